This design comes from an exercise in tuning for small area on the open sky130 flow, not from production work.
Function was checked by simulation only, so behaviour that the tests miss may differ from the original.
Order is by start time. A run may have started before the one above it ended, and the first run may already hold edits.
Some runs may be left out. An edit can pass the tests and still lose a function that they never use.
Power and IR drop assume default switching activity.

[flow/run.sh]
#!/bin/bash
# synth_recipe.tcl (not shown) runs the flow's synth.tcl, then flattens the netlist and writes it again
# the make line also repeats each setting of config.mk as NAME=value (left out here)
make -C /OpenROAD-flow-scripts/flow DESIGN_CONFIG=/design/flow/config.mk WORK_HOME=/design/flow/orfs CLKGATE_MAP_FILE= SYNTH_SCRIPT=/design/flow/synth_recipe.tcl finish
[flow/config.mk]
export PLATFORM = sky130hd
export DESIGN_NAME = conv_in_top
export DESIGN_NICKNAME = conv_in_top
export VERILOG_FILES = /design/flow/design.v
export SDC_FILE = /design/flow/constraint.sdc
export NUM_CORES = 4
export LEC_CHECK = 0
export CAP_MARGIN = 20
export CORE_MARGIN = 2
export CORE_UTILIZATION = 40
export SLEW_MARGIN = 20
[flow/constraint.sdc]
create_clock -name core_clock -period 5.0 [get_ports {clk}]
set_input_delay 1.0000 -clock core_clock [delete_from_list [all_inputs] [get_ports {clk}]]
set_output_delay 1.0000 -clock core_clock [all_outputs]
set_load 0.01 [all_outputs]
[flow/design.v]
`timescale 1ns/1ps
module conv_in_ctrl (
	input  logic                        clk,
	input  logic                        rst_n,
	input  logic                        enable,
	input  logic [1:0]                  cmd,
	output logic [1:0]                  ack,
	output logic [8-1:0] rom_addr,
	output logic [5-1:0]       bank_op,
	output logic [6-1:0]        win_op
);
	localparam int SLOT_W = $clog2(8);
	localparam int ROW_W = $clog2(3);
	localparam int RCNT_W = $clog2(3 + 1);
	localparam int OFF_W = $clog2(3);
	logic [2:0] state;
	logic [2:0] state_d;
	logic [1:0] ack_d;
	logic [5-1:0] bank_op_d;
	logic [5-1:0] fill_op;
	logic [6-1:0] win_op_d;
	logic [6-1:0] step_op;
	logic [SLOT_W-1:0] slot_cnt;
	logic [SLOT_W-1:0] slot_d;
	logic [RCNT_W-1:0] row_cnt;
	logic [RCNT_W-1:0] row_cnt_d;
	logic [OFF_W-1:0] off_cnt;
	logic [OFF_W-1:0] off_d;
	logic [ROW_W-1:0] cur_row;
	logic slot_last;
	logic off_last;
	logic addr_clr;
	assign slot_last = (slot_cnt == SLOT_W'(8 - 1));
	assign off_last = (off_cnt == OFF_W'(3 - 1));
	assign fill_op = {1'b1, (slot_cnt == '0), slot_cnt};
	always_comb begin
		case (state)
			3'd3: cur_row = ROW_W'(1);
			3'd4: cur_row = ROW_W'(2);
			default: cur_row = '0;
		endcase
	end
	assign step_op = {(off_cnt == '0), (off_cnt != '0), 1'b0, 1'b0, cur_row};
	always_comb begin
		state_d = state;
		ack_d = 2'd0;
		bank_op_d = '0;
		win_op_d = '0;
		row_cnt_d = row_cnt;
		addr_clr = 1'b0;
		case (state)
			3'd0: begin
				case (cmd)
					2'd1: begin
						state_d = 3'd1;
						addr_clr = 1'b1;
						bank_op_d = fill_op;
					end
					2'd3: begin
						state_d = 3'd6;
						bank_op_d = fill_op;
					end
					2'd2: begin
						state_d = 3'd2;
						win_op_d = step_op;
					end
					default: ;
				endcase
			end
			3'd1: begin
				if (row_cnt == RCNT_W'(3)) begin
					ack_d = 2'd1;
					state_d = 3'd0;
					row_cnt_d = '0;
				end else begin
					bank_op_d = fill_op;
					if (slot_last) begin
						row_cnt_d = row_cnt + 1'b1;
					end
				end
			end
			3'd6: begin
				if (slot_cnt == '0) begin
					ack_d = 2'd3;
					state_d = 3'd0;
				end else begin
					bank_op_d = fill_op;
				end
			end
			3'd2, 3'd3, 3'd4: begin
				win_op_d = step_op;
				if (off_last) begin
					state_d = state + 3'd1;
				end
			end
			3'd5: begin
				if (off_cnt == '0) begin
					win_op_d[3] = 1'b1;
				end else begin
					win_op_d[2] = 1'b1;
					ack_d = 2'd2;
					state_d = 3'd0;
				end
			end
			default: state_d = 3'd0;
		endcase
	end
	assign slot_d = !bank_op_d[4] ? slot_cnt : (slot_last ? '0 : slot_cnt + 1'b1);
	always_comb begin
		off_d = off_cnt;
		if (win_op_d[2]) begin
			off_d = '0;
		end else if (win_op_d != '0) begin
			off_d = off_last ? '0 : off_cnt + 1'b1;
		end
	end
	always_ff @(posedge clk or negedge rst_n) begin
		if (!rst_n) begin
			state <= 3'd0;
			ack <= 2'd0;
			bank_op <= '0;
			win_op <= '0;
			slot_cnt <= '0;
			row_cnt <= '0;
			off_cnt <= '0;
			rom_addr <= '0;
		end else if (enable) begin
			state <= state_d;
			ack <= ack_d;
			bank_op <= bank_op_d;
			win_op <= win_op_d;
			slot_cnt <= slot_d;
			row_cnt <= row_cnt_d;
			off_cnt <= off_d;
			if (addr_clr) begin
				rom_addr <= '0;
			end else if (bank_op[4]) begin
				rom_addr <= rom_addr + 1'b1;
			end
		end
	end
endmodule
`timescale 1ns/1ps
module row_bank (
	input  logic                       clk,
	input  logic                       rst_n,
	input  logic                       enable,
	input  logic [5-1:0]      bank_op,
	input  logic [32-1:0] pixel_in,
	output logic [(3 * 8 * 32)-1:0]         rows
);
	localparam int PW = 32;
	localparam int RW = 8 * 32;
	logic op_write;
	logic op_roll;
	logic [2:0] op_slot;
	assign op_write = bank_op[4];
	assign op_roll = bank_op[3];
	assign op_slot = bank_op[2:0];
	always_ff @(posedge clk or negedge rst_n) begin
		if (!rst_n) begin
			rows <= '0;
		end else if (enable) begin
			if (op_roll) begin
				for (int i = 0; i < 3 - 1; i++) begin
					rows[i*RW +: RW] <= rows[(i+1)*RW +: RW];
				end
			end
			if (op_write) begin
				rows[(3-1)*RW + op_slot*PW +: PW] <= pixel_in;
			end
		end
	end
endmodule
`timescale 1ns/1ps
module window_shifter (
	input  logic                   clk,
	input  logic                   rst_n,
	input  logic                   enable,
	input  logic [6-1:0]   win_op,
	input  logic [(3 * 8 * 32)-1:0]     rows,
	output logic [(2 + 6 * 32)-1:0]   window
);
	localparam int PW = 32;
	localparam int RW = 8 * 32;
	logic op_load;
	logic op_shift;
	logic op_bias;
	logic op_clear;
	logic [1:0] op_row;
	assign op_load = win_op[5];
	assign op_shift = win_op[4];
	assign op_bias = win_op[3];
	assign op_clear = win_op[2];
	assign op_row = win_op[1:0];
	logic [RW-1:0] pix;
	logic valid_q;
	logic bias_q;
	always_ff @(posedge clk or negedge rst_n) begin
		if (!rst_n) begin
			pix <= '0;
			valid_q <= 1'b0;
			bias_q <= 1'b0;
		end else if (enable) begin
			if (op_clear) begin
				pix <= '0;
				valid_q <= 1'b0;
				bias_q <= 1'b0;
			end else if (op_bias) begin
				pix <= {8{32'h3F800000}};
				valid_q <= 1'b0;
				bias_q <= 1'b1;
			end else if (op_load) begin
				pix <= rows[op_row*RW +: RW];
				valid_q <= 1'b1;
				bias_q <= 1'b0;
			end else if (op_shift) begin
				pix <= {PW'(0), pix[RW-1:PW]};
				valid_q <= 1'b1;
				bias_q <= 1'b0;
			end
		end
	end
	assign window = {valid_q, bias_q, pix[6*PW-1:0]};
endmodule
`timescale 1ns/1ps
module conv_in_top (
	input  logic                        clk,
	input  logic                        rst_n,
	input  logic                        enable,
	input  logic [1:0]                  cmd,
	input  logic [32-1:0]  pixel_in,
	output logic [1:0]                  ack,
	output logic [8-1:0] rom_addr,
	output logic [(2 + 6 * 32)-1:0]        window
);
	logic [5-1:0] bank_op;
	logic [6-1:0] win_op;
	logic [(3 * 8 * 32)-1:0] rows;
	conv_in_ctrl u_ctrl (
		.clk      (clk),
		.rst_n    (rst_n),
		.enable   (enable),
		.cmd      (cmd),
		.ack      (ack),
		.rom_addr (rom_addr),
		.bank_op  (bank_op),
		.win_op   (win_op)
	);
	row_bank u_bank (
		.clk      (clk),
		.rst_n    (rst_n),
		.enable   (enable),
		.bank_op  (bank_op),
		.pixel_in (pixel_in),
		.rows     (rows)
	);
	window_shifter u_win (
		.clk    (clk),
		.rst_n  (rst_n),
		.enable (enable),
		.win_op (win_op),
		.rows   (rows),
		.window (window)
	);
endmodule
==> impl_metrics.tcl, run 1 <==
set metrics [dict create \
    wire_per_inst_um 27.3 \
    synth_flop_cell "dfrtp_1" \
    post_drt_via_cell_ratio 6.32 \
    combinationalPowerShare_pct 35.2 \
    ys_types 61 \
    ys_seq_area_share_pct 52.6 \
    max_cap_viol_count 0 \
    power.share.switching_pct 37.1 \
    tns_ps 0 \
    placed_area_um2 53000 \
    cp.buffers_inverters 3 \
    synth_top_area_share_pct 52.6 \
    synth_edf_count 0 \
    worstSkewPairLatency_ps 740 \
    synthArstFlopShare_pct 100 \
    ant_nets 0 \
    min_period_ps 3800 \
    drt_iter0_drc 4376 \
    cts_buffers 114 \
    gp_congestion 0.829 \
    cts_root_buffer "clkbuf_16" \
    fin_crit_sh_pct 76.0 \
    netlist_area_um2 50300 \
    grt_util_all_layers_pct 25.8 \
    path_class "register to register" \
    portBuffers 240 \
    fill_cells 11499 \
    leakagePower_nw 25.3 \
    syn_nets 4679 \
    slowest_stage "dfrtp_1" \
    powerDensity_nw_per_um2 605 \
    start_util_pct 40.2 \
    wl_um 169000 \
    cp_common_cell "buf_4" \
    regArea_um2 26500 \
    p_int_mw 21.6 \
    grt_pass1_vias 37343 \
    worstPathCellList "inv_2 -> ha_1 -> ha_2 -> buf_4 -> nand2_1 -> nor2_4 -> buf_4 -> and3_1 -> a221o_1" \
    path_max_fanout 96 \
    rows 130 \
    finalClockSkew_ps 23.7 \
    ys_seq_elements 1057 \
    clock_path_buffers 3 \
    cts_setup_buffers 0 \
    yosys_warnings 3 \
    hold_path.class "primary input to async pin" \
    worstPathRequired_ps 5650 \
    grt_remaining_overflow 0 \
    die_h_um 359 \
    syn_avg_cell_area_um2 10.9 \
    synth_area_leader_cell "dfrtp_1" \
    first_pass_iters 6 \
    finish.utilization_pct 45.3 \
    syn_inst 4621 \
    status "no timing/DRC/antenna violations" \
    power_frac_seq_pct 39.8 \
    hpwl_um 102000 \
    pin_count 241 \
    power.switching_mw 12.7 \
    ir_worst_vdd_uv 394 \
    die_x_um 359 \
    grt_max_degree 152 \
    fmax_ghz 0.263 \
    cts_num_sinks 1057 \
    setup_violations 0 \
    syn_to_final_growth_pct 12.8 \
    cts.repair.resized 0 \
    slew_violations 0 \
    crit_path_start_kind "register" \
    crit_family "buffers and inverters" \
    multiInputGateArea_um2 20700 \
    cts_tree "done" \
    grt_pass1_wl_um 254000 \
    coreArea_um2 125000 \
    maxSlewHeadroom_pct 26.0 \
    power_frac_clock_pct 25.0 \
    num_vias 39159 \
    synthTopCellsByArea "dfrtp_1 53%, a221o_1 6.4%, mux2i_1 5.8%" \
    cts_hold_buffers 0 \
    final_net_count 4514 \
    dieArea_um2 129000 \
    antenna_found_initial 5 \
    rsz0062_at_grt "no" \
    critPathMaxStageDelay_ps 810 \
    drive_gt1_share_pct 12.4 \
    ctsHtreeMaxLevel 3 \
    clkTransAtPathRegs_ps 60 \
    tightest_slew_ps 1110 \
    drc 0 \
    endpoint_kind "register" \
    fin_area_um2 56800 \
    final_hold_viol_count 0 \
    arrival_ps 4450 \
]
-- power by group through the flow --
stage | Combinational (mW) | Clock [mW] | Sequential (mW)
after global placement | 11.8 | 0 | 13.7
after floorplan | 8.71 | 0 | 12.7
final | 12.1 | 8.57 | 13.7
after global routing | 13.1 | 9.02 | 14.0
after CTS | 12.1 | 8.70 | 13.6
after detailed placement | 12.1 | 0 | 13.7
-- cells by family (layout without fill, tap and decap cells) --
| group | Yosys count | after routing | share of synthesized area [%] |
|---|---|---|---|
| AO/OA/AOI/OAI | 1561 | 1561 | 24.2 |
| flip-flops | 1057 | 1057 | 52.6 |
| AND/OR/NAND/NOR | 1000 | 1000 | 9.68 |
| buffers and inverters | 683 | 607 | 7.12 |
| multiplexers | 298 | 298 | 5.94 |
| adder cells (fa/ha/maj) | 21 | 21 | 0.522 |
| XOR/XNOR | 1 | 1 | 0.0174 |
| other | 0 | 4 | 0 |
-- placed cells by master, fill, tap and decap left out, types with 4 or more instances in the layout --
cell                n
a211oi_1           50
a21oi_1           295
a221o_1           320
a22o_1            267
a31oi_4            14
a32o_1            275
a41oi_4             5
and2_1              5
and3_1            196
buf_12             24
buf_4             120
bufinv_16           6
clkbuf_1           28
clkbuf_16         114
clkbuf_8           29
clkdlybuf4s50_1   238
clkinv_2           17
dfrtp_1          1054
diode_2             4
ha_1               20
inv_1              14
inv_6               9
mux2_2              6
mux2i_1           292
nand2_1           362
nand2b_1            8
nand3_1            14
nor2_1            195
nor2_2              5
nor2_4              4
nor2b_1             4
nor3_4              4
o21ai_0           247
o21ai_1            27
o22ai_1            33
o32ai_1             4
or2_2             175
-- routing by layer --
metal / global-route usage, % / share of wire [%]
met5: 0 / 0.015
met4: 7.91 / 2.4
met3: 4.46 / 7.7
met2: 38.4 / 45
met1: 38.2 / 45
-- layout make-up --
type	instances	share of cell area, %
diodes	4	0.0176
clock buffers	171	5.91
clock inverters	34	0.654
inverters	18	0.128
multi-input cells	2881	36.4
flip-flops and latches	1057	46.6
well taps	1650	3.64
repair buffers	384	6.66
-- registers in the layout (all words and copies together), names as in the netlist, named ones only --
| signal | count |
|---|---|
| u_win.valid_q | 1 |
| u_ctrl.ack | 2 |
| u_ctrl.off_cnt | 2 |
| u_win.bias_q | 1 |
| u_ctrl.bank_op | 5 |
| u_bank.rows | 736 |
| u_ctrl.row_cnt | 2 |
| u_ctrl.rom_addr | 8 |
| u_win.pix | 256 |
| u_ctrl.slot_cnt | 3 |
| u_ctrl.state | 3 |
| u_ctrl.win_op | 6 |
-- synthesized netlist by cell type, drive strengths merged (7+ instances only) --
cell type and count:
dfrtp 1057, buf 434, nand2 365, a221o 320, a21oi 297, mux2i 292, o21ai 276, a32o 275
a22o 267, clkbuf 231, nor2 204, and3 197, or2 175, a211oi 51, o22ai 33, ha 21
inv 18, a31oi 16, nand3 14, nand2b 8, nor3 8, and2 7
-- worst paths after layout --
check	from	to	slack, ps	depth (start not counted)
max	u_ctrl.bank_op[0]	u_bank.rows[70]	1200	9
min	rst_n	u_ctrl.win_op[2]	250	1
max reg2reg	u_ctrl.bank_op[0]	u_bank.rows[70]	1200	9
min reg2reg	register	register	470	2
max in group asynchronous	rst_n	u_win.pix[72]	3460	2
min in group core_clock	register	register	470	2
-- stage by stage --
step / setup slack, ps / std cells / total power, mW / hold WS, ps
floorplan: 2560 / 4621 / 21.4 / 445
global placement: 1390 / 5990 / 25.5 / 457
detailed placement: 1300 / 5990 / 25.8 / 461
CTS: 1250 / 6195 / 34.4 / 251
global route: 1010 / 6198 / 36.0 / 292
finish: 1200 / 6199 / 34.3 / 249
==> inputs of run 2 (changes only) <==
==> flow/design.v (replaced) <==
`timescale 1ns/1ps
module conv_in_top (
	input  logic                        clk,
	input  logic                        rst_n,
	input  logic                        enable,
	input  logic [1:0]                  cmd,
	input  logic [32-1:0]  pixel_in,
	output logic [1:0]                  ack,
	output logic [8-1:0] rom_addr,
	output logic [(2 + 6 * 32)-1:0]        window
);
	localparam int PW = 32;
	localparam int NP = 3 * 8;
	localparam logic [1:0] M_IDLE = 2'd0;
	localparam logic [1:0] M_PRE = 2'd1;
	localparam logic [1:0] M_SHIFT = 2'd2;
	localparam logic [1:0] M_LOAD = 2'd3;
	logic [1:0] mode;
	logic [3:0] cnt;
	logic [2:0] row_ok;
	logic bias_q;
	logic [NP*PW-1:0] pix;
	logic idle;
	logic fetch;
	logic rotate;
	logic [2:0] show;
	assign idle = (mode == M_IDLE);
	assign fetch = (mode == M_PRE) || (mode == M_LOAD);
	assign rotate = (mode == M_SHIFT) && (cnt != 4'd0) && (cnt != 4'd9);
	always_ff @(posedge clk or negedge rst_n) begin
		if (!rst_n) begin
			mode <= M_IDLE;
			cnt <= '0;
			row_ok <= '0;
			bias_q <= 1'b0;
			ack <= 2'd0;
			rom_addr <= '0;
		end else if (enable) begin
			ack <= 2'd0;
			bias_q <= 1'b0;
			cnt <= cnt + 4'd1;
			case (mode)
				M_IDLE: begin
					cnt <= '0;
					case (cmd)
						2'd1: begin
							mode <= M_PRE;
							rom_addr <= '0;
							row_ok <= 3'b111;
						end
						2'd3: begin
							mode <= M_LOAD;
							row_ok <= {1'b1, row_ok[2:1]};
						end
						2'd2: mode <= M_SHIFT;
						default: ;
					endcase
				end
				M_PRE: begin
					rom_addr <= rom_addr + 1'b1;
					if (rom_addr == 8'd23) begin
						mode <= M_IDLE;
						ack <= 2'd1;
					end
				end
				M_LOAD: begin
					rom_addr <= rom_addr + 1'b1;
					if (cnt == 4'd7) begin
						mode <= M_IDLE;
						ack <= 2'd3;
					end
				end
				default: begin
					if (cnt == 4'd9) begin
						mode <= M_IDLE;
						ack <= 2'd2;
						bias_q <= 1'b1;
					end
				end
			endcase
		end
	end
	always_ff @(posedge clk) begin
		if (enable) begin
			for (int i = 0; i < NP; i++) begin
				if (i % 8 != 8 - 1) begin
					if (fetch || rotate) pix[i*PW +: PW] <= pix[(i+1)*PW +: PW];
				end else if (fetch) begin
					pix[i*PW +: PW] <= (i == NP - 1) ? pixel_in : pix[(i+1)*PW +: PW];
				end else if (rotate) begin
					pix[i*PW +: PW] <= pix[(i-8+1)*PW +: PW];
				end
			end
		end
	end
	assign show[0] = (mode == M_SHIFT) && (cnt >= 4'd1) && (cnt <= 4'd3) && row_ok[0];
	assign show[1] = (mode == M_SHIFT) && (cnt >= 4'd4) && (cnt <= 4'd6) && row_ok[1];
	assign show[2] = (mode == M_SHIFT) && (cnt >= 4'd7) && (cnt <= 4'd9) && row_ok[2];
	assign window[(2 + 6 * 32)-1] = (mode == M_SHIFT) && (cnt != 4'd0);
	assign window[(2 + 6 * 32)-2] = bias_q;
	for (genvar j = 0; j < 6; j++) begin : g_lane
		assign window[j*PW +: PW] = ({PW{bias_q}} & 32'h3F800000)
			| ({PW{show[0]}} & pix[(0*8 + j)*PW +: PW])
			| ({PW{show[1]}} & pix[(1*8 + (j + 5) % 8)*PW +: PW])
			| ({PW{show[2]}} & pix[(2*8 + (j + 2) % 8)*PW +: PW]);
	end
endmodule
==> run 2 against run 1 <==
- critical path depth down 2
- area after synthesis is 40% lower
- highest routed layer is now met4
- sequential power down 27%
- fmax decreased by 17%
- sequential share of layout area rose by 18 points
- synthesized cell count fell by 64%
- still clean
- register-to-register slack improved by 1000 ps
==> impl_metrics.tcl, run 2 <==
set metrics [dict create \
    yosys_warnings 1 \
    gp_congestion 0.783 \
    maxSlewHeadroom_pct 34.0 \
    drc 0 \
    synth.most_common_cell "edfxtp_1" \
    wire_per_inst_um 20.3 \
    final_common_cell "edfxtp_1" \
    first_pass_iters 7 \
    rows 100 \
    synth_area_leader_cell "edfxtp_1" \
    endpoint_kind "primary output" \
    ys_types 51 \
    syn_avg_cell_area_um2 18.2 \
    power_mw 18.4 \
    grt_max_degree 146 \
    hold_path.class "register to register" \
    synthArstFlopShare_pct 2.54 \
    pin_count 241 \
    start_util_pct 40.4 \
    fmax_ghz 0.219 \
    cts_num_sinks 788 \
    reg.largest.list "pix x768, rom_addr x8, cnt x4" \
    fill_cells 6232 \
    final_net_count 1969 \
    ctsHtreeMaxLevel 3 \
    slew_violations 0 \
    cts_buffers 85 \
    syn_to_final_growth_pct 20.8 \
    netlist_area_um2 30000 \
    hpwl_um 36300 \
    whs_ps 413 \
    cts_hold_buffers 0 \
    synth_flop_cell "edfxtp_1" \
    portBuffers 240 \
    synth_edf_count 768 \
    path_max_fanout 20 \
    final_hold_viol_count 0 \
    regMostFlops "pix" \
    mostFrequentLayoutCells "768 x edfxtp_1, 240 x clkdlybuf4s50_1, 199 x inv_1, 100 x o21ai_2, 96 x mux2_2" \
    fin_crit_sh_pct 91.2 \
    finalClockSkew_ps 18.5 \
    powerDensity_nw_per_um2 508 \
    worstPathRequired_ps 4000 \
    post_drt_via_cell_ratio 5.13 \
    grt_pass1_wl_um 91300 \
    syn_inst 1649 \
    cts.repair.resized 0 \
    ys_seq_elements 788 \
    finish.utilization_pct 48.8 \
    die_h_um 278 \
    path_class "register to primary output" \
    max_cap_viol_count 0 \
    grt_util_all_layers_pct 15.3 \
    antenna_found_initial 0 \
    multiInputGateArea_um2 5120 \
    setup_violations 0 \
    num_vias 15196 \
    ys_seq_area_share_pct 78.5 \
    dieArea_um2 77300 \
    synth_commonest_cells "768 x edfxtp_1, 200 x inv_1, 100 x o21ai_2, 96 x mux2_2, 81 x o21ai_1" \
    coreArea_um2 74300 \
    largest_register_ffs 768 \
    rsz0062_at_grt "no" \
    grt_remaining_overflow 0 \
    ir_worst_vdd_uv 262 \
    drt_iter0_drc 1577 \
    cts_tree "done" \
    ant_nets 0 \
    clkTransAtPathRegs_ps 60 \
    clock_path_buffers 3 \
    instances_no_fill 2964 \
    wl_um 60100 \
    worstSkewPairLatency_ps 630 \
    cts_setup_buffers 0 \
    synthTopCellsByArea "edfxtp_1 77%, mux2_2 3.6%, a22oi_2 2.9%" \
    regArea_um2 23600 \
    die_x_um 278 \
    tightest_slew_ps 989 \
    min_period_ps 4560 \
    leakagePower_nw 12.6 \
    status "no timing/DRC/antenna violations" \
    synth_top_area_share_pct 76.8 \
    cts_root_buffer "clkbuf_16" \
    grt_pass1_vias 15285 \
    arrival_ps 3560 \
    numPlacedInstances 2806 \
    crit_path_start_kind "register" \
    syn_nets 1694 \
    drive_gt1_share_pct 23.1 \
]
==> run 2: path summary, 6_finish.rpt <==
kind / startpoint / to / slack, ps / cells past startpoint
max in group asynchronous: rst_n / mode[0] / 3390 / 1
setup reg to reg: cnt[0] / pix[465] / 2220 / 7
hold / removal: pix[378] / pix[346] / 410 / 0
min in group asynchronous: rst_n / rom_addr[2] / 920 / 1
setup / recovery: mode[1] / window[118] / 440 / 7
hold reg to reg: pix[378] / pix[346] / 410 / 0
==> run 2: critical path: stages, from the launching register on <==
cell             delay (ps)
dfrtp_1                 610
nor2b_2                 330
o2111a_2                450
buf_12                  220
buf_12                  190
a22oi_1                 100
o21ai_1                 360
clkdlybuf4s50_1         660
==> run 2: metal layers <==
| metal | track usage, % | share of wire (%) | up-vias |
|---|---|---|---|
| met5 | 0 | 0 | - |
| met4 | 4.80 | 2.2 | 0 |
| met3 | 3.01 | 5.0 | 87 |
| met2 | 22.3 | 45 | 359 |
| met1 | 23.0 | 47 | 7831 |
| li1 | - | - | 6919 |
==> run 2: power by group <==
group	switching [mW]	internal [mW]
Clock	2.55	3.59
Sequential	0.806	9.23
Combinational	1.33	0.927
==> run 2: stage by stage <==
step	area, um^2	setup TNS [ps]	setup slack [ps]
floorplan	30100	-7001380	-9120
global placement	33500	0	1060
detailed placement	33500	0	1010
CTS	36300	0	319
global route	36300	0	277
finish	36300	0	439
==> run 2: kinds of logic (layout without fill, tap and decap cells) <==
family | Yosys count | in the layout | share of synthesized area (%)
AO/OA/AOI/OAI | 424 | 424 | 12.1
buffers and inverters | 286 | 631 | 4.57
flip-flops | 788 | 788 | 78.5
multiplexers | 99 | 99 | 3.70
other | 0 | 1 | 0
adder cells (fa/ha/maj) | 8 | 8 | 0.333
AND/OR/NAND/NOR | 44 | 44 | 0.838
==> run 2: cell type report <==
cell class	count	share of cell area, %
clock inverter	53	1.42
tap	969	3.34
inverter	201	2.09
clock buffer	104	6.12
timing repair buffer	273	7.90
sequential	788	65.0
multi-input combinational	575	14.1
antenna	1	0.00690
==> inputs of run 3 (changes only) <==
--- a/flow/config.mk
+++ b/flow/config.mk
@@ -7,5 +7,6 @@
 export LEC_CHECK = 0
 export CAP_MARGIN = 20
 export CORE_MARGIN = 2
-export CORE_UTILIZATION = 40
+export CORE_UTILIZATION = 55
+export CTS_BUF_LIST = sky130_fd_sc_hd__clkbuf_4
 export SLEW_MARGIN = 20
==> run 3 against run 2 <==
- critical endpoint is now window[25]
- largest power group unchanged
- sequential share of layout area rose by 0.93 points
- power fell by 3.8%
- register-to-register slack got worse by 400 ps
- flip-flop and latch count did not move
- sequential power barely moved
- cell area fell by 1.4%
- area after synthesis did not move
==> impl_metrics.tcl, run 3 <==
set metrics [dict create \
    grt_util_met2_pct 30.0 \
    max_cap_viol_count 0 \
    pin_count 241 \
    path_max_fanout 17 \
    rows 85 \
    powerDensity_nw_per_um2 496 \
    min_path_cells 0 \
    cts_root_buffer "clkbuf_4" \
    slowest_stage "o211ai_4" \
    fill_cells 3865 \
    mostFrequentLayoutCells "768 x edfxtp_1, 287 x clkbuf_4, 240 x clkdlybuf4s50_1, 199 x inv_1, 100 x o21ai_2" \
    p_int_mw 13.1 \
    hold_path_startpoint "pix[413]" \
    final_net_count 2078 \
    wl_um 58900 \
    worstSkewPairLatency_ps 990 \
    hpwl_um 34700 \
    start_util_pct 55.7 \
    r2r_start "mode[0]" \
    drive_gt1_share_pct 29.8 \
    cts_hold_buffers 0 \
    worstPathRequired_ps 4000 \
    grt_remaining_overflow 0 \
    hold_path.class "register to register" \
    rsz0062_at_grt "no" \
    min_period_ps 4670 \
    portBuffers 240 \
    power.share.switching_pct 26.0 \
    tightest_slew_ps 938 \
    regMostFlops "pix" \
    ir_worst_vdd_uv 295 \
    power_frac_seq_pct 56.3 \
    setup_violations 0 \
    yosys_warnings 1 \
    final_hold_viol_count 0 \
    dieArea_um2 56500 \
    die_h_um 238 \
    numPlacedInstances 2529 \
    synth.most_common_cell "edfxtp_1" \
    largest_register_ffs 768 \
    power_frac_clock_pct 30.8 \
    coreArea_um2 53900 \
    syn_avg_cell_area_um2 18.2 \
    grt_pass1_wl_um 90400 \
    final_common_cell "edfxtp_1" \
    syn_inst 1649 \
    synth_area_leader_cell "edfxtp_1" \
    synthTopCellsByArea "edfxtp_1 77%, mux2_2 3.6%, a22oi_2 2.9%" \
    drt_iter0_drc 1210 \
    finish.utilization_pct 66.3 \
    path_class "register to primary output" \
    ctsHtreeMaxLevel 4 \
    cts_buffers 194 \
    worstPathCellList "inv_1 -> ha_1 -> nor2_1 -> nor3b_1 -> o211ai_4 -> buf_4 -> o21ai_0 -> clkdlybuf4s50_1" \
    grt_util_all_layers_pct 21.1 \
    clock_path_buffers 3 \
    wire_per_inst_um 20.5 \
    syn_to_final_growth_pct 19.1 \
    endpoint_kind "primary output" \
    slew_violations 0 \
    clkTransAtPathRegs_ps 70 \
    ys_seq_area_share_pct 78.5 \
    combinationalPowerShare_pct 12.8 \
    antenna_found_initial 3 \
    synth_commonest_cells "768 x edfxtp_1, 200 x inv_1, 100 x o21ai_2, 96 x mux2_2, 81 x o21ai_1" \
    grt_busiest_layer "met1" \
    worstRegToRegCells 5 \
    reg.largest.list "pix x768, rom_addr x8, cnt x4" \
    first_pass_iters 5 \
    netlist_area_um2 30000 \
    syn_nets 1694 \
    fin_crit_sh_pct 93.3 \
    drc 0 \
    finalClockSkew_ps 50.0 \
    ys_seq_elements 788 \
    die_x_um 238 \
    arrival_ps 3670 \
    synth_flop_cell "edfxtp_1" \
    leakagePower_nw 12.8 \
    gr-usage-met1_pct 31.4 \
    gp_congestion 0.779 \
    tns_ps 0 \
    whs_ps 401 \
    synth_edf_count 768 \
    fmax_ghz 0.214 \
    critPathMaxStageDelay_ps 590 \
    grt_max_degree 136 \
    power.switching_mw 4.60 \
    cts_tree "done" \
    ant_nets 0 \
    cts_num_sinks 788 \
    maxSlewHeadroom_pct 37.5 \
    ys_types 51 \
    instances_no_fill 2870 \
    crit_path_start_kind "register" \
    crit_start "cnt[0]" \
    synthArstFlopShare_pct 2.54 \
    num_vias 15711 \
    met3_usage_pct 6.22 \
    post_drt_via_cell_ratio 5.47 \
    grt_pass1_vias 15999 \
    status "no timing/DRC/antenna violations" \
    synth_top_area_share_pct 76.8 \
]
[run 3: layer usage]
metal	vias up	wire length, um
met5	-	8
met4	2	768
met3	63	3090
met2	383	26800
met1	8002	28200
li1	7261	-
[run 3: final timing paths]
path,slack [ps],endpoint
setup / recovery,330,window[25]
hold / removal,400,pix[381]
setup reg to reg,1820,pix[199]
hold reg to reg,400,pix[381]
max in group asynchronous,3770,mode[0]
min in group asynchronous,550,rom_addr[2]
[run 3: final cells by class]
class,instances,area (um^2),share of cell area (%)
Sequential cell,788,23600,65.9
Multi-Input combinational cell,575,5120,14.3
Timing Repair Buffer,273,2890,8.08
Clock buffer,287,2150,6.03
Tap cell,696,871,2.44
Inverter,201,759,2.12
Clock inverter,46,379,1.06
Antenna cell,4,10.0,0.0280
[run 3: worst max-delay path, delay by kind of cell, from the launching register on]
| family | cells | cell delay (ps) |
|---|---|---|
| AO/OA/AOI/OAI | 2 | 770 |
| adder cells (fa/ha/maj) | 1 | 260 |
| buffers and inverters | 3 | 1030 |
| flip-flops | 1 | 480 |
| AND/OR/NAND/NOR | 2 | 180 |
[run 3: what timing repair did]
item	4_1_cts	5_1_grt
setup endpoints to repair	8	1
setup buffers	4	0
resized for setup	0	1
[run 3: metrics by stage]
| stage | instance area [um^2] | setup WS (ps) | power [mW] |
|---|---|---|---|
| 6_report | 35800 | 335 | 17.7 |
| 2_1_floorplan | 30100 | -9120 | 11.8 |
| 4_1_cts | 35700 | 85.4 | 18.0 |
| 3_5_place_dp | 33200 | 1060 | 12.4 |
| 3_3_place_gp | 33200 | 1120 | 12.3 |
| 5_1_grt | 35700 | 1.32 | 18.6 |
[run 3: power groups by stage]
| stage | Combinational (mW) | Clock (mW) | Sequential [mW] |
|---|---|---|---|
| after floorplan | 1.49 | 0 | 10.3 |
| after global placement | 2.27 | 0 | 10.0 |
| after detailed placement | 2.30 | 0 | 10.1 |
| after CTS | 2.32 | 5.67 | 9.98 |
| after global routing | 2.49 | 5.98 | 10.1 |
| final | 2.28 | 5.46 | 9.99 |
[run 3: cells by family after synthesis]
group	after synthesis	synth area share (%)
flops	788	78.5
compound gates	424	12.1
buf+inv	286	4.57
mux	99	3.70
simple gates	44	0.838
fa+ha+maj	8	0.333
==> inputs of run 4 (changes only) <==
==> flow/config.mk (replaced) <==
export PLATFORM = sky130hd
export DESIGN_NAME = conv_in_top
export DESIGN_NICKNAME = conv_in_top
export VERILOG_FILES = /design/flow/design.v
export SDC_FILE = /design/flow/constraint.sdc
export NUM_CORES = 4
export LEC_CHECK = 0
export ABC_AREA = 1
export CAP_MARGIN = 20
export CORE_MARGIN = 2
export CORE_UTILIZATION = 60
export CTS_BUF_LIST = sky130_fd_sc_hd__clkbuf_8
export SLEW_MARGIN = 20
==> run 4 against run 3 <==
- cell area decreased by 3.1%
- global-route usage up 4.0 points
- sequential power about the same
- via count up 14%
- critical path type unchanged
- wire length up 8.1%
- power grew 3.1%
- die area shrank 10%
- still clean on timing, DRC and antenna
- highest routed layer unchanged
==> impl_metrics.tcl, run 4 <==
set metrics [dict create \
    drive_gt1_share_pct 7.23 \
    clock_path_buffers 3 \
    cts_hold_buffers 0 \
    final_common_cell "edfxtp_1" \
    r2r_setup_slack_ps 2150 \
    path_max_fanout 52 \
    hold_path.class "register to register" \
    cts_tree "done" \
    syn_avg_cell_area_um2 14.1 \
    status "no timing/DRC/antenna violations" \
    ys_types 24 \
    syn_nets 2137 \
    synth_commonest_cells "768 x edfxtp_1, 507 x nand2_1, 440 x nand3_1, 79 x clkbuf_1, 73 x o21ai_0" \
    whs_ps 411 \
    path_class "register to primary output" \
    synth.most_common_cell "edfxtp_1" \
    synth_area_leader_cell "edfxtp_1" \
    ant_nets 0 \
    cp.buffers_inverters 3 \
    cts_num_sinks 788 \
    maxSlewHeadroom_pct 36.5 \
    synthArstFlopShare_pct 2.54 \
    setup_violations 0 \
    grt_pass1_wl_um 96400 \
    cts.repair.resized 0 \
    fill_cells 3326 \
    endpoint_kind "primary output" \
    largest_register_ffs 768 \
    gp_congestion 0.828 \
    synth_edf_count 768 \
    final_hold_viol_count 0 \
    max_cap_viol_count 0 \
    ir_worst_vdd_uv 578 \
    netlist_area_um2 29400 \
    regMostFlops "pix" \
    grt_util_all_layers_pct 25.1 \
    yosys_warnings 1 \
    first_pass_iters 6 \
    drt_iter0_drc 1755 \
    arrival_ps 3410 \
    final_net_count 2407 \
    cts_setup_buffers 0 \
    tightest_slew_ps 952 \
    num_vias 17872 \
    antenna_cells 0 \
    drc 0 \
    wire_per_inst_um 20.6 \
    grt_remaining_overflow 0 \
    critPathMaxStageDelay_ps 600 \
    ys_seq_elements 788 \
    grt_pass1_vias 17069 \
    antenna_found_initial 0 \
    hpwl_um 37100 \
    clkTransAtPathRegs_ps 60 \
    worstSkewPairLatency_ps 710 \
    min_period_ps 4410 \
    worstPathCellList "inv_1 -> ha_1 -> nor2_1 -> o21ai_2 -> and2_4 -> buf_12 -> nand2_1 -> nand3_1 -> clkdlybuf4s50_1" \
    cts_buffers 121 \
    rsz0062_at_grt "no" \
    synthTopCellsByArea "edfxtp_1 78%, nand3_1 7.5%, nand2_1 6.5%" \
    ctsHtreeMaxLevel 3 \
    finalClockSkew_ps 30.9 \
    cts_root_buffer "clkbuf_8" \
    ys_seq_area_share_pct 80.1 \
    synth_flop_cell "edfxtp_1" \
    dieArea_um2 50800 \
    syn_to_final_growth_pct 17.7 \
    rows 81 \
    crit_path_start_kind "register" \
    worstPathRequired_ps 4000 \
    coreArea_um2 48600 \
    syn_inst 2092 \
    grt_max_degree 173 \
    die_x_um 225 \
    wl_um 63600 \
    reg.largest.list "pix x768, rom_addr x8, cnt x4" \
    tns_ps 0 \
    fmax_ghz 0.227 \
    pin_count 241 \
    slew_violations 0 \
    fin_crit_sh_pct 88.2 \
    slowest_stage "and2_4" \
    leakagePower_nw 12.2 \
    mostFrequentLayoutCells "768 x edfxtp_1, 507 x nand2_1, 440 x nand3_1, 240 x clkdlybuf4s50_1, 124 x clkbuf_8" \
    die_h_um 225 \
    crit_family "buffers and inverters" \
    post_drt_via_cell_ratio 5.80 \
    numPlacedInstances 2861 \
    start_util_pct 60.5 \
    portBuffers 240 \
    powerDensity_nw_per_um2 528 \
    synth_top_area_share_pct 78.4 \
    instances_no_fill 3083 \
]
==> run 4: cell count changes after synthesis, sizes merged, moves of 67 or more <==
cell,before,now
nand3,3,440
clkbuf,12,79
o21ai,208,74
inv,201,60
mux2,96,0
nand2,12,507
a22oi,150,0
==> run 4: where the power goes <==
group	switching [mW]	internal, mW
Clock	2.38	2.39
Combinational	2.42	0.914
Sequential	0.711	9.47
Total	5.51	12.8
==> run 4: final cells by class <==
cell class,instances,area [um^2],share of cell area [%]
Clock inverter,98,443,1.28
Clock buffer,124,1710,4.93
Inverter,61,231,0.669
Tap cell,622,778,2.25
Sequential cell,788,23600,68.1
Multi-Input combinational cell,1123,5130,14.8
Timing Repair Buffer,267,2770,7.99
==> run 4: layer usage <==
layer / global-route usage, % / routed length, um
met5: 1.08 / 69
met4: 8.12 / 1480
met3: 6.00 / 5000
met2: 35.9 / 28700
met1: 38.3 / 28400
==> run 4: final timing paths <==
kind                           from          end  depth (start not counted)
hold / removal             pix[193]     pix[161]                          0
max in group asynchronous     rst_n      mode[0]                          1
setup reg to reg            mode[0]     pix[594]                          4
setup / recovery             cnt[0]  window[172]                          9
min in group asynchronous     rst_n       ack[1]                          1
hold reg to reg            pix[193]     pix[161]                          0
==> run 4: worst register-to-register path: stages, from the launching register on <==
cell,delay [ps]
dfrtp_4,420
buf_4,440
inv_4,290
a21oi_4,460
buf_12,640
==> run 4: cell families after synthesis <==
logic type | after synthesis | share of synthesized area, %
simple gates | 1032 | 15.6
flops | 788 | 80.1
buf+inv | 181 | 2.57
compound gates | 83 | 1.43
fa+ha+maj | 8 | 0.340
==> run 4: through the flow <==
| stage | total power [mW] | worst slack [ps] | util, % | instance area (um^2) |
|---|---|---|---|---|
| final | 18.3 | 589 | 71.2 | 34600 |
| after CTS | 18.4 | 515 | 71.2 | 34600 |
| after floorplan | 12.1 | -9050 | - | 29400 |
| after global placement | 13.5 | 1350 | 66.8 | 32500 |
| after global routing | 19.1 | 326 | 71.2 | 34600 |
| after detailed placement | 13.6 | 1310 | 66.8 | 32500 |
==> inputs of run 5 (changes only) <==
==> flow/flow/run.sh (new file) <==
#!/bin/bash
# Standard ORFS layout with two changes: the port buffers are the smallest
# buffer cell, and clock tree synthesis clusters more sinks per buffer and
# adds no dummy loads. The make output goes to flow_make.log here; each ORFS
# step keeps its own log under orfs/logs/.
set -euo pipefail
bash standard.sh \
	"BUFFER_PORTS_ARGS=-buffer_cell sky130_fd_sc_hd__buf_1" \
	"CTS_ARGS=-sink_clustering_enable -repair_clock_nets -dont_use_dummy_load -buf_list sky130_fd_sc_hd__clkbuf_16 -sink_clustering_size 30 -sink_clustering_max_diameter 80" \
	finish > flow_make.log 2>&1
==> flow/standard.sh (new file) <==
#!/bin/bash
# synth_recipe.tcl (not shown) runs the flow's synth.tcl, then flattens the netlist and writes it again
# the make line also repeats each setting of config.mk as NAME=value (left out here)
make -C /OpenROAD-flow-scripts/flow DESIGN_CONFIG=/design/flow/config.mk WORK_HOME=/design/flow/orfs CLKGATE_MAP_FILE= SYNTH_SCRIPT=/design/flow/synth_recipe.tcl "${@:-finish}"
--- a/flow/config.mk
+++ b/flow/config.mk
@@ -9,5 +9,4 @@
 export CAP_MARGIN = 20
 export CORE_MARGIN = 2
 export CORE_UTILIZATION = 60
-export CTS_BUF_LIST = sky130_fd_sc_hd__clkbuf_8
 export SLEW_MARGIN = 20
removed: flow/run.sh
==> run 5 against run 4 <==
- still clean
- non-clock buffer count increased by 7
- worst setup slack gained 110 ps
- combinational power is 12% lower
- clock skew grew 8.6 ps
- count of clock-buffer cells in the layout fell by 87
- clock power down 33%
- synthesized cell count stayed put
- sequential share of layout area up 5.7 points
- wire length down 1.7%
- via count shrank 2.9%
- flip-flop and latch count is the same
- critical path depth decreased by 2
- largest power group unchanged
- highest routed layer is now met4
==> impl_metrics.tcl, run 5 <==
set metrics [dict create \
    grt_max_degree 185 \
    worstRegToRegCells 7 \
    final_net_count 2330 \
    setup_violations 0 \
    first_pass_iters 5 \
    synth_area_leader_cell "edfxtp_1" \
    placed_area_um2 31000 \
    worstPathRequired_ps 4000 \
    syn_nets 2137 \
    rows 81 \
    drt_iter0_drc 1810 \
    cts_root_buffer "clkbuf_16" \
    slew_violations 0 \
    synth_commonest_cells "768 x edfxtp_1, 507 x nand2_1, 440 x nand3_1, 79 x clkbuf_1, 73 x o21ai_0" \
    die_h_um 225 \
    endpoint_kind "primary output" \
    max_cap_viol_count 0 \
    leakagePower_nw 10.9 \
    antenna_cells 0 \
    cts_num_sinks 788 \
    path_max_fanout 42 \
    clock_path_buffers 3 \
    regMostFlops "pix" \
    synth_flop_cell "edfxtp_1" \
    combinationalPowerShare_pct 18.0 \
    worstSkewPairLatency_ps 590 \
    cts_setup_buffers 0 \
    dieArea_um2 50800 \
    p_int_mw 11.4 \
    synth_top_area_share_pct 78.4 \
    post_drt_via_cell_ratio 5.97 \
    yosys_warnings 1 \
    synthTopCellsByArea "edfxtp_1 78%, nand3_1 7.5%, nand2_1 6.5%" \
    wl_um 62500 \
    clkTransAtPathRegs_ps 110 \
    reg.largest.list "pix x768, rom_addr x8, cnt x4" \
    ys_types 24 \
    hold_path.class "primary input to async pin" \
    drive_gt1_share_pct 3.72 \
    min_period_ps 4300 \
    fmax_ghz 0.233 \
    cts_hold_buffers 0 \
    mostFrequentLayoutCells "768 x edfxtp_1, 507 x nand2_1, 440 x nand3_1, 240 x buf_1, 73 x o21ai_0" \
    gp_congestion 0.827 \
    maxSlewHeadroom_pct 29.4 \
    synth.most_common_cell "edfxtp_1" \
    grt_util_all_layers_pct 24.4 \
    antenna_found_initial 0 \
    powerDensity_nw_per_um2 512 \
    pin_count 241 \
    netlist_area_um2 29400 \
    power.switching_mw 4.99 \
    syn_to_final_growth_pct 8.64 \
    grt_pass1_wl_um 93600 \
    cts.repair.resized 0 \
    drc 0 \
    syn_avg_cell_area_um2 14.1 \
    largest_register_ffs 768 \
    coreArea_um2 48600 \
    power_frac_seq_pct 62.4 \
    whs_ps 349 \
    path_class "register to primary output" \
    grt_pass1_vias 16126 \
    cts_tree "done" \
    grt_remaining_overflow 0 \
    fill_cells 3607 \
    status "no timing/DRC/antenna violations" \
    syn_inst 2092 \
    num_vias 17346 \
    cts_buffers 37 \
    synth_edf_count 768 \
    final_common_cell "edfxtp_1" \
    die_x_um 225 \
    power.share.switching_pct 30.5 \
    synthArstFlopShare_pct 2.54 \
    rsz0062_at_grt "no" \
    finalClockSkew_ps 39.6 \
    portBuffers 240 \
    ir_worst_vdd_uv 532 \
    fin_area_um2 32000 \
    ctsHtreeMaxLevel 2 \
    power_mw 16.4 \
    wire_per_inst_um 21.5 \
    start_util_pct 60.5 \
    ys_seq_elements 788 \
    fin_crit_sh_pct 86.0 \
    power_frac_clock_pct 19.6 \
    final_hold_viol_count 0 \
    ant_nets 0 \
    ys_seq_area_share_pct 80.1 \
    hpwl_um 38100 \
    arrival_ps 3300 \
    tightest_slew_ps 1060 \
    crit_path_start_kind "register" \
]
## run 5: cell counts after synthesis
No cell type changed its count.
## run 5: path summary, 6_finish.rpt
kind | from | endpoint | slack, ps
max in group asynchronous | rst_n | mode[0] | 4410
min in group core_clock | pix[386] | pix[354] | 390
max reg2reg | mode[0] | pix[562] | 1910
min reg2reg | pix[386] | pix[354] | 390
max | mode[0] | window[118] | 700
min | rst_n | rom_addr[1] | 350
## run 5: critical path: stages (launching register included)
cell,delay [ps]
dfrtp_4,720
nor2_4,220
nand2_1,100
nor2_4,680
buf_4,390
nand3_1,100
nand3_1,240
buf_1,200
## run 5: cell type report
cell class	count	area (um^2)	share of cell area [%]
repair buffers	274	1330	4.16
flip-flops and latches	788	23600	73.7
inverters	61	231	0.724
clock buffers	37	926	2.90
well taps	622	778	2.43
multi-input cells	1123	5130	16.1
## run 5: metal layers
layer	share of wire (%)	GRT usage, %
met3	7.0	4.15
met2	45	35.6
met4	2.4	6.99
met5	0	0
met1	45	38.2
## run 5: kinds of logic after synthesis
group,Yosys count,synth area share (%)
AND/OR/NAND/NOR,1032,15.6
adder cells (fa/ha/maj),8,0.340
buffers and inverters,181,2.57
flip-flops,788,80.1
AO/OA/AOI/OAI,83,1.43
## run 5: metrics by stage
| stage | instances | worst slack (ps) | TNS [ps] | utilization (%) |
|---|---|---|---|---|
| floorplan | 2092 | -9050 | -6952630 | - |
| global placement | 2868 | 1340 | 0 | 63.8 |
| detailed placement | 2868 | 1320 | 0 | 63.8 |
| CTS | 2905 | 662 | 0 | 65.7 |
| global route | 2905 | 519 | 0 | 65.7 |
| finish | 2905 | 701 | 0 | 65.7 |
## run 5: power by group through the flow
stage	Clock (mW)	Combinational [mW]	Sequential, mW
finish	3.21	2.94	10.2
global placement	0	2.94	10.3
floorplan	0	1.84	10.3
CTS	3.30	2.98	10.2
detailed placement	0	2.97	10.3
global route	3.47	3.25	10.4
==> inputs of run 6 (changes only) <==
--- a/flow/flow/run.sh
+++ b/flow/flow/run.sh
@@ -6,5 +6,5 @@
 set -euo pipefail
 bash standard.sh \
 	"BUFFER_PORTS_ARGS=-buffer_cell sky130_fd_sc_hd__buf_1" \
-	"CTS_ARGS=-sink_clustering_enable -repair_clock_nets -dont_use_dummy_load -buf_list sky130_fd_sc_hd__clkbuf_16 -sink_clustering_size 30 -sink_clustering_max_diameter 80" \
+	"CTS_ARGS=-sink_clustering_enable -repair_clock_nets -dont_use_dummy_load -buf_list sky130_fd_sc_hd__clkbuf_8 -sink_clustering_size 20 -sink_clustering_max_diameter 60" \
 	finish > flow_make.log 2>&1
==> run 6 against run 5 <==
- final cell count increased by 0.48%
- area after synthesis stayed put
- critical endpoint unchanged
- fmax decreased by 0.45%
- global-route usage is essentially flat
- register-to-register slack improved by 80 ps
- highest routed layer unchanged
- clock skew increased by 21 ps
- sequential share of layout area up 0.55 points
- largest power group unchanged
- largest cell class unchanged
==> impl_metrics.tcl, run 6 <==
set metrics [dict create \
    grt_remaining_overflow 0 \
    clock_path_buffers 3 \
    synth_flop_cell "edfxtp_1" \
    powerDensity_nw_per_um2 501 \
    endpoint_kind "primary output" \
    syn_nets 2137 \
    worstSkewPairLatency_ps 680 \
    min_period_ps 4320 \
    regMostFlops "pix" \
    syn_avg_cell_area_um2 14.1 \
    clkTransAtPathRegs_ps 110 \
    ys_types 24 \
    antenna_found_initial 0 \
    dieArea_um2 50800 \
    cts_root_buffer "clkbuf_8" \
    ys_seq_elements 788 \
    wire_per_inst_um 21.4 \
    cts_setup_buffers 0 \
    power_mw 15.9 \
    fin_area_um2 31700 \
    placed_area_um2 31000 \
    grt_max_degree 185 \
    path_max_fanout 42 \
    grt_util_all_layers_pct 24.4 \
    r2r_start "mode[0]" \
    portBuffers 240 \
    final_net_count 2343 \
    finish.utilization_pct 65.2 \
    first_pass_iters 6 \
    yosys_warnings 1 \
    ir_worst_vdd_uv 548 \
    synth_top_area_share_pct 78.4 \
    syn_inst 2092 \
    path_class "register to primary output" \
    crit_start "mode[0]" \
    crit_path_start_kind "register" \
    fmax_ghz 0.232 \
    cts_tree "done" \
    synth_commonest_cells "768 x edfxtp_1, 507 x nand2_1, 440 x nand3_1, 79 x clkbuf_1, 73 x o21ai_0" \
    fin_crit_sh_pct 86.4 \
    grt_pass1_wl_um 93700 \
    r2r_setup_slack_ps 1990 \
    cts_buffers 50 \
    die_h_um 225 \
    die_x_um 225 \
    tns_ps 0 \
    reg2reg_to "pix[338]" \
    synthArstFlopShare_pct 2.54 \
    num_vias 17285 \
    wl_um 62600 \
    worstPathRequired_ps 4000 \
    finalClockSkew_ps 60.7 \
    whs_ps 291 \
    hold_path.class "primary input to async pin" \
    cts_num_sinks 788 \
    gp_congestion 0.827 \
    status "no timing/DRC/antenna violations" \
    cts.repair.resized 0 \
    coreArea_um2 48600 \
    max_cap_viol_count 0 \
    grt_pass1_vias 16149 \
    pin_count 241 \
    largest_register_ffs 768 \
    ctsHtreeMaxLevel 2 \
    reg.largest.list "pix x768, rom_addr x8, cnt x4" \
    mostFrequentLayoutCells "768 x edfxtp_1, 507 x nand2_1, 440 x nand3_1, 240 x buf_1, 73 x o21ai_0" \
    slew_violations 0 \
    rows 81 \
    synth_area_leader_cell "edfxtp_1" \
    leakagePower_nw 10.8 \
    ys_seq_area_share_pct 80.1 \
    ant_nets 0 \
    start_util_pct 60.5 \
    setup_violations 0 \
    hpwl_um 38100 \
    regArea_um2 23600 \
    synth.most_common_cell "edfxtp_1" \
    final_hold_viol_count 0 \
    maxSlewHeadroom_pct 29.3 \
    synthTopCellsByArea "edfxtp_1 78%, nand3_1 7.5%, nand2_1 6.5%" \
    syn_to_final_growth_pct 7.84 \
    crit_end "window[118]" \
    drt_iter0_drc 1811 \
    drive_gt1_share_pct 4.27 \
    worstRegToRegCells 7 \
    drc 0 \
    tightest_slew_ps 1060 \
    arrival_ps 3320 \
    netlist_area_um2 29400 \
    post_drt_via_cell_ratio 5.92 \
    cts_hold_buffers 0 \
    rsz0062_at_grt "no" \
    synth_edf_count 768 \
    final_common_cell "edfxtp_1" \
    fill_cells 3647 \
    multiInputGateArea_um2 5130 \
]
[run 6: cell counts after synthesis]
Identical to the previous run, type by type.
[run 6: worst min path at each step]
stage	endpoint	cells past startpoint	slack [ps]	from
floorplan	pix[160]	0	400	pix[192]
global placement	pix[347]	0	400	pix[379]
detailed placement	pix[161]	0	400	pix[193]
CTS	rom_addr[3]	2	240	rst_n
global route	mode[1]	2	270	rst_n
finish	mode[1]	2	290	rst_n
[run 6: cell families (layout without fill, tap and decap cells)]
| group | Yosys count | count (layout) | synth area share (%) |
|---|---|---|---|
| and+or+nand+nor | 1032 | 1032 | 15.6 |
| DFF | 788 | 788 | 80.1 |
| buffers and inverters | 181 | 385 | 2.57 |
| AOI/OAI and AO/OA | 83 | 83 | 1.43 |
| adders and majority gates | 8 | 8 | 0.340 |
| other | 0 | 1 | 0 |
[run 6: metrics by stage]
stage                     worst slack [ps]  cells
final                                  681   2919
after global routing                   451   2918
after CTS                              610   2918
after detailed placement              1320   2868
after global placement                1340   2868
after floorplan                      -9050   2092
[run 6: report_power, final]
part | switching [mW] | internal [mW] | total, mW
sequential | 0.760 | 9.45 | 10.2
combinational | 2.36 | 0.582 | 2.94
clock | 1.84 | 0.901 | 2.74
[run 6: final cells by class]
type / count / area share (%)
inverters: 61 / 0.730
flip-flops and latches: 788 / 74.3
diodes: 1 / 0.00789
well taps: 622 / 2.45
repair buffers: 274 / 4.20
multi-input cells: 1123 / 16.2
clock buffers: 50 / 2.17
[run 6: worst max-delay path, cell delays in order, from the launching register on]
cell	delay (ps)
dfrtp_4	710
nor2_4	220
nand2_1	100
nor2_4	680
buf_4	390
nand3_1	100
nand3_1	260
buf_1	200
[run 6: routing by layer]
layer	GRT usage (%)	routed length [um]	vias up
met4	6.20	1380	0
met5	0	0	-
met2	35.2	27900	565
met3	5.19	4690	73
met1	38.3	28600	8711
li1	-	-	7936
==> inputs of run 7 (changes only) <==
==> flow/flow/run.sh (replaced) <==
#!/bin/bash
# Standard ORFS layout with three changes: ABC maps for area only, the port
# buffers are the smallest buffer cell, and clock tree synthesis clusters
# more sinks per buffer and adds no dummy loads. The make output goes to
# flow_make.log here; each ORFS step keeps its own log under orfs/logs/.
set -euo pipefail
export FLOW_WORK=$PWD
export FLOW_ABC_SCRIPT=$PWD/flow/abc_min_area.script
bash standard.sh \
	"SYNTH_SCRIPT=$PWD/flow/synth_min_area.tcl" \
	"BUFFER_PORTS_ARGS=-buffer_cell sky130_fd_sc_hd__buf_1" \
	"CTS_ARGS=-sink_clustering_enable -repair_clock_nets -dont_use_dummy_load -buf_list sky130_fd_sc_hd__clkbuf_8 -sink_clustering_size 16 -sink_clustering_max_diameter 50" \
	finish > flow_make.log 2>&1
==> flow/flow/abc_min_area.script (new file) <==
strash
dch -f
amap
==> flow/flow/synth_min_area.tcl (new file) <==
# The standard synthesis (synth_recipe.tcl in the work folder), except that
# ABC maps the logic with flow/abc_min_area.script, an area-only mapping.
proc abc {args} {
  set i [lsearch -exact $args -script]
  if { $i >= 0 } {
    lset args [expr { $i + 1 }] $::env(FLOW_ABC_SCRIPT)
  }
  yosys abc {*}$args
}
source $::env(FLOW_WORK)/synth_recipe.tcl
--- a/flow/config.mk
+++ b/flow/config.mk
@@ -5,7 +5,6 @@
 export SDC_FILE = /design/flow/constraint.sdc
 export NUM_CORES = 4
 export LEC_CHECK = 0
-export ABC_AREA = 1
 export CAP_MARGIN = 20
 export CORE_MARGIN = 2
 export CORE_UTILIZATION = 60
==> run 7 against run 6 <==
- critical path type unchanged
- register-to-register slack got worse by 560 ps
- final cell count fell by 20%
- non-clock buffer count rose by 14
- power rose by 22%
- critical path depth rose by 2
- global-route usage fell by 0.74 points
- sequential share of layout area rose by 1.7 points
==> impl_metrics.tcl, run 7 <==
set metrics [dict create \
    coreArea_um2 45600 \
    ys_seq_elements 788 \
    cp.buffers_inverters 5 \
    synth_commonest_cells "768 x edfxtp_1, 182 x clkinv_1, 150 x a222oi_1, 84 x o22a_1" \
    cts.repair.resized 0 \
    r2r_start "mode[0]" \
    instances_no_fill 2344 \
    drc 0 \
    crit_path_start_kind "register" \
    worstRegToRegCells 4 \
    numPlacedInstances 2281 \
    grt_pass1_wl_um 85400 \
    ant_nets 0 \
    first_pass_iters 7 \
    arrival_ps 3450 \
    syn_inst 1394 \
    synthTopCellsByArea "edfxtp_1 83%, a222oi_1 5.4%, o22a_1 2.6%" \
    regMostFlops "pix" \
    hpwl_um 35200 \
    yosys_warnings 1 \
    worstSkewPairLatency_ps 690 \
    finish.utilization_pct 68.0 \
    crit_family "buffers and inverters" \
    maxSlewHeadroom_pct 31.8 \
    wire_per_inst_um 24.4 \
    synth_area_leader_cell "edfxtp_1" \
    synth.most_common_cell "edfxtp_1" \
    final_net_count 1789 \
    endpoint_kind "primary output" \
    ir_worst_vdd_uv 430 \
    cts_tree "done" \
    setup_violations 0 \
    synth_flop_cell "edfxtp_1" \
    finalClockSkew_ps 47.6 \
    path_max_fanout 90 \
    start_util_pct 61.1 \
    leakagePower_nw 10.1 \
    largest_register_ffs 768 \
    slew_violations 0 \
    cts_buffers 61 \
    max_cap_viol_count 0 \
    grt_pass1_vias 14371 \
    post_drt_via_cell_ratio 6.38 \
    tightest_slew_ps 1020 \
    critPathMaxStageDelay_ps 490 \
    reg.largest.list "pix x768, rom_addr x8, cnt x4" \
    rows 78 \
    clkTransAtPathRegs_ps 100 \
    dieArea_um2 48100 \
    ys_seq_area_share_pct 84.6 \
    wl_um 57300 \
    syn_avg_cell_area_um2 20.0 \
    worstPathCellList "clkinv_1 -> nand2_1 -> nor2_1 -> a2111oi_4 -> buf_12 -> buf_4 -> a222oi_1 -> clkinv_1 -> buf_1" \
    synthArstFlopShare_pct 2.54 \
    worstPathRequired_ps 4000 \
    min_period_ps 4450 \
    drive_gt1_share_pct 6.95 \
    final_hold_viol_count 0 \
    syn_nets 1439 \
    syn_to_final_growth_pct 11.4 \
    ctsHtreeMaxLevel 2 \
    rsz0062_at_grt "no" \
    grt_util_all_layers_pct 23.7 \
    grt_remaining_overflow 0 \
    drt_iter0_drc 2490 \
    mostFrequentLayoutCells "768 x edfxtp_1, 239 x buf_1, 180 x clkinv_1, 150 x a222oi_1, 84 x o22a_1" \
    die_x_um 219 \
    cp_common_cell "clkinv_1" \
    final_common_cell "edfxtp_1" \
    path_class "register to primary output" \
    synth_top_area_share_pct 82.8 \
    num_vias 14947 \
    netlist_area_um2 27800 \
    synth_edf_count 768 \
    cts_setup_buffers 0 \
    clock_path_buffers 3 \
    hold_path.class "primary input to async pin" \
    die_h_um 219 \
    cts_hold_buffers 0 \
    cts_root_buffer "clkbuf_8" \
    status "no timing/DRC/antenna violations" \
    gp_congestion 0.792 \
    reg2reg_to "pix[64]" \
    r2r_setup_slack_ps 1430 \
    powerDensity_nw_per_um2 626 \
    fmax_ghz 0.225 \
    cts_num_sinks 788 \
    grt_max_degree 91 \
    slowest_stage "buf_4" \
    power_mw 19.4 \
    fin_crit_sh_pct 89.0 \
    pin_count 241 \
    portBuffers 240 \
    antenna_found_initial 0 \
    ys_types 30 \
]
## run 7: cell types whose count changed in the layout (fill, tap and decap cells not counted), sizes merged, moves of 12 or more
cell	previous run	this run
inv	60	0
nand3	440	2
a221o	0	42
nand4	47	1
clkbuf	50	62
o21ai	74	4
buf	274	287
o22a	0	84
a222oi	0	150
a21o	0	42
clkinv	1	182
nand2	507	9
a21oi	7	23
## run 7: cell families (layout without fill, tap and decap cells)
| family | after synthesis | in the layout | share of synthesized area [%] |
|---|---|---|---|
| flops | 788 | 788 | 84.6 |
| compound gates | 362 | 362 | 11.7 |
| buf+inv | 183 | 531 | 2.48 |
| simple gates | 53 | 53 | 0.805 |
| fa+ha+maj | 8 | 8 | 0.360 |
| other cells | 0 | 2 | 0 |
## run 7: layer usage
metal	vias to the layer above	global-route usage, %	wire length (um)
met3	72	4.14	4860
met1	7665	37.6	25100
met2	679	34.5	26300
met5	-	0	0
li1	6531	-	-
met4	0	5.95	1040
## run 7: cell type report
type                       instances  area [um^2]
antenna                            2         5.00
clock buffer                      61          840
fill                            3070        14600
inverter                         182          689
multi-input combinational        423         3660
sequential                       788        23600
tap                              600          751
timing repair buffer             288         1490
## run 7: through the flow
step | area [um^2] | setup slack (ps) | setup TNS, ps | hold slack (ps)
after floorplan | 27900 | -9830 | -8808230 | 400
after global placement | 30200 | 1340 | 0 | 401
after detailed placement | 30200 | 1250 | 0 | 405
after CTS | 31000 | 502 | 0 | 379
after global routing | 31000 | 293 | 0 | 293
final | 31000 | 551 | 0 | 271
## run 7: worst reg2reg max path, stage by stage (launching register included)
cell and delay, ps:
dfrtp_4 450, buf_4 620, clkinv_4 580, a21oi_4 990
buf_4 590
## run 7: how the worst max path moves through the flow
stage	slack, ps	start	end	depth (start not counted)
finish	550	cnt[3]	window[84]	9
global route	290	cnt[3]	window[74]	8
CTS	500	cnt[3]	window[84]	9
detailed placement	1250	cnt[3]	window[66]	9
global placement	1340	cnt[3]	window[66]	9
floorplan	-9830	mode[0]	pix[0]	6
## run 7: power breakdown
group	total (mW)	leakage, nW	switching [mW]	internal [mW]
combinational	5.14	2.27	3.43	1.71
sequential	11.3	7.42	1.04	10.2
clock	2.97	0.439	1.89	1.09
total	19.4	10.1	6.36	13.0
==> inputs of run 8 (changes only) <==
--- a/flow/config.mk
+++ b/flow/config.mk
@@ -7,5 +7,5 @@
 export LEC_CHECK = 0
 export CAP_MARGIN = 20
 export CORE_MARGIN = 2
-export CORE_UTILIZATION = 60
+export CORE_UTILIZATION = 75
 export SLEW_MARGIN = 20
==> run 8 against run 7 <==
- still clean
- worst setup slack improved by 63 ps
- core utilization rose by 15 points
- die area fell by 20%
- combinational power fell by 4.7%
- via count fell by 0.21%
- synthesized cell count did not move
==> impl_metrics.tcl, run 8 <==
set metrics [dict create \
    status "no timing/DRC/antenna violations" \
    antenna_found_initial 2 \
    instances_no_fill 2184 \
    numPlacedInstances 2124 \
    syn_nets 1439 \
    grt_util_all_layers_pct 28.5 \
    p_int_mw 12.9 \
    ys_seq_elements 788 \
    coreArea_um2 36600 \
    min_period_ps 4390 \
    cts_num_sinks 788 \
    worstPathRequired_ps 4000 \
    wire_per_inst_um 25.3 \
    reg.largest.list "pix x768, rom_addr x8, cnt x4" \
    regMostFlops "pix" \
    synth_simple_gate_area_share_pct 0.805 \
    power_frac_clock_pct 14.9 \
    tightest_slew_ps 989 \
    die_x_um 197 \
    setup_violations 0 \
    max_cap_viol_count 0 \
    clock_path_buffers 3 \
    start_util_pct 76.0 \
    cts_setup_buffers 0 \
    portBuffers 240 \
    synthArstFlopShare_pct 2.54 \
    ys_types 30 \
    maxSlewHeadroom_pct 34.1 \
    num_vias 14915 \
    synth_edf_count 768 \
    slew_violations 0 \
    hold_path.class "primary input to async pin" \
    largest_register_ffs 768 \
    rows 70 \
    synthMuxAreaShare_pct 0 \
    worstRegToRegCells 9 \
    syn_avg_cell_area_um2 20.0 \
    dieArea_um2 38700 \
    synth_flop_cell "edfxtp_1" \
    path_class "register to primary output" \
    crit_path_start_kind "register" \
    ir_worst_vdd_uv 443 \
    cts.repair.resized 0 \
    synth_area_leader_cell "edfxtp_1" \
    wl_um 55300 \
    synth_commonest_cells "768 x edfxtp_1, 182 x clkinv_1, 150 x a222oi_1, 84 x o22a_1" \
    gp_congestion 0.869 \
    arrival_ps 3390 \
    mostFrequentLayoutCells "768 x edfxtp_1, 240 x buf_1, 180 x clkinv_1, 150 x a222oi_1, 84 x o22a_1" \
    place_ws_ps 1340 \
    cts_root_buffer "clkbuf_8" \
    rsz0062_at_grt "no" \
    final_common_cell "edfxtp_1" \
    final_net_count 1761 \
    worstSkewPairLatency_ps 690 \
    grt_max_degree 148 \
    synth-compound-area-share_pct 11.7 \
    syn_inst 1394 \
    ys_seq_area_share_pct 84.6 \
    grt_pass1_vias 14333 \
    drc 0 \
    ctsHtreeMaxLevel 2 \
    fin_crit_sh_pct 87.7 \
    synthAdderAreaFrac_pct 0.360 \
    first_pass_iters 7 \
    grt_remaining_overflow 0 \
    grt_pass1_wl_um 82400 \
    fmax_ghz 0.228 \
    post_drt_via_cell_ratio 6.83 \
    hpwl_um 32700 \
    final_hold_viol_count 0 \
    path_max_fanout 84 \
    drive_gt1_share_pct 5.37 \
    die_h_um 197 \
    finish.utilization_pct 83.4 \
    yosys_warnings 1 \
    power.switching_mw 6.26 \
    combinationalPowerShare_pct 25.6 \
    synth_xor_area_share_pct 0 \
    synthTopCellsByArea "edfxtp_1 83%, a222oi_1 5.4%, o22a_1 2.6%" \
    power.share.switching_pct 32.7 \
    drt_iter0_drc 2480 \
    synth_comb_area_leader "compound AO/OA/AOI/OAI gates" \
    synth.most_common_cell "edfxtp_1" \
    leakagePower_nw 9.96 \
    ant_nets 0 \
    netlist_area_um2 27800 \
    finalClockSkew_ps 41.4 \
    pin_count 241 \
    cts_tree "done" \
    cts_hold_buffers 0 \
    clkTransAtPathRegs_ps 90 \
    power_frac_seq_pct 59.4 \
    powerDensity_nw_per_um2 626 \
    syn_to_final_growth_pct 9.72 \
    synth_top_area_share_pct 82.8 \
    endpoint_kind "primary output" \
    worst_slack_ps 615 \
    fill_cells 1751 \
    cts_buffers 58 \
]
run 8: worst max-delay path, cell delays in order, from the launching register on:
cell and delay (ps):
dfrtp_1 360, clkinv_1 120, ha_1 220, clkinv_1 110, a21oi_1 90, o2111a_4 520, buf_12 300, a222oi_1 570
clkinv_1 180, buf_1 160
run 8: power by group through the flow:
stage	registers [mW]	clock network, mW	logic (mW)
floorplan	10.6	0	2.45
global placement	11.3	0	4.82
detailed placement	11.4	0	4.92
CTS	11.3	2.91	4.94
global route	11.5	3.09	5.33
finish	11.4	2.85	4.90
run 8: final timing paths:
check	start	endpoint	slack, ps
worst max-delay path	cnt[1]	window[162]	610
min in group core_clock	pix[250]	pix[218]	390
worst min register to register	pix[250]	pix[218]	390
max in group asynchronous	rst_n	mode[0]	4450
worst min-delay path	rst_n	rom_addr[3]	290
worst max register to register	mode[0]	rom_addr[7]	1710
run 8: final cells by class:
type	instances	area (um^2)	share of cell area (%)
Sequential cell	788	23600	77.2
Multi-Input combinational cell	423	3660	12.0
Timing Repair Buffer	263	1240	4.05
Clock buffer	58	798	2.61
Inverter	182	689	2.26
Tap cell	468	586	1.92
Antenna cell	2	5.00	0.0164
run 8: kinds of logic after synthesis:
family | count (synthesis)
compound gates | 362
fa+ha+maj | 8
buf+inv | 183
flops | 788
simple gates | 53
run 8: metrics by stage:
stage	TNS [ps]	cell area (um^2)	hold WS [ps]	power [mW]
floorplan	-8808230	27900	400	13.0
global placement	0	29700	400	16.2
detailed placement	0	29700	405	16.4
CTS	0	30500	250	19.2
global route	0	30500	278	20.0
finish	0	30500	288	19.1
run 8: routing by layer:
| layer | global-route usage [%] | part of all wire, % | vias up | wire length [um] |
|---|---|---|---|---|
| li1 | - | - | 6469 | - |
| met1 | 44.3 | 40 | 7493 | 22300 |
| met2 | 42.6 | 46 | 848 | 25600 |
| met3 | 5.60 | 11 | 103 | 5960 |
| met4 | 8.72 | 2.6 | 2 | 1420 |
| met5 | 0 | 0.024 | - | 13 |
==> inputs of run 9 (changes only) <==
--- a/flow/config.mk
+++ b/flow/config.mk
@@ -7,5 +7,5 @@
 export LEC_CHECK = 0
 export CAP_MARGIN = 20
 export CORE_MARGIN = 2
-export CORE_UTILIZATION = 75
+export CORE_UTILIZATION = 85
 export SLEW_MARGIN = 20
==> run 9 against run 8 <==
- clock skew is 2.0 ps higher
- final cell count is 1.2% lower
- fmax is 11% lower
- power is 2.8% higher
- global-route usage is 11 points higher
- sequential share of layout area is 0.29 points higher
- critical path depth is 1 lower
- wire length is 21% higher
- non-clock buffer count is 1 higher
- die area is 12% lower
- hold slack worse by 1.8 ps
- critical endpoint is now window[126]
- highest routed layer unchanged
==> impl_metrics.tcl, run 9 <==
set metrics [dict create \
    status "no timing/DRC/antenna violations" \
    clkTransAtPathRegs_ps 100 \
    slew_violations 0 \
    synth_flop_cell "edfxtp_1" \
    max_cap_viol_count 0 \
    mostFrequentLayoutCells "768 x edfxtp_1, 239 x buf_1, 180 x clkinv_1, 150 x a222oi_1, 84 x o22a_1" \
    min_period_ps 4900 \
    instances_no_fill 2157 \
    ant_nets 0 \
    clock_path_buffers 3 \
    fmax_ghz 0.204 \
    cts_hold_buffers 0 \
    whs_ps 286 \
    start_util_pct 86.0 \
    finalClockSkew_ps 43.4 \
    fill_cells 781 \
    cts_setup_buffers 0 \
    dieArea_um2 34200 \
    cts_tree "done" \
    power_frac_seq_pct 59.2 \
    synth_area_leader_cell "edfxtp_1" \
    syn_nets 1439 \
    cts_root_buffer "clkbuf_8" \
    synth.most_common_cell "edfxtp_1" \
    num_vias 16469 \
    gp_congestion 0.863 \
    rows 66 \
    synth_edf_count 768 \
    synth_top_area_share_pct 82.8 \
    portBuffers 240 \
    largest_register_ffs 768 \
    coreArea_um2 32400 \
    ys_types 30 \
    maxSlewHeadroom_pct 39.6 \
    hpwl_um 36800 \
    setup_violations 0 \
    leakagePower_nw 9.93 \
    powerDensity_nw_per_um2 646 \
    syn_avg_cell_area_um2 20.0 \
    slowest_stage "dfrtp_4" \
    p_int_mw 12.8 \
    drc 0 \
    combinationalPowerShare_pct 26.0 \
    critPathMaxStageDelay_ps 920 \
    yosys_warnings 1 \
    grt_remaining_overflow 0 \
    ys_seq_area_share_pct 84.6 \
    antenna_found_initial 2 \
    grt_util_all_layers_pct 39.1 \
    worstPathCellList "nor2_4 -> nor2_4 -> clkinv_2 -> a2111oi_4 -> buf_12 -> a222oi_1 -> clkinv_1 -> buf_1" \
    final_hold_viol_count 0 \
    drive_gt1_share_pct 5.43 \
    rsz0062_at_grt "no" \
    final_net_count 1760 \
    wl_um 66700 \
    numPlacedInstances 2099 \
    regArea_um2 23600 \
    cts_num_sinks 788 \
    ctsHtreeMaxLevel 2 \
    grt_max_degree 168 \
    power_frac_clock_pct 14.7 \
    reg.largest.list "pix x768, rom_addr x8, cnt x4" \
    worstSkewPairLatency_ps 670 \
    tns_ps 0 \
    first_pass_iters 11 \
    synth_commonest_cells "768 x edfxtp_1, 182 x clkinv_1, 150 x a222oi_1, 84 x o22a_1" \
    multiInputGateArea_um2 3660 \
    tightest_slew_ps 905 \
    endpoint_kind "primary output" \
    path_class "register to primary output" \
    worstPathRequired_ps 4000 \
    die_h_um 185 \
    ys_seq_elements 788 \
    synthTopCellsByArea "edfxtp_1 83%, a222oi_1 5.4%, o22a_1 2.6%" \
    syn_to_final_growth_pct 9.32 \
    grt_pass1_wl_um 96500 \
    cp_common_cell "nor2_4" \
    post_drt_via_cell_ratio 7.64 \
    power.switching_mw 6.84 \
    power.share.switching_pct 34.8 \
    netlist_area_um2 27800 \
    synthArstFlopShare_pct 2.54 \
    drt_iter0_drc 3755 \
    hold_path.class "primary input to async pin" \
    wire_per_inst_um 30.9 \
    finish.utilization_pct 94.0 \
    cts.repair.resized 0 \
    regMostFlops "pix" \
    syn_inst 1394 \
    final_common_cell "edfxtp_1" \
    grt_pass1_vias 15564 \
    power_mw 19.7 \
    crit_path_start_kind "register" \
    path_max_fanout 167 \
    die_x_um 185 \
    pin_count 241 \
    cp.buffers_inverters 4 \
    arrival_ps 3900 \
    cts_buffers 56 \
    fin_crit_sh_pct 98.1 \
    ir_worst_vdd_uv 688 \
    crit_family "buffers and inverters" \
]
[run 9: cell count changes in the layout (fill, tap and decap cells not counted)]
cell,change
dfrtp_1,-1
buf_1,-1
clkbuf_2,+1
buf_12,-5
dfrtp_2,+1
buf_4,+6
clkbuf_8,-2
[run 9: worst paths after layout]
| path | from | slack [ps] | end | depth (start not counted) |
|---|---|---|---|---|
| worst max-delay path | mode[0] | 100 | window[126] | 8 |
| worst min-delay path | rst_n | 290 | rom_addr[6] | 1 |
| worst max register to register | mode[0] | 1030 | rom_addr[7] | 9 |
| worst min register to register | pix[399] | 400 | pix[367] | 0 |
| max in group asynchronous | rst_n | 4320 | mode[0] | 1 |
| min in group core_clock | pix[399] | 400 | pix[367] | 0 |
[run 9: power by group through the flow]
stage / registers [mW] / logic (mW) / clock network, mW
6_report: 11.6 / 5.12 / 2.89
2_1_floorplan: 10.6 / 2.45 / 0
3_5_place_dp: 11.6 / 4.89 / 0
5_1_grt: 11.7 / 5.44 / 3.05
4_1_cts: 11.6 / 5.04 / 2.88
3_3_place_gp: 11.3 / 4.64 / 0
[run 9: kinds of logic after synthesis]
group / Yosys count / synth area share (%)
adder cells (fa/ha/maj): 8 / 0.360
flip-flops: 788 / 84.6
AND/OR/NAND/NOR: 53 / 0.805
buffers and inverters: 183 / 2.48
AO/OA/AOI/OAI: 362 / 11.7
[run 9: per-layer routing]
metal	wire, um	GRT usage, %
met1	21000	55.9
met2	32300	62.2
met3	10900	8.32
met4	2380	13.4
met5	12	0
[run 9: layout make-up]
| class | count | area share, % |
|---|---|---|
| diodes | 2 | 0.0164 |
| repair buffers | 264 | 3.89 |
| flip-flops and latches | 788 | 77.4 |
| well taps | 442 | 1.82 |
| clock buffers | 56 | 2.53 |
| inverters | 182 | 2.27 |
| multi-input cells | 423 | 12.0 |
[run 9: stage by stage]
step | area [um^2] | setup slack (ps)
2_1_floorplan | 27900 | -9830
3_3_place_gp | 29700 | 1100
3_5_place_dp | 29700 | 988
4_1_cts | 30400 | 185
5_1_grt | 30400 | 1.58
6_report | 30400 | 95.9
[run 9: worst reg2reg max path, cell delays in order, from the launching register on]
cell and delay, ps:
dfrtp_4 920, buf_4 740, o21ai_0 390, nor2_1 310
clkinv_1 250, nor4_1 520, clkinv_1 220, nor2_1 190
nor2_1 70, a211oi_1 250
==> inputs of run 10 (changes only) <==
--- a/flow/design.v
+++ b/flow/design.v
@@ -86,7 +86,9 @@
 				if (i % 8 != 8 - 1) begin
 					if (fetch || rotate) pix[i*PW +: PW] <= pix[(i+1)*PW +: PW];
 				end else if (fetch) begin
-					pix[i*PW +: PW] <= (i == NP - 1) ? pixel_in : pix[(i+1)*PW +: PW];
+					if (i == NP - 1) pix[i*PW +: PW] <= pixel_in;
+					else if (i == 2*8 - 1) pix[i*PW +: PW] <= ~pix[(i+1)*PW +: PW];
+					else pix[i*PW +: PW] <= pix[(i+1)*PW +: PW];
 				end else if (rotate) begin
 					pix[i*PW +: PW] <= pix[(i-8+1)*PW +: PW];
 				end
@@ -100,8 +102,8 @@
 	assign window[(2 + 6 * 32)-2] = bias_q;
 	for (genvar j = 0; j < 6; j++) begin : g_lane
 		assign window[j*PW +: PW] = ({PW{bias_q}} & 32'h3F800000)
-			| ({PW{show[0]}} & pix[(0*8 + j)*PW +: PW])
-			| ({PW{show[1]}} & pix[(1*8 + (j + 5) % 8)*PW +: PW])
+			| ({PW{show[0]}} & ~pix[(0*8 + j)*PW +: PW])
+			| ({PW{show[1]}} & ~pix[(1*8 + (j + 5) % 8)*PW +: PW])
 			| ({PW{show[2]}} & pix[(2*8 + (j + 2) % 8)*PW +: PW]);
 	end
 endmodule
--- a/flow/flow/run.sh
+++ b/flow/flow/run.sh
@@ -9,5 +9,5 @@
 bash standard.sh \
 	"SYNTH_SCRIPT=$PWD/flow/synth_min_area.tcl" \
 	"BUFFER_PORTS_ARGS=-buffer_cell sky130_fd_sc_hd__buf_1" \
-	"CTS_ARGS=-sink_clustering_enable -repair_clock_nets -dont_use_dummy_load -buf_list sky130_fd_sc_hd__clkbuf_8 -sink_clustering_size 16 -sink_clustering_max_diameter 50" \
+	"CTS_ARGS=-sink_clustering_enable -repair_clock_nets -dont_use_dummy_load -buf_list sky130_fd_sc_hd__clkbuf_8" \
 	finish > flow_make.log 2>&1
--- a/flow/config.mk
+++ b/flow/config.mk
@@ -7,5 +7,5 @@
 export LEC_CHECK = 0
 export CAP_MARGIN = 20
 export CORE_MARGIN = 2
-export CORE_UTILIZATION = 85
+export CORE_UTILIZATION = 75
 export SLEW_MARGIN = 20
==> run 10 against run 9 <==
- still clean
- final cell count rose by 7.5%
- fmax rose by 12%
- via count fell by 6.6%
- sequential share of layout area fell by 1.4 points
- first-iteration DRC count fell by 58%
- sequential power barely moved
- global-route usage fell by 10 points
- clock skew rose by 3.1 ps
- combinational power fell by 14%
- wire length fell by 15%
- critical endpoint is now window[92]
==> impl_metrics.tcl, run 10 <==
set metrics [dict create \
    p_int_mw 13.5 \
    post_drt_via_cell_ratio 6.64 \
    syn_to_final_growth_pct 12.3 \
    fill_cells 1661 \
    cts_num_sinks 788 \
    fmax_ghz 0.229 \
    ctsHtreeMaxLevel 3 \
    finalClockSkew_ps 46.5 \
    ys_types 31 \
    place_ws_ps 1330 \
    mostFrequentLayoutCells "768 x edfxtp_1, 239 x buf_1, 158 x nand2_1, 150 x o221ai_1, 115 x clkbuf_8" \
    status "no timing/DRC/antenna violations" \
    setup_violations 0 \
    final_common_cell "edfxtp_1" \
    critPathMaxStageDelay_ps 560 \
    rows 70 \
    cts_tree "done" \
    drc 0 \
    worstSkewPairLatency_ps 690 \
    fin_crit_sh_pct 87.5 \
    r2r_setup_slack_ps 1600 \
    power.share.switching_pct 32.0 \
    clock_path_buffers 3 \
    grt_remaining_overflow 0 \
    final_hold_viol_count 0 \
    grt_pass1_vias 14704 \
    slowest_stage "nand3_4" \
    worstRegToRegCells 5 \
    largest_register_ffs 768 \
    cts_setup_buffers 0 \
    power_frac_clock_pct 20.6 \
    maxSlewHeadroom_pct 39.5 \
    synth.most_common_cell "edfxtp_1" \
    worst_slack_ps 625 \
    syn_nets 1517 \
    arrival_ps 3380 \
    grt_pass1_wl_um 83200 \
    hpwl_um 33300 \
    die_h_um 196 \
    clkTransAtPathRegs_ps 70 \
    cts_buffers 115 \
    endpoint_kind "primary output" \
    gp_congestion 0.849 \
    synthArstFlopShare_pct 2.54 \
    whs_ps 300 \
    wire_per_inst_um 24.4 \
    finish.utilization_pct 85.1 \
    synth_commonest_cells "768 x edfxtp_1, 158 x nand2_1, 150 x o221ai_1, 90 x nor2_1, 84 x a21oi_1" \
    netlist_area_um2 27600 \
    cts_hold_buffers 0 \
    reg.largest.list "pix x768, rom_addr x8, cnt x4" \
    synthTopCellsByArea "edfxtp_1 84%, o221ai_1 4.8%, nand2_1 2.1%" \
    tightest_slew_ps 907 \
    drt_iter0_drc 1577 \
    syn_avg_cell_area_um2 18.8 \
    ir_worst_vdd_uv 606 \
    portBuffers 240 \
    grt_max_degree 179 \
    min_period_ps 4380 \
    synth_top_area_share_pct 83.6 \
    yosys_warnings 1 \
    ys_seq_elements 788 \
    slew_violations 0 \
    cts_root_buffer "clkbuf_8" \
    worstPathCellList "clkinv_1 -> nor3_1 -> nor3_1 -> nand3_4 -> buf_12 -> nor2_1 -> a21oi_1 -> o211ai_1 -> buf_1" \
    r2r_start "mode[0]" \
    synth_edf_count 768 \
    cts.repair.resized 0 \
    reg2reg_to "pix[590]" \
    max_cap_viol_count 0 \
    start_util_pct 75.8 \
    leakagePower_nw 9.83 \
    fin_area_um2 31000 \
    power_mw 19.8 \
    placed_area_um2 29400 \
    rsz0062_at_grt "no" \
    dieArea_um2 38400 \
    syn_inst 1472 \
    path_class "register to primary output" \
    pin_count 241 \
    num_vias 15384 \
    regMostFlops "pix" \
    antenna_found_initial 3 \
    ys_seq_area_share_pct 85.4 \
    die_x_um 196 \
    crit_path_start_kind "register" \
    power_frac_seq_pct 57.2 \
    power.switching_mw 6.34 \
    synth_area_leader_cell "edfxtp_1" \
    cp_common_cell "nor3_1" \
    drive_gt1_share_pct 7.90 \
    grt_util_all_layers_pct 29.1 \
    hold_path.class "primary input to async pin" \
    ant_nets 0 \
    combinationalPowerShare_pct 22.1 \
    wl_um 56700 \
    synth_flop_cell "edfxtp_1" \
    coreArea_um2 36400 \
    powerDensity_nw_per_um2 640 \
    first_pass_iters 5 \
    final_net_count 1894 \
    path_max_fanout 71 \
    worstPathRequired_ps 4000 \
]
==> run 10: cell types whose count changed after synthesis, moves of 43 or more <==
cell,previous run,this run
o22a_1,84,41
o221ai_1,0,150
a21oi_1,23,84
nor2_1,31,90
clkinv_1,182,48
nand2_1,9,158
a222oi_1,150,0
==> run 10: layer usage <==
layer  global-route usage [%]  wire length (um)  vias to the layer above
met4                     10.5              1540                        0
met2                     43.0             26700                      840
met1                     43.8             23100                     7691
met5                        0                 0                        -
li1                         -                 -                     6750
met3                     7.01              5410                      103
==> run 10: power by group through the flow <==
| stage | clock network [mW] | registers, mW | logic, mW |
|---|---|---|---|
| after global routing | 4.38 | 11.5 | 4.76 |
| after CTS | 4.13 | 11.3 | 4.41 |
| after floorplan | 0 | 10.6 | 2.14 |
| after detailed placement | 0 | 11.4 | 4.40 |
| after global placement | 0 | 11.3 | 4.31 |
| final | 4.09 | 11.4 | 4.39 |
==> run 10: cell families (layout without fill, tap and decap cells) <==
family                   count (synthesis)  in the layout  share of synthesized area [%]
AND/OR/NAND/NOR                        265            265                           3.72
AO/OA/AOI/OAI                          362            362                           9.87
other                                    0              3                              0
adder cells (fa/ha/maj)                  8              8                          0.363
buffers and inverters                   49            424                          0.680
flip-flops                             788            788                           85.4
==> run 10: final cells by class <==
cell class	count	area, um^2	share of cell area [%]
diodes	3	7.51	0.0242
clock buffers	115	1580	5.11
inverters	48	186	0.601
multi-input cells	635	3900	12.6
flip-flops and latches	788	23600	76.0
well taps	468	586	1.89
repair buffers	261	1170	3.78
==> run 10: worst max path at each step <==
stage / start / end / slack [ps] / depth (start not counted)
2_1_floorplan: mode[0] / pix[0] / -10140 / 5
3_3_place_gp: cnt[2] / window[175] / 1520 / 7
3_5_place_dp: cnt[2] / window[92] / 1330 / 9
4_1_cts: cnt[2] / window[92] / 630 / 9
5_1_grt: cnt[2] / window[119] / 390 / 9
6_report: cnt[2] / window[92] / 620 / 9
==> run 10: worst max-delay path, delay by kind of cell (launching register included) <==
kind / cells / cell delay (ps)
AND/OR/NAND/NOR: 4 / 1150
flip-flops: 1 / 430
buffers and inverters: 3 / 730
AO/OA/AOI/OAI: 2 / 340
==> run 10: stage by stage <==
| stage | TNS [ps] | cells |
|---|---|---|
| after floorplan | -8361090 | 1472 |
| after global placement | 0 | 2200 |
| after detailed placement | 0 | 2200 |
| after CTS | 0 | 2315 |
| after global routing | 0 | 2317 |
| final | 0 | 2318 |
==> inputs of run 11 (changes only) <==
--- a/flow/flow/run.sh
+++ b/flow/flow/run.sh
@@ -9,5 +9,5 @@
 bash standard.sh \
 	"SYNTH_SCRIPT=$PWD/flow/synth_min_area.tcl" \
 	"BUFFER_PORTS_ARGS=-buffer_cell sky130_fd_sc_hd__buf_1" \
-	"CTS_ARGS=-sink_clustering_enable -repair_clock_nets -dont_use_dummy_load -buf_list sky130_fd_sc_hd__clkbuf_8" \
+	"CTS_ARGS=-sink_clustering_enable -repair_clock_nets -dont_use_dummy_load -buf_list {sky130_fd_sc_hd__clkbuf_4 sky130_fd_sc_hd__clkbuf_8} -sink_clustering_size 12 -sink_clustering_max_diameter 40" \
 	finish > flow_make.log 2>&1
==> run 11 against run 10 <==
- register-to-register slack better by 30 ps
- combinational power barely moved
- still clean on timing, DRC and antenna
- sequential power is essentially flat
- first-iteration DRC count down 8.4%
- largest cell class unchanged
- area after synthesis stayed put
- via count shrank 0.60%
- critical endpoint unchanged
- power shrank 3.1%
- final cell count is 1.3% lower
- critical path type unchanged
==> impl_metrics.tcl, run 11 <==
set metrics [dict create \
    fill_cells 1761 \
    cts_num_sinks 788 \
    numPlacedInstances 2200 \
    ys_types 31 \
    worstSkewPairLatency_ps 660 \
    wire_per_inst_um 24.5 \
    fmax_ghz 0.232 \
    slowest_stage "nand3_4" \
    synthTopCellsByArea "edfxtp_1 84%, o221ai_1 4.8%, nand2_1 2.1%" \
    instances_no_fill 2289 \
    synth_xor_area_share_pct 0 \
    mostFrequentLayoutCells "768 x edfxtp_1, 239 x buf_1, 158 x nand2_1, 150 x o221ai_1, 88 x nor2_1" \
    reg.largest.list "pix x768, rom_addr x8, cnt x4" \
    slew_violations 0 \
    first_pass_iters 6 \
    netlist_area_um2 27600 \
    final_net_count 1866 \
    clock_path_buffers 3 \
    placed_area_um2 29400 \
    drive_gt1_share_pct 6.49 \
    antenna_found_initial 2 \
    p_int_mw 13.0 \
    pin_count 241 \
    die_x_um 196 \
    endpoint_kind "primary output" \
    synth-compound-area-share_pct 9.87 \
    post_drt_via_cell_ratio 6.68 \
    critPathMaxStageDelay_ps 560 \
    num_vias 15291 \
    grt_util_all_layers_pct 29.0 \
    cp_common_cell "nor3_1" \
    cp.buffers_inverters 3 \
    regMostFlops "pix" \
    power_frac_seq_pct 58.9 \
    maxSlewHeadroom_pct 37.6 \
    grt_remaining_overflow 0 \
    cts_root_buffer "clkbuf_8" \
    max_cap_viol_count 0 \
    cts_setup_buffers 0 \
    syn_to_final_growth_pct 10.9 \
    grt_pass1_wl_um 82900 \
    ir_worst_vdd_uv 608 \
    wl_um 56000 \
    synth_commonest_cells "768 x edfxtp_1, 158 x nand2_1, 150 x o221ai_1, 90 x nor2_1, 84 x a21oi_1" \
    cts_tree "done" \
    clkTransAtPathRegs_ps 70 \
    status "no timing/DRC/antenna violations" \
    finalClockSkew_ps 45.3 \
    cts_hold_buffers 0 \
    synth.most_common_cell "edfxtp_1" \
    start_util_pct 75.8 \
    dieArea_um2 38400 \
    yosys_warnings 1 \
    arrival_ps 3320 \
    powerDensity_nw_per_um2 628 \
    synthArstFlopShare_pct 2.54 \
    power.switching_mw 6.22 \
    final_hold_viol_count 0 \
    hpwl_um 33300 \
    drt_iter0_drc 1444 \
    hold_path.class "primary input to async pin" \
    grt_pass1_vias 14674 \
    regArea_um2 23600 \
    syn_inst 1472 \
    coreArea_um2 36400 \
    rsz0062_at_grt "no" \
    crit_path_start_kind "register" \
    synth_flop_cell "edfxtp_1" \
    r2r_start "mode[0]" \
    cts.repair.resized 0 \
    tightest_slew_ps 937 \
    multiInputGateArea_um2 3900 \
    synth_comb_area_leader "compound AO/OA/AOI/OAI gates" \
    crit_family "simple AND/OR/NAND/NOR gates" \
    worstPathCellList "clkinv_1 -> nor3_1 -> nor3_1 -> nand3_4 -> buf_12 -> nor2_1 -> a21oi_1 -> o211ai_1 -> buf_1" \
    synth_top_area_share_pct 83.6 \
    syn_nets 1517 \
    power_frac_clock_pct 18.2 \
    synth_area_leader_cell "edfxtp_1" \
    grt_max_degree 179 \
    combinationalPowerShare_pct 22.8 \
    place_ws_ps 1330 \
    synth_edf_count 768 \
    synthAdderAreaFrac_pct 0.363 \
    ys_seq_elements 788 \
    drc 0 \
    final_common_cell "edfxtp_1" \
    min_period_ps 4320 \
    path_max_fanout 71 \
    worstPathRequired_ps 4000 \
    setup_violations 0 \
    ys_seq_area_share_pct 85.4 \
    syn_avg_cell_area_um2 18.8 \
    power.share.switching_pct 32.3 \
    die_h_um 196 \
    fin_area_um2 30600 \
    ant_nets 0 \
    largest_register_ffs 768 \
    path_class "register to primary output" \
    crit_start "cnt[2]" \
    worst_slack_ps 680 \
    leakagePower_nw 9.63 \
    ctsHtreeMaxLevel 3 \
    gp_congestion 0.849 \
    portBuffers 240 \
    fin_crit_sh_pct 86.4 \
    synth_simple_gate_area_share_pct 3.72 \
    synthMuxAreaShare_pct 0 \
    cts_buffers 87 \
    rows 70 \
]
==> run 11: layout make-up <==
cell class,instances,share of cell area (%)
flip-flops and latches,788,77.0
multi-input cells,635,12.7
clock buffers,87,3.91
repair buffers,261,3.83
well taps,468,1.91
inverters,48,0.609
diodes,2,0.0163
==> run 11: cell families (layout without fill, tap and decap cells) <==
logic type               Yosys count  in the layout
flip-flops                       788            788
AO/OA/AOI/OAI                    362            362
AND/OR/NAND/NOR                  265            265
buffers and inverters             49            396
adder cells (fa/ha/maj)            8              8
other                              0              2
==> run 11: power groups by stage <==
stage                     registers [mW]  clock network, mW  logic, mW
after global routing                11.5               3.79       4.75
after CTS                           11.3               3.57       4.41
final                               11.3               3.51       4.39
after detailed placement            11.4                  0       4.40
after global placement              11.3                  0       4.31
after floorplan                     10.6                  0       2.14
==> run 11: metrics by stage <==
step	total power [mW]	TNS, ps	hold WS, ps	util [%]
floorplan	12.7	-8361090	400	-
global placement	15.6	0	400	80.7
detailed placement	15.8	0	405	80.7
CTS	19.3	0	386	84.0
global route	20.0	0	325	84.0
finish	19.2	0	325	84.0
==> run 11: final timing paths <==
path / slack (ps) / endpoint / cells past startpoint
setup / recovery: 680 / window[92] / 9
hold / removal: 320 / rom_addr[4] / 1
setup reg to reg: 1630 / pix[33] / 5
hold reg to reg: 380 / pix[202] / 0
max in group asynchronous: 4260 / mode[0] / 1
min in group core_clock: 380 / pix[202] / 0
==> run 11: routing by layer <==
metal | wire, um | track usage, % | vias to the layer above | part of all wire (%)
met3 | 5280 | 7.00 | 103 | 9.4
li1 | - | - | 6699 | -
met1 | 23000 | 44.0 | 7723 | 41
met4 | 1460 | 10.3 | 0 | 2.6
met2 | 26300 | 42.8 | 766 | 47
met5 | 0 | 0 | - | 0
==> inputs of run 12 (changes only) <==
--- a/flow/flow/run.sh
+++ b/flow/flow/run.sh
@@ -9,5 +9,5 @@
 bash standard.sh \
 	"SYNTH_SCRIPT=$PWD/flow/synth_min_area.tcl" \
 	"BUFFER_PORTS_ARGS=-buffer_cell sky130_fd_sc_hd__buf_1" \
-	"CTS_ARGS=-sink_clustering_enable -repair_clock_nets -dont_use_dummy_load -buf_list {sky130_fd_sc_hd__clkbuf_4 sky130_fd_sc_hd__clkbuf_8} -sink_clustering_size 12 -sink_clustering_max_diameter 40" \
+	"CTS_ARGS=-sink_clustering_enable -repair_clock_nets -dont_use_dummy_load -buf_list sky130_fd_sc_hd__clkbuf_4 -sink_clustering_size 10 -sink_clustering_max_diameter 35" \
 	finish > flow_make.log 2>&1
==> run 12 against run 11 <==
- cell area down 1.3%
- critical path type unchanged
- combinational power about the same
- largest cell class unchanged
- wire length down 0.65%
- first-iteration DRC count up 5.3%
- synthesized cell count unchanged
- register-to-register slack worse by 20 ps
- final cell count up 0.96%
- sequential share of layout area up 0.99 points
- area after synthesis unchanged
==> impl_metrics.tcl, run 12 <==
set metrics [dict create \
    combinationalPowerShare_pct 23.7 \
    cts_setup_buffers 0 \
    syn_to_final_growth_pct 9.52 \
    leakagePower_nw 9.50 \
    yosys_warnings 1 \
    synth_comb_area_leader "compound AO/OA/AOI/OAI gates" \
    worstRegToRegCells 5 \
    tns_ps 0 \
    synthAdderAreaFrac_pct 0.363 \
    grt_pass1_vias 14576 \
    syn_inst 1472 \
    post_drt_via_cell_ratio 6.67 \
    final_common_cell "edfxtp_1" \
    drc 0 \
    worst_slack_ps 521 \
    path_class "register to primary output" \
    cts.repair.resized 0 \
    die_h_um 196 \
    regArea_um2 23600 \
    grt_max_degree 179 \
    grt_pass1_wl_um 82200 \
    power_mw 18.6 \
    mostFrequentLayoutCells "768 x edfxtp_1, 239 x buf_1, 158 x nand2_1, 150 x o221ai_1, 107 x clkbuf_4" \
    cts_tree "done" \
    rows 70 \
    power.share.switching_pct 33.0 \
    synth_area_leader_cell "edfxtp_1" \
    reg2reg_to "pix[100]" \
    cts_hold_buffers 0 \
    power_frac_clock_pct 15.3 \
    ys_seq_elements 788 \
    synthTopCellsByArea "edfxtp_1 84%, o221ai_1 4.8%, nand2_1 2.1%" \
    setup_violations 0 \
    powerDensity_nw_per_um2 614 \
    drt_iter0_drc 1521 \
    synth_xor_area_share_pct 0 \
    drive_gt1_share_pct 7.50 \
    num_vias 15424 \
    antenna_found_initial 3 \
    gp_congestion 0.849 \
    regMostFlops "pix" \
    instances_no_fill 2311 \
    start_util_pct 75.8 \
    cts_num_sinks 788 \
    crit_start "cnt[2]" \
    reg.largest.list "pix x768, rom_addr x8, cnt x4" \
    slew_violations 0 \
    synth_top_area_share_pct 83.6 \
    final_net_count 1886 \
    synthArstFlopShare_pct 2.54 \
    wl_um 55700 \
    endpoint_kind "primary output" \
    ir_worst_vdd_uv 603 \
    multiInputGateArea_um2 3900 \
    synthMuxAreaShare_pct 0 \
    p_int_mw 12.4 \
    maxSlewHeadroom_pct 38.4 \
    hpwl_um 33300 \
    grt_remaining_overflow 0 \
    largest_register_ffs 768 \
    max_cap_viol_count 0 \
    wire_per_inst_um 24.1 \
    syn_avg_cell_area_um2 18.8 \
    crit_path_start_kind "register" \
    rsz0062_at_grt "no" \
    die_x_um 196 \
    ctsHtreeMaxLevel 3 \
    path_max_fanout 71 \
    clock_path_buffers 3 \
    power_frac_seq_pct 61.0 \
    fmax_ghz 0.223 \
    status "no timing/DRC/antenna violations" \
    netlist_area_um2 27600 \
    final_hold_viol_count 0 \
    min_period_ps 4480 \
    crit_end "window[92]" \
    first_pass_iters 5 \
    syn_nets 1517 \
    r2r_setup_slack_ps 1610 \
    cts_root_buffer "clkbuf_4" \
    place_ws_ps 1330 \
    worstPathRequired_ps 4000 \
    clkTransAtPathRegs_ps 90 \
    fill_cells 1830 \
    synth.most_common_cell "edfxtp_1" \
    numPlacedInstances 2200 \
    pin_count 241 \
    tightest_slew_ps 924 \
    grt_util_all_layers_pct 28.8 \
    dieArea_um2 38400 \
    power.switching_mw 6.12 \
    ys_types 31 \
    ant_nets 0 \
    portBuffers 240 \
    hold_path.class "primary input to async pin" \
    r2r_start "mode[0]" \
    finalClockSkew_ps 64.8 \
    synth_simple_gate_area_share_pct 3.72 \
    synth_flop_cell "edfxtp_1" \
    synth_edf_count 768 \
    synth-compound-area-share_pct 9.87 \
    arrival_ps 3480 \
    worstSkewPairLatency_ps 820 \
    cts_buffers 107 \
    synth_commonest_cells "768 x edfxtp_1, 158 x nand2_1, 150 x o221ai_1, 90 x nor2_1, 84 x a21oi_1" \
    ys_seq_area_share_pct 85.4 \
    fin_crit_sh_pct 89.6 \
    coreArea_um2 36400 \
]
run 12: cell types whose count changed in the layout (fill, tap and decap cells not counted):
| cell | delta |
|---|---|
| clkbuf_4 | +107 |
| clkbuf_8 | -87 |
| diode_2 | +2 |
run 12: worst min path at each step:
stage                        endpoint  slack, ps  startpoint  depth (start not counted)
after CTS                 rom_addr[3]        330       rst_n                          1
final                     rom_addr[3]        150       rst_n                          1
after detailed placement     pix[178]        400    pix[210]                          0
after global routing      rom_addr[3]        110       rst_n                          1
after floorplan              pix[160]        400    pix[192]                          0
after global placement       pix[354]        400    pix[386]                          0
run 12: critical path, stage by stage, from the launching register on:
cell and delay (ps):
dfrtp_1 440, clkinv_1 150, nor3_1 360, nor3_1 140, nand3_4 560, buf_12 400, nor2_1 90, a21oi_1 150
o211ai_1 170, buf_1 190
run 12: cells by family after synthesis:
family / Yosys count
AND/OR/NAND/NOR: 265
AO/OA/AOI/OAI: 362
buffers and inverters: 49
flip-flops: 788
adder cells (fa/ha/maj): 8
run 12: metal layers:
layer / global-route usage [%] / up-vias / share of wire (%)
met2: 42.0 / 798 / 47
met5: 0 / - / 0
met3: 6.79 / 95 / 9.8
met4: 10.4 / 0 / 2.6
met1: 44.0 / 7755 / 41
li1: - / 6776 / -
run 12: final cells by class:
cell class	instances	area share (%)
clock buffers	107	2.66
multi-input cells	635	12.9
diodes	4	0.0331
inverters	48	0.617
flip-flops and latches	788	78.0
repair buffers	261	3.88
well taps	468	1.94
run 12: power groups by stage:
stage / Combinational [mW] / Sequential (mW) / Clock, mW
CTS: 4.40 / 11.3 / 2.92
global placement: 4.31 / 11.3 / 0
finish: 4.39 / 11.3 / 2.85
floorplan: 2.14 / 10.6 / 0
detailed placement: 4.40 / 11.4 / 0
global route: 4.75 / 11.5 / 3.15
run 12: through the flow:
| stage | hold slack, ps | utilization (%) | instance area, um^2 |
|---|---|---|---|
| 3_5_place_dp | 405 | 80.7 | 29400 |
| 6_report | 151 | 83.0 | 30200 |
| 3_3_place_gp | 400 | 80.7 | 29400 |
| 5_1_grt | 110 | 82.9 | 30200 |
| 4_1_cts | 331 | 82.9 | 30200 |
| 2_1_floorplan | 400 | - | 27600 |
==> inputs of run 13 (changes only) <==
--- a/flow/flow/run.sh
+++ b/flow/flow/run.sh
@@ -9,5 +9,5 @@
 bash standard.sh \
 	"SYNTH_SCRIPT=$PWD/flow/synth_min_area.tcl" \
 	"BUFFER_PORTS_ARGS=-buffer_cell sky130_fd_sc_hd__buf_1" \
-	"CTS_ARGS=-sink_clustering_enable -repair_clock_nets -dont_use_dummy_load -buf_list sky130_fd_sc_hd__clkbuf_4 -sink_clustering_size 10 -sink_clustering_max_diameter 35" \
+	"CTS_ARGS=-sink_clustering_enable -repair_clock_nets -dont_use_dummy_load -buf_list sky130_fd_sc_hd__clkbuf_8 -sink_clustering_size 16 -sink_clustering_max_diameter 50" \
 	finish > flow_make.log 2>&1
==> run 13 against run 12 <==
- still clean on timing, DRC and antenna
- combinational power about the same
- global-route usage decreased by 0.28 points
- critical path depth unchanged
- hold slack improved by 140 ps
- critical path type unchanged
- critical endpoint unchanged
==> impl_metrics.tcl, run 13 <==
set metrics [dict create \
    start_util_pct 75.8 \
    largest_register_ffs 768 \
    cts_tree "done" \
    yosys_warnings 1 \
    synthArstFlopShare_pct 2.54 \
    rows 70 \
    hpwl_um 33300 \
    ys_seq_elements 788 \
    cts.repair.resized 0 \
    syn_nets 1517 \
    slew_violations 0 \
    first_pass_iters 6 \
    netlist_area_um2 27600 \
    cts_num_sinks 788 \
    wire_per_inst_um 24.4 \
    die_h_um 196 \
    crit_start "cnt[2]" \
    cts_hold_buffers 0 \
    final_net_count 1836 \
    rsz0062_at_grt "no" \
    antenna_found_initial 3 \
    fin_crit_sh_pct 87.1 \
    grt_pass1_vias 14285 \
    cts_root_buffer "clkbuf_8" \
    synth_top_area_share_pct 83.6 \
    synth_commonest_cells "768 x edfxtp_1, 158 x nand2_1, 150 x o221ai_1, 90 x nor2_1, 84 x a21oi_1" \
    cts_buffers 57 \
    synth_flop_cell "edfxtp_1" \
    instances_no_fill 2260 \
    final_hold_viol_count 0 \
    arrival_ps 3350 \
    fill_cells 1799 \
    worstPathRequired_ps 4000 \
    min_period_ps 4350 \
    cts_setup_buffers 0 \
    reg.largest.list "pix x768, rom_addr x8, cnt x4" \
    syn_inst 1472 \
    tightest_slew_ps 917 \
    leakagePower_nw 9.42 \
    path_class "register to primary output" \
    grt_util_all_layers_pct 28.5 \
    ant_nets 0 \
    mostFrequentLayoutCells "768 x edfxtp_1, 239 x buf_1, 158 x nand2_1, 150 x o221ai_1, 88 x nor2_1" \
    ir_worst_vdd_uv 603 \
    num_vias 15132 \
    drt_iter0_drc 1497 \
    powerDensity_nw_per_um2 613 \
    clkTransAtPathRegs_ps 90 \
    pin_count 241 \
    final_common_cell "edfxtp_1" \
    clock_path_buffers 3 \
    die_x_um 196 \
    crit_path_start_kind "register" \
    syn_to_final_growth_pct 9.44 \
    setup_violations 0 \
    post_drt_via_cell_ratio 6.70 \
    wl_um 55200 \
    synthTopCellsByArea "edfxtp_1 84%, o221ai_1 4.8%, nand2_1 2.1%" \
    grt_max_degree 179 \
    drc 0 \
    fmax_ghz 0.230 \
    finish.utilization_pct 82.9 \
    portBuffers 240 \
    synth_area_leader_cell "edfxtp_1" \
    grt_pass1_wl_um 81500 \
    regMostFlops "pix" \
    endpoint_kind "primary output" \
    synth.most_common_cell "edfxtp_1" \
    gp_congestion 0.849 \
    worstSkewPairLatency_ps 690 \
    hold_path.class "primary input to async pin" \
    path_max_fanout 71 \
    max_cap_viol_count 0 \
    ys_seq_area_share_pct 85.4 \
    drive_gt1_share_pct 4.92 \
    dieArea_um2 38400 \
    coreArea_um2 36400 \
    numPlacedInstances 2200 \
    status "no timing/DRC/antenna violations" \
    ctsHtreeMaxLevel 2 \
    syn_avg_cell_area_um2 18.8 \
    maxSlewHeadroom_pct 38.9 \
    r2r_start "mode[0]" \
    finalClockSkew_ps 45.4 \
    ys_types 31 \
    synth_edf_count 768 \
    grt_remaining_overflow 0 \
]
## run 13: cell types whose count changed in the layout (fill, tap and decap cells not counted), sizes merged
cell,before,now
clkbuf,108,58
diode,4,3
## run 13: stage by stage
| step | hold slack (ps) | total power, mW | worst slack [ps] | TNS (ps) | instance area (um^2) |
|---|---|---|---|---|---|
| 6_report | 288 | 18.5 | 645 | 0 | 30200 |
| 5_1_grt | 306 | 19.3 | 401 | 0 | 30200 |
| 4_1_cts | 398 | 18.6 | 616 | 0 | 30200 |
| 3_5_place_dp | 405 | 15.8 | 1330 | 0 | 29400 |
| 3_3_place_gp | 400 | 15.6 | 1520 | 0 | 29400 |
| 2_1_floorplan | 400 | 12.7 | -10140 | -8361090 | 27600 |
## run 13: cell type report
type | instances | area, um^2 | area share, %
flip-flops and latches | 788 | 23600 | 78.0
clock buffers | 57 | 785 | 2.60
inverters | 48 | 186 | 0.617
repair buffers | 261 | 1170 | 3.88
well taps | 468 | 586 | 1.94
multi-input cells | 635 | 3900 | 12.9
diodes | 3 | 7.51 | 0.0249
## run 13: worst max-delay path, stage by stage, from the launching register on
cell and delay, ps:
dfrtp_1 440, clkinv_1 150, nor3_1 360, nor3_1 130
nand3_4 560, buf_12 400, nor2_1 90, a21oi_1 150
o211ai_1 170, buf_1 190
## run 13: path summary, 6_finish.rpt
path                              end  cells after the start  slack, ps
max                        window[92]                      9        650
min                         row_ok[1]                      1        290
max reg2reg                  pix[421]                      5       1670
min reg2reg                  pix[533]                      0        410
max in group asynchronous     mode[0]                      1       4300
min in group core_clock      pix[533]                      0        410
## run 13: logic make-up after synthesis
family,synth area share (%)
AND/OR/NAND/NOR,3.72
AO/OA/AOI/OAI,9.87
buffers and inverters,0.680
adder cells (fa/ha/maj),0.363
flip-flops,85.4
## run 13: power by group
part | switching [mW] | internal (mW)
clock network | 1.82 | 1.02
logic | 3.20 | 1.18
registers | 1.04 | 10.3
total | 6.06 | 12.5
## run 13: layer usage
layer	routed length, um	GRT usage (%)
met5	0	0
met4	1520	9.32
met3	5430	6.07
met2	26000	42.4
met1	22200	43.7
==> inputs of run 14 (changes only) <==
--- a/flow/flow/run.sh
+++ b/flow/flow/run.sh
@@ -9,5 +9,5 @@
 bash standard.sh \
 	"SYNTH_SCRIPT=$PWD/flow/synth_min_area.tcl" \
 	"BUFFER_PORTS_ARGS=-buffer_cell sky130_fd_sc_hd__buf_1" \
-	"CTS_ARGS=-sink_clustering_enable -repair_clock_nets -dont_use_dummy_load -buf_list sky130_fd_sc_hd__clkbuf_8 -sink_clustering_size 16 -sink_clustering_max_diameter 50" \
+	"CTS_ARGS=-sink_clustering_enable -repair_clock_nets -dont_use_dummy_load -buf_list sky130_fd_sc_hd__clkbuf_4 -sink_clustering_size 11 -sink_clustering_max_diameter 38" \
 	finish > flow_make.log 2>&1
==> run 14 against run 13 <==
- area after synthesis did not move
- cell area fell by 0.17%
- first-iteration DRC count rose by 2.4%
- die area did not move
- wire length rose by 0.48%
- combinational power barely moved
- clock skew rose by 35 ps
- critical path depth did not move
- critical endpoint unchanged
- largest cell class unchanged
- largest power group unchanged
==> impl_metrics.tcl, run 14 <==
set metrics [dict create \
    path_max_fanout 71 \
    num_vias 15297 \
    post_drt_via_cell_ratio 6.65 \
    cts.repair.resized 0 \
    grt_remaining_overflow 0 \
    yosys_warnings 1 \
    worstSkewPairLatency_ps 850 \
    synth_flop_cell "edfxtp_1" \
    pin_count 241 \
    powerDensity_nw_per_um2 612 \
    fin_crit_sh_pct 89.4 \
    grt_max_degree 179 \
    setup_violations 0 \
    regMostFlops "pix" \
    rsz0062_at_grt "no" \
    wl_um 55400 \
    die_h_um 196 \
    clock_path_buffers 3 \
    grt_pass1_wl_um 82500 \
    grt_util_all_layers_pct 28.8 \
    final_net_count 1876 \
    synth_commonest_cells "768 x edfxtp_1, 158 x nand2_1, 150 x o221ai_1, 90 x nor2_1, 84 x a21oi_1" \
    ys_types 31 \
    cts_setup_buffers 0 \
    syn_to_final_growth_pct 9.25 \
    worstPathRequired_ps 4000 \
    first_pass_iters 5 \
    cts_tree "done" \
    ir_worst_vdd_uv 598 \
    wire_per_inst_um 24.1 \
    endpoint_kind "primary output" \
    final_common_cell "edfxtp_1" \
    slew_violations 0 \
    synth_area_leader_cell "edfxtp_1" \
    dieArea_um2 38400 \
    hpwl_um 33300 \
    maxSlewHeadroom_pct 36.3 \
    ant_nets 0 \
    hold_path.class "primary input to async pin" \
    fmax_ghz 0.224 \
    clkTransAtPathRegs_ps 90 \
    path_class "register to primary output" \
    mostFrequentLayoutCells "768 x edfxtp_1, 239 x buf_1, 158 x nand2_1, 150 x o221ai_1, 97 x clkbuf_4" \
    syn_avg_cell_area_um2 18.8 \
    start_util_pct 75.8 \
    largest_register_ffs 768 \
    tns_ps 0 \
    status "no timing/DRC/antenna violations" \
    grt_pass1_vias 14533 \
    synth_edf_count 768 \
    portBuffers 240 \
    fill_cells 1864 \
    syn_nets 1517 \
    crit_start "cnt[2]" \
    cts_root_buffer "clkbuf_4" \
    cts_num_sinks 788 \
    ctsHtreeMaxLevel 3 \
    final_hold_viol_count 0 \
    synth_top_area_share_pct 83.6 \
    cts_hold_buffers 0 \
    antenna_found_initial 4 \
    drt_iter0_drc 1533 \
    finalClockSkew_ps 80.7 \
    cts_buffers 97 \
    r2r_start "mode[0]" \
    gp_congestion 0.849 \
    synthTopCellsByArea "edfxtp_1 84%, o221ai_1 4.8%, nand2_1 2.1%" \
    leakagePower_nw 9.45 \
    ys_seq_area_share_pct 85.4 \
    worst_slack_ps 530 \
    crit_path_start_kind "register" \
    synth.most_common_cell "edfxtp_1" \
    place_ws_ps 1330 \
    min_period_ps 4470 \
    ys_seq_elements 788 \
    drive_gt1_share_pct 7.00 \
    coreArea_um2 36400 \
    synthArstFlopShare_pct 2.54 \
    max_cap_viol_count 0 \
    arrival_ps 3470 \
    drc 0 \
    tightest_slew_ps 956 \
    netlist_area_um2 27600 \
    syn_inst 1472 \
    die_x_um 196 \
    reg.largest.list "pix x768, rom_addr x8, cnt x4" \
    rows 70 \
]
run 14: cell counts after synthesis:
Identical to the previous run, type by type.
run 14: cell families (layout without fill, tap and decap cells):
| logic type | count (synthesis) | in the layout | share of synthesized area [%] |
|---|---|---|---|
| adder cells (fa/ha/maj) | 8 | 8 | 0.363 |
| other | 0 | 5 | 0 |
| flip-flops | 788 | 788 | 85.4 |
| AO/OA/AOI/OAI | 362 | 362 | 9.87 |
| AND/OR/NAND/NOR | 265 | 265 | 3.72 |
| buffers and inverters | 49 | 406 | 0.680 |
run 14: per-layer routing:
layer | vias to the layer above | global-route usage (%) | part of all wire (%)
li1 | 6754 | - | -
met1 | 7622 | 44.2 | 40
met2 | 818 | 42.2 | 47
met3 | 103 | 6.58 | 10
met4 | 0 | 10.3 | 2.8
met5 | - | 0 | 0
run 14: layout make-up:
cell class	instances	area, um^2	share of cell area, %
Sequential cell	788	23600	78.2
Multi-Input combinational cell	635	3900	12.9
Timing Repair Buffer	261	1170	3.89
Clock buffer	97	728	2.41
Tap cell	468	586	1.94
Inverter	48	186	0.618
Antenna cell	5	12.5	0.0415
run 14: path summary, 6_finish.rpt:
kind | endpoint | slack, ps | depth (start not counted)
min in group core_clock | pix[531] | 390 | 0
max | window[92] | 530 | 9
min | rom_addr[3] | 130 | 1
min reg2reg | pix[531] | 390 | 0
max in group asynchronous | mode[0] | 4430 | 1
max reg2reg | pix[342] | 1610 | 5
run 14: critical path, cell delays in order (launching register included):
cell and delay (ps):
dfrtp_1 450, clkinv_1 150, nor3_1 360, nor3_1 130
nand3_4 550, buf_12 360, nor2_1 80, a21oi_1 150
o211ai_1 170, buf_1 190
run 14: through the flow:
step / hold WS (ps) / power [mW] / util (%) / std cells / instance area, um^2
finish: 135 / 18.4 / 82.8 / 2302 / 30200
CTS: 327 / 18.5 / 82.7 / 2297 / 30100
detailed placement: 405 / 15.8 / 80.7 / 2200 / 29400
global placement: 400 / 15.6 / 80.7 / 2200 / 29400
global route: 102 / 19.3 / 82.8 / 2301 / 30200
floorplan: 400 / 12.7 / - / 1472 / 27600
run 14: where the power goes:
group	leakage, nW	total [mW]	internal, mW	switching (mW)
Sequential	7.43	11.3	10.3	1.04
Combinational	1.58	4.39	1.18	3.21
Clock	0.446	2.75	0.891	1.86
==> inputs of run 15 (changes only) <==
--- a/flow/design.v
+++ b/flow/design.v
@@ -19,25 +19,26 @@
 	logic [3:0] cnt;
 	logic [2:0] row_ok;
 	logic bias_q;
+	logic [1:0] nrows;
 	logic [NP*PW-1:0] pix;
 	logic idle;
 	logic fetch;
 	logic rotate;
 	logic [2:0] show;
 	assign idle = (mode == M_IDLE);
+	assign row_ok = {nrows != 2'd0, nrows[1], nrows == 2'd3};
+	assign bias_q = (ack == 2'd2);
 	assign fetch = (mode == M_PRE) || (mode == M_LOAD);
 	assign rotate = (mode == M_SHIFT) && (cnt != 4'd0) && (cnt != 4'd9);
 	always_ff @(posedge clk or negedge rst_n) begin
 		if (!rst_n) begin
 			mode <= M_IDLE;
 			cnt <= '0;
-			row_ok <= '0;
-			bias_q <= 1'b0;
+			nrows <= '0;
 			ack <= 2'd0;
 			rom_addr <= '0;
 		end else if (enable) begin
 			ack <= 2'd0;
-			bias_q <= 1'b0;
 			cnt <= cnt + 4'd1;
 			case (mode)
 				M_IDLE: begin
@@ -46,11 +47,11 @@
 						2'd1: begin
 							mode <= M_PRE;
 							rom_addr <= '0;
-							row_ok <= 3'b111;
+							nrows <= 2'd3;
 						end
 						2'd3: begin
 							mode <= M_LOAD;
-							row_ok <= {1'b1, row_ok[2:1]};
+							if (nrows != 2'd3) nrows <= nrows + 2'd1;
 						end
 						2'd2: mode <= M_SHIFT;
 						default: ;
@@ -74,7 +75,6 @@
 					if (cnt == 4'd9) begin
 						mode <= M_IDLE;
 						ack <= 2'd2;
-						bias_q <= 1'b1;
 					end
 				end
 			endcase
==> run 15 against run 14 <==
- still clean
- clock skew up 22 ps
- global-route usage up 0.71 points
- non-clock buffer count up 2
- core utilization up 0.079 points
- sequential share of layout area down 0.053 points
- die area down 0.30%
- flip-flop and latch count down 2
- wire length up 1.9%
- power down 12%
- synthesized cell count down 0.54%
- critical path type unchanged
- critical endpoint is now window[37]
- highest routed layer unchanged
==> impl_metrics.tcl, run 15 <==
set metrics [dict create \
    final_net_count 1865 \
    synth.most_common_cell "edfxtp_1" \
    grt_util_all_layers_pct 29.6 \
    fin_crit_sh_pct 94.1 \
    instances_no_fill 2289 \
    cts_tree "done" \
    cp.buffers_inverters 3 \
    synth_top_area_share_pct 83.8 \
    coreArea_um2 36300 \
    pin_count 241 \
    rows 70 \
    crit_start "mode[0]" \
    cts_buffers 93 \
    ys_seq_elements 786 \
    synth_flop_cell "edfxtp_1" \
    tightest_slew_ps 966 \
    crit_path_start_kind "register" \
    r2r_start "cnt[2]" \
    grt_remaining_overflow 0 \
    arrival_ps 3710 \
    antenna_found_initial 1 \
    min_period_ps 4710 \
    wl_um 56500 \
    yosys_warnings 1 \
    synthArstFlopShare_pct 2.29 \
    crit_family "compound AO/OA/AOI/OAI gates" \
    clkTransAtPathRegs_ps 120 \
    reg2reg_to "pix[448]" \
    regArea_um2 23500 \
    wire_per_inst_um 24.7 \
    whs_ps 103 \
    rsz0062_at_grt "no" \
    final_hold_viol_count 0 \
    hpwl_um 33400 \
    r2r_setup_slack_ps 1920 \
    powerDensity_nw_per_um2 538 \
    clock_path_buffers 3 \
    cts_hold_buffers 0 \
    fin_area_um2 30100 \
    die_h_um 196 \
    worstPathRequired_ps 4000 \
    ys_seq_area_share_pct 85.4 \
    fmax_ghz 0.212 \
    first_pass_iters 6 \
    syn_avg_cell_area_um2 18.8 \
    worstRegToRegCells 6 \
    die_x_um 196 \
    drive_gt1_share_pct 6.81 \
    dieArea_um2 38200 \
    drc 0 \
    portBuffers 240 \
    syn_nets 1507 \
    ant_nets 0 \
    critPathMaxStageDelay_ps 620 \
    synthTopCellsByArea "edfxtp_1 84%, o221ai_1 4.8%, nand2_1 2.1%" \
    grt_max_degree 160 \
    finalClockSkew_ps 103 \
    maxSlewHeadroom_pct 35.6 \
    final_common_cell "edfxtp_1" \
    cts_num_sinks 786 \
    ir_worst_vdd_uv 414 \
    finish.utilization_pct 82.8 \
    slowest_stage "o221ai_1" \
    synth_area_leader_cell "edfxtp_1" \
    regMostFlops "pix" \
    cts_root_buffer "clkbuf_4" \
    hold_path.class "primary input to async pin" \
    path_class "register to primary output" \
    num_vias 15405 \
    synth_commonest_cells "768 x edfxtp_1, 156 x nand2_1, 150 x o221ai_1, 90 x nor2_1, 83 x a21oi_1" \
    numPlacedInstances 2191 \
    syn_to_final_growth_pct 9.42 \
    status "no timing/DRC/antenna violations" \
    grt_pass1_vias 14842 \
    start_util_pct 75.7 \
    tns_ps 0 \
    placed_area_um2 29400 \
    fill_cells 1766 \
    grt_pass1_wl_um 84100 \
    setup_violations 0 \
    largest_register_ffs 768 \
    ys_types 30 \
    max_cap_viol_count 0 \
    drt_iter0_drc 1579 \
    worstSkewPairLatency_ps 820 \
    endpoint_kind "primary output" \
    leakagePower_nw 9.34 \
    mostFrequentLayoutCells "768 x edfxtp_1, 239 x buf_1, 155 x nand2_1, 150 x o221ai_1, 93 x clkbuf_4" \
    synth_edf_count 768 \
    syn_inst 1464 \
    path_max_fanout 159 \
    slew_violations 0 \
    netlist_area_um2 27500 \
    post_drt_via_cell_ratio 6.73 \
    ctsHtreeMaxLevel 3 \
    worstPathCellList "clkinv_16 -> nand2_8 -> a2111o_2 -> buf_16 -> o221ai_1 -> buf_1" \
    reg.largest.list "pix x768, rom_addr x8, cnt x4" \
    multiInputGateArea_um2 3900 \
    gp_congestion 0.862 \
]
[run 15: cell types whose count changed in the layout (fill, tap and decap cells not counted), sizes merged, moves of 3 or more]
cell and change:
diode -4, clkbuf -4, o21ai -4, clkinv -5, a211oi +3
[run 15: worst reg2reg max path, delay by kind of cell, from the launching register on]
kind	cells	cell delay [ps]
flip-flops	1	490
buffers and inverters	2	820
AND/OR/NAND/NOR	3	860
AO/OA/AOI/OAI	1	500
[run 15: worst max path at each step]
stage,endpoint,depth (start not counted)
after floorplan,pix[0],4
after global placement,window[37],8
after detailed placement,window[37],8
after CTS,window[37],8
after global routing,window[10],7
final,window[37],6
[run 15: per-layer routing]
layer	wire length, um	track usage, %
met5	0	0
met4	1460	10.6
met3	6180	7.94
met2	25200	41.8
met1	23600	45.8
[run 15: power by group]
group	switching, mW	total [mW]	internal [mW]
sequential	0.904	10.6	9.71
clock	1.85	2.71	0.854
combinational	2.12	2.88	0.762
[run 15: logic make-up after synthesis]
family	after synthesis	synth area share, %
AND/OR/NAND/NOR	267	3.80
adder cells (fa/ha/maj)	6	0.273
AO/OA/AOI/OAI	361	9.87
flip-flops	786	85.4
buffers and inverters	44	0.614
[run 15: cell type report]
| cell class | count | share of cell area, % |
|---|---|---|
| Antenna cell | 1 | 0.00831 |
| Clock buffer | 93 | 2.32 |
| Inverter | 43 | 0.623 |
| Multi-Input combinational cell | 635 | 13.0 |
| Sequential cell | 786 | 78.1 |
| Tap cell | 468 | 1.94 |
| Timing Repair Buffer | 263 | 4.05 |
[run 15: through the flow]
step	total power [mW]	setup slack (ps)
finish	16.2	294
CTS	16.2	211
global route	16.9	158
global placement	13.4	1180
floorplan	12.1	-9930
detailed placement	13.6	1110
[run 15: repair_timing]
item / CTS / global route
setup buffers: 0 / 3
gates resized for setup: 0 / 1
endpoints found under the hold margin: 0 / 0
endpoints found under the setup margin: 0 / 3
==> inputs of run 16 (changes only) <==
--- a/flow/flow/run.sh
+++ b/flow/flow/run.sh
@@ -9,5 +9,5 @@
 bash standard.sh \
 	"SYNTH_SCRIPT=$PWD/flow/synth_min_area.tcl" \
 	"BUFFER_PORTS_ARGS=-buffer_cell sky130_fd_sc_hd__buf_1" \
-	"CTS_ARGS=-sink_clustering_enable -repair_clock_nets -dont_use_dummy_load -buf_list sky130_fd_sc_hd__clkbuf_4 -sink_clustering_size 11 -sink_clustering_max_diameter 38" \
+	"CTS_ARGS=-sink_clustering_enable -repair_clock_nets -dont_use_dummy_load -buf_list sky130_fd_sc_hd__clkbuf_8 -sink_clustering_size 16 -sink_clustering_max_diameter 50" \
 	finish > flow_make.log 2>&1
==> run 16 against run 15 <==
- fmax down 2.6%
- largest cell class unchanged
- clock power up 5%
- sequential share of layout area down 0.15 points
- register-to-register slack better by 50 ps
==> impl_metrics.tcl, run 16 <==
set metrics [dict create \
    wl_um 55900 \
    start_util_pct 75.7 \
    powerDensity_nw_per_um2 541 \
    coreArea_um2 36300 \
    first_pass_iters 6 \
    cts_num_sinks 786 \
    drt_iter0_drc 1524 \
    cts_setup_buffers 0 \
    leakagePower_nw 9.32 \
    cts_tree "done" \
    grt_pass1_wl_um 83600 \
    clock_path_buffers 3 \
    regMostFlops "pix" \
    synth_commonest_cells "768 x edfxtp_1, 156 x nand2_1, 150 x o221ai_1, 90 x nor2_1, 83 x a21oi_1" \
    synthTopCellsByArea "edfxtp_1 84%, o221ai_1 4.8%, nand2_1 2.1%" \
    yosys_warnings 1 \
    dieArea_um2 38200 \
    hold_path.class "primary input to async pin" \
    maxSlewHeadroom_pct 32.8 \
    num_vias 15258 \
    setup_violations 0 \
    status "no timing/DRC/antenna violations" \
    worstPathRequired_ps 4000 \
    placed_area_um2 29400 \
    rows 70 \
    synth_top_area_share_pct 83.8 \
    grt_remaining_overflow 0 \
    synth_flop_cell "edfxtp_1" \
    final_net_count 1826 \
    gp_congestion 0.862 \
    fin_crit_sh_pct 96.7 \
    max_cap_viol_count 0 \
    synth_edf_count 768 \
    fmax_ghz 0.207 \
    mostFrequentLayoutCells "768 x edfxtp_1, 239 x buf_1, 155 x nand2_1, 150 x o221ai_1, 90 x nor2_1" \
    synth_area_leader_cell "edfxtp_1" \
    tightest_slew_ps 1010 \
    antenna_cells 0 \
    ys_seq_elements 786 \
    syn_to_final_growth_pct 9.63 \
    final_hold_viol_count 0 \
    drive_gt1_share_pct 4.83 \
    drc 0 \
    syn_avg_cell_area_um2 18.8 \
    cts.repair.resized 0 \
    min_period_ps 4830 \
    arrival_ps 3830 \
    hpwl_um 33400 \
    fin_area_um2 30200 \
    rsz0062_at_grt "no" \
    antenna_found_initial 0 \
    portBuffers 240 \
    pin_count 241 \
    grt_util_all_layers_pct 29.3 \
    cts_hold_buffers 0 \
    die_x_um 196 \
    place_ws_ps 1110 \
    syn_nets 1507 \
    finalClockSkew_ps 46.6 \
    path_max_fanout 159 \
    ctsHtreeMaxLevel 2 \
    grt_pass1_vias 14625 \
    ys_seq_area_share_pct 85.4 \
    grt_max_degree 160 \
    clkTransAtPathRegs_ps 100 \
    endpoint_kind "primary output" \
    synth.most_common_cell "edfxtp_1" \
    die_h_um 196 \
    largest_register_ffs 768 \
    ys_types 30 \
    slew_violations 0 \
    worst_slack_ps 167 \
    post_drt_via_cell_ratio 6.78 \
    r2r_setup_slack_ps 1970 \
    reg.largest.list "pix x768, rom_addr x8, cnt x4" \
    netlist_area_um2 27500 \
    cts_root_buffer "clkbuf_8" \
    finish.utilization_pct 83.0 \
    syn_inst 1464 \
    whs_ps 251 \
    synthArstFlopShare_pct 2.29 \
    ant_nets 0 \
    path_class "register to primary output" \
    crit_path_start_kind "register" \
    wire_per_inst_um 24.9 \
    worstSkewPairLatency_ps 680 \
    cts_buffers 58 \
    final_common_cell "edfxtp_1" \
    ir_worst_vdd_uv 418 \
]
run 16: cell counts after synthesis:
No cell type changed its count.
run 16: stage by stage:
step / setup TNS (ps) / std cells / total power, mW
after floorplan: -8764820 / 1464 / 12.1
after global routing: 0 / 2249 / 17.0
after global placement: 0 / 2191 / 13.4
after CTS: 0 / 2249 / 16.4
after detailed placement: 0 / 2191 / 13.6
final: 0 / 2249 / 16.3
run 16: final timing paths:
path / from / to / cells past startpoint
worst max-delay path: cnt[0] / window[37] / 8
worst min-delay path: rst_n / mode[0] / 1
worst max register to register: mode[0] / pix[107] / 6
worst min register to register: pix[372] / pix[340] / 0
max in group asynchronous: rst_n / cnt[1] / 1
min in group core_clock: pix[372] / pix[340] / 0
run 16: power by group:
group / leakage (nW) / total [mW] / internal, mW / switching [mW]
clock network: 0.417 / 2.85 / 1.03 / 1.82
registers: 7.36 / 10.6 / 9.71 / 0.910
logic: 1.54 / 2.85 / 0.748 / 2.10
run 16: critical path, stage by stage, from the launching register on:
cell and delay, ps:
dfrtp_1 410, clkinv_1 130, ha_1 220, clkinv_1 50, nor2_1 70, a2111o_2 790, buf_12 320, o221ai_1 610
buf_1 230
run 16: cell type report:
class,count,area (um^2)
Tap cell,468,586
Multi-Input combinational cell,634,3890
Sequential cell,786,23500
Clock buffer,58,798
Inverter,43,188
Timing Repair Buffer,260,1190
Fill cell,1726,6180
run 16: cell families after synthesis:
logic type	share of synthesized area [%]
DFF	85.4
AOI/OAI and AO/OA	9.87
and+or+nand+nor	3.80
buffers and inverters	0.614
adders and majority gates	0.273
run 16: metal layers:
metal	up-vias	share of wire, %	wire, um	GRT usage (%)
met2	880	45	25300	42.6
li1	6612	-	-	-
met3	94	11	5930	6.84
met5	-	0	0	0
met4	0	2.4	1330	8.82
met1	7672	42	23300	45.7
==> inputs of run 17 (changes only) <==
--- a/flow/flow/run.sh
+++ b/flow/flow/run.sh
@@ -9,5 +9,5 @@
 bash standard.sh \
 	"SYNTH_SCRIPT=$PWD/flow/synth_min_area.tcl" \
 	"BUFFER_PORTS_ARGS=-buffer_cell sky130_fd_sc_hd__buf_1" \
-	"CTS_ARGS=-sink_clustering_enable -repair_clock_nets -dont_use_dummy_load -buf_list sky130_fd_sc_hd__clkbuf_8 -sink_clustering_size 16 -sink_clustering_max_diameter 50" \
+	"CTS_ARGS=-sink_clustering_enable -repair_clock_nets -dont_use_dummy_load -buf_list sky130_fd_sc_hd__clkbuf_4 -sink_clustering_size 11 -sink_clustering_max_diameter 38" \
 	finish > flow_make.log 2>&1
==> flow/flow/abc_min_area.script (replaced) <==
strash
dc2
dch -f
amap
--- a/flow/config.mk
+++ b/flow/config.mk
@@ -7,5 +7,5 @@
 export LEC_CHECK = 0
 export CAP_MARGIN = 20
 export CORE_MARGIN = 2
-export CORE_UTILIZATION = 75
+export CORE_UTILIZATION = 80
 export SLEW_MARGIN = 20
==> run 17 against run 16 <==
- count of clock-buffer cells in the layout increased by 32
- global-route usage grew 3.4 points
- synthesized cell count decreased by 2.2%
- die area down 6.3%
- area after synthesis down 0.23%
- power fell by 0.12%
- flip-flop and latch count stayed put
- largest cell class unchanged
- worst setup slack improved by 270 ps
==> impl_metrics.tcl, run 17 <==
set metrics [dict create \
    status "no timing/DRC/antenna violations" \
    yosys_warnings 1 \
    crit_path_start_kind "register" \
    finalClockSkew_ps 88.9 \
    numPlacedInstances 2147 \
    start_util_pct 81.5 \
    synth_area_leader_cell "edfxtp_1" \
    rows 67 \
    ctsHtreeMaxLevel 3 \
    power_frac_seq_pct 67.1 \
    grt_pass1_wl_um 86600 \
    grt_util_all_layers_pct 32.7 \
    cts_buffers 90 \
    powerDensity_nw_per_um2 543 \
    hpwl_um 35400 \
    hold_path.class "primary input to async pin" \
    final_common_cell "edfxtp_1" \
    num_vias 15828 \
    cts_tree "done" \
    worstSkewPairLatency_ps 820 \
    ant_nets 0 \
    cts_setup_buffers 0 \
    drt_iter0_drc 2187 \
    drc 0 \
    mostFrequentLayoutCells "768 x edfxtp_1, 239 x buf_1, 191 x nand2_1, 150 x o221ai_1, 90 x clkbuf_4" \
    synth_top_area_share_pct 84.0 \
    leakagePower_nw 9.67 \
    power_frac_clock_pct 16.4 \
    cts_hold_buffers 0 \
    cts_num_sinks 786 \
    grt_remaining_overflow 0 \
    grt_max_degree 115 \
    critPathMaxStageDelay_ps 490 \
    min_period_ps 4560 \
    die_h_um 189 \
    ir_worst_vdd_uv 611 \
    pin_count 241 \
    final_net_count 1834 \
    synth_edf_count 768 \
    grt_pass1_vias 14809 \
    synthTopCellsByArea "edfxtp_1 84%, o221ai_1 4.8%, nand2_1 2.6%" \
    final_hold_viol_count 0 \
    gp_congestion 0.822 \
    worstRegToRegCells 14 \
    synth_commonest_cells "768 x edfxtp_1, 192 x nand2_1, 150 x o221ai_1, 68 x o22ai_1, 54 x clkinv_1" \
    die_x_um 189 \
    finish.utilization_pct 89.2 \
    clkTransAtPathRegs_ps 120 \
    drive_gt1_share_pct 7.27 \
    fin_crit_sh_pct 91.3 \
    largest_register_ffs 768 \
    synth.most_common_cell "edfxtp_1" \
    reg2reg_to "rom_addr[7]" \
    worstPathCellList "clkinv_1 -> ha_1 -> or2_0 -> a31oi_1 -> nor3_4 -> buf_12 -> buf_4 -> nand2_1 -> o221ai_1 -> buf_1" \
    syn_to_final_growth_pct 9.45 \
    power.share.switching_pct 29.8 \
    r2r_start "mode[0]" \
    regMostFlops "pix" \
    path_class "register to primary output" \
    whs_ps 142 \
    post_drt_via_cell_ratio 7.06 \
    coreArea_um2 33700 \
    wire_per_inst_um 25.9 \
    p_int_mw 11.4 \
    slowest_stage "nor3_4" \
    fmax_ghz 0.219 \
    netlist_area_um2 27500 \
    setup_violations 0 \
    power.switching_mw 4.85 \
    synth_flop_cell "edfxtp_1" \
    combinationalPowerShare_pct 16.5 \
    slew_violations 0 \
    syn_inst 1432 \
    dieArea_um2 35800 \
    endpoint_kind "primary output" \
    ys_seq_elements 786 \
    max_cap_viol_count 0 \
    rsz0062_at_grt "no" \
    instances_no_fill 2242 \
    tightest_slew_ps 1060 \
    reg.largest.list "pix x768, rom_addr x8, cnt x4" \
    syn_avg_cell_area_um2 19.2 \
    first_pass_iters 5 \
    r2r_setup_slack_ps 1400 \
    ys_types 26 \
    syn_nets 1475 \
    path_max_fanout 66 \
    cts_root_buffer "clkbuf_4" \
    antenna_found_initial 4 \
    maxSlewHeadroom_pct 29.5 \
    portBuffers 240 \
    wl_um 58100 \
    clock_path_buffers 3 \
    arrival_ps 3560 \
    worstPathRequired_ps 4000 \
    ys_seq_area_share_pct 85.6 \
    synthArstFlopShare_pct 2.29 \
    cts.repair.resized 0 \
]
## run 17: changes by cell type after synthesis, moves of 11 or more
cell | before | now
a211o_1 | 0 | 35
clkinv_1 | 43 | 54
o22a_1 | 41 | 0
a21oi_1 | 83 | 2
nor2_1 | 90 | 19
o22ai_1 | 25 | 68
nand2_1 | 156 | 192
o21ai_0 | 2 | 46
o211ai_1 | 44 | 0
a22o_1 | 0 | 33
## run 17: cell type report
class,instances,area [um^2]
flip-flops and latches,786,23500
multi-input cells,591,3810
fillers,1227,3650
repair buffers,268,1240
clock buffers,90,676
well taps,448,561
inverters,54,234
diodes,5,12.5
## run 17: how the worst max path moves through the flow
stage / slack (ps) / end / cells past startpoint / startpoint
2_1_floorplan: -2510 / pix[0] / 4 / mode[0]
3_3_place_gp: 1490 / window[173] / 10 / cnt[0]
3_5_place_dp: 1300 / rom_addr[7] / 13 / enable
4_1_cts: 410 / window[9] / 10 / cnt[1]
5_1_grt: 190 / window[9] / 10 / cnt[1]
6_report: 440 / window[9] / 10 / cnt[1]
## run 17: layer usage
| metal | routed length [um] | global-route usage [%] | part of all wire (%) | vias to the layer above |
|---|---|---|---|---|
| li1 | - | - | - | 6647 |
| met1 | 22100 | 51.5 | 38 | 7741 |
| met2 | 26700 | 47.8 | 46 | 1304 |
| met3 | 7610 | 7.10 | 13 | 136 |
| met4 | 1720 | 10.5 | 3.0 | 0 |
| met5 | 0 | 0 | 0 | - |
## run 17: cells by family after synthesis
group | share of synthesized area [%]
AND/OR/NAND/NOR | 3.19
buffers and inverters | 0.766
AO/OA/AOI/OAI | 10.1
adder cells (fa/ha/maj) | 0.273
flip-flops | 85.6
## run 17: power by group through the flow
| stage | Clock (mW) | Combinational (mW) | Sequential [mW] |
|---|---|---|---|
| after CTS | 2.71 | 2.67 | 10.9 |
| after global placement | 0 | 2.55 | 10.9 |
| after global routing | 2.92 | 2.90 | 11.1 |
| after floorplan | 0 | 1.61 | 11.0 |
| final | 2.67 | 2.68 | 10.9 |
| after detailed placement | 0 | 2.66 | 11.0 |
## run 17: critical path, delay by kind of cell (launching register included)
family,cells,cell delay [ps]
compound gates,2,270
buf+inv,4,1030
flops,1,420
fa+ha+maj,1,240
simple gates,3,750
## run 17: per-stage QoR
step	setup TNS [ps]	area (um^2)	power, mW	worst slack [ps]
final	0	30000	16.3	435
after global routing	0	30000	16.9	195
after CTS	0	30000	16.3	411
after detailed placement	0	29400	13.7	1300
after global placement	0	29400	13.4	1490
after floorplan	-2047290	27600	12.7	-2510

## port drivers added, routing unchanged
No port has a modelled driver above. Below, the same layouts with a new extraction and two added sets of constraints. Step 1: set_driving_cell puts a clkbuf_16 on clk and a buf_2 on each other input, an assumption about the parent block. Step 2 moves the port delays by t, midway between the first and last clock arrival at a register: inputs arrive t later, outputs are due t later. That takes back most of the time a late clock gives input paths. Three values: ideal, step 1, step 2; two values: the first two.
| run | t, ns | setup slack, ns | worst slew at a driven data input, ns | pins driven straight from the clock port |
|---|---|---|---|---|
| run 1 | 0.807 | 1.201 / 1.201 / 1.201 | 0.11 | 1 |
| run 2 | 0.675 | 0.439 / 0.379 / 1.054 | 0.08 | 1 |
| run 3 | 1.022 | 0.335 / 0.278 / 1.240 | 0.11 | 1 |
| run 4 | 0.758 | 0.589 / 0.532 / 1.289 | 0.07 | 1 |
| run 5 | 0.632 | 0.701 / 0.640 / 1.272 | 0.07 | 1 |
| run 6 | 0.705 | 0.681 / 0.627 / 1.332 | 0.08 | 1 |
| run 7 | 0.717 | 0.551 / 0.498 / 1.215 | 0.09 | 1 |
| run 8 | 0.716 | 0.615 / 0.564 / 1.280 | 0.10 | 1 |
| run 9 | 0.709 | 0.096 / 0.042 / 0.751 | 0.11 | 1 |
| run 10 | 0.711 | 0.625 / 0.575 / 1.286 | 0.09 | 1 |
| run 11 | 0.683 | 0.680 / 0.631 / 1.314 | 0.09 | 1 |
| run 12 | 0.840 | 0.521 / 0.468 / 1.307 | 0.10 | 1 |
| run 13 | 0.719 | 0.645 / 0.592 / 1.311 | 0.09 | 1 |
| run 14 | 0.857 | 0.530 / 0.474 / 1.331 | 0.09 | 1 |
| run 15 | 0.828 | 0.294 / 0.240 / 1.068 | 0.07 | 1 |
| run 16 | 0.706 | 0.167 / 0.116 / 0.822 | 0.07 | 1 |
| run 17 | 0.828 | 0.435 / 0.384 / 1.212 | 0.09 | 1 |
After both steps every run listed still meets setup and hold.
